Source: an optimization exercise on an open RTL-to-GDS flow (aim: small area and a short achievable clock period). Production flows keep margins and buffers that such runs may drop.
At most, simulation tests tie the RTL to the original design; equivalence was not proved.
Order is by start time. A run may have started before the one above it ended, and the first run may already hold edits.
The series may have gaps, and a smaller design here may also do less where the tests do not look.
No functional check of the RTL was part of run 3.

==> flow/design.v <==
package regfile_pkg;
  localparam int DEF_XLEN = 32;
  localparam int DEF_NREG = 32;
  localparam int DEF_NRD  = 2;
  localparam int DEF_NWR  = 2;
  function automatic int addr_w(input int n);
    addr_w = (n > 1) ? $clog2(n) : 1;
  endfunction
  typedef logic [DEF_XLEN-1:0] xlen_t;
  typedef logic [addr_w(DEF_NREG)-1:0] reg_addr_t;
endpackage
module regfile_scoreboard
#(
  parameter int NREG     = regfile_pkg::DEF_NREG,
  parameter int NRD      = regfile_pkg::DEF_NRD,
  parameter int NWR      = regfile_pkg::DEF_NWR,
  parameter int ZERO_REG = 1,
  parameter int AW       = regfile_pkg::addr_w(regfile_pkg::DEF_NREG)
) (
  input  logic            clk_i,
  input  logic            rst_n_i,
  input  logic            iss_en_i,
  input  logic [AW-1:0]   iss_addr_i,
  input  logic [NWR-1:0]  wr_en_i,
  input  logic [NWR*AW-1:0] wr_addr_i,
  input  logic [NRD*AW-1:0] rd_addr_i,
  output logic [NRD-1:0]  rd_busy_o
);
  logic [NREG-1:0] busy, busy_nxt;
  always_comb begin
    busy_nxt = busy;
    for (int w = 0; w < NWR; w++)
      if (wr_en_i[w]) busy_nxt[wr_addr_i[w*AW +: AW]] = 1'b0;
    if (iss_en_i) busy_nxt[iss_addr_i] = 1'b1;
    if (ZERO_REG != 0) busy_nxt[0] = 1'b0;
  end
  always_ff @(posedge clk_i or negedge rst_n_i)
    if (!rst_n_i) busy <= '0;
    else busy <= busy_nxt;
  always_comb
    for (int p = 0; p < NRD; p++) rd_busy_o[p] = busy_nxt[rd_addr_i[p*AW +: AW]];
endmodule
module regfile_mp
#(
  parameter int XLEN     = regfile_pkg::DEF_XLEN,
  parameter int NREG     = regfile_pkg::DEF_NREG,
  parameter int NRD      = regfile_pkg::DEF_NRD,
  parameter int NWR      = regfile_pkg::DEF_NWR,
  parameter int ZERO_REG = 1,
  localparam int AW      = regfile_pkg::addr_w(NREG)
) (
  input  logic              clk_i,
  input  logic              rst_n_i,
  input  logic [NRD-1:0]    rd_en_i,
  input  logic [NRD*AW-1:0] rd_addr_i,
  output logic [NRD*XLEN-1:0] rd_data_o,
  output logic [NRD-1:0]    rd_busy_o,
  input  logic [NWR-1:0]    wr_en_i,
  input  logic [NWR*AW-1:0] wr_addr_i,
  input  logic [NWR*XLEN-1:0] wr_data_i,
  input  logic              iss_en_i,
  input  logic [AW-1:0]     iss_addr_i
);
  logic [NREG-1:0][XLEN-1:0] mem;
  logic [NREG-1:0][XLEN-1:0] mem_nxt;
  logic [NRD-1:0][XLEN-1:0]  rd_val;
  logic [NRD-1:0]  sb_busy;
  always_comb begin
    mem_nxt = mem;
    for (int w = 0; w < NWR; w++)
      if (wr_en_i[w]) mem_nxt[wr_addr_i[w*AW +: AW]] = wr_data_i[w*XLEN +: XLEN];
    if (ZERO_REG != 0) mem_nxt[0] = '0;
  end
  always_comb
    for (int p = 0; p < NRD; p++) rd_val[p] = mem_nxt[rd_addr_i[p*AW +: AW]];
  regfile_scoreboard #(
    .NREG(NREG), .NRD(NRD), .NWR(NWR), .ZERO_REG(ZERO_REG), .AW(AW)
  ) u_sb (
    .clk_i(clk_i),
    .rst_n_i(rst_n_i),
    .iss_en_i(iss_en_i),
    .iss_addr_i(iss_addr_i),
    .wr_en_i(wr_en_i),
    .wr_addr_i(wr_addr_i),
    .rd_addr_i(rd_addr_i),
    .rd_busy_o(sb_busy)
  );
  always_ff @(posedge clk_i or negedge rst_n_i)
    if (!rst_n_i) begin
      mem <= '0;
      rd_data_o <= '0;
      rd_busy_o <= '0;
    end else begin
      mem <= mem_nxt;
      for (int p = 0; p < NRD; p++)
        if (rd_en_i[p]) begin
          rd_data_o[p*XLEN +: XLEN] <= rd_val[p];
          rd_busy_o[p] <= sb_busy[p];
        end
    end
endmodule
==> flow/run.sh <==
#!/bin/bash
# synth_recipe.tcl (not shown) runs the flow's synth.tcl, then flattens the netlist and writes it again
# the make line also repeats each setting of config.mk as NAME=value (left out here)
make -C /OpenROAD-flow-scripts/flow DESIGN_CONFIG=/design/flow/config.mk WORK_HOME=/design/flow/orfs CLKGATE_MAP_FILE= SYNTH_SCRIPT=/design/flow/synth_recipe.tcl finish
==> flow/config.mk <==
export PLATFORM = sky130hd
export DESIGN_NAME = regfile_mp
export DESIGN_NICKNAME = regfile_mp
export VERILOG_FILES = /design/flow/design.v
export SDC_FILE = /design/flow/constraint.sdc
export NUM_CORES = 4
export LEC_CHECK = 0
export CAP_MARGIN = 30
export CELL_PAD_IN_SITES_DETAIL_PLACEMENT = 1
export CELL_PAD_IN_SITES_GLOBAL_PLACEMENT = 3
export CORE_MARGIN = 2
export CORE_UTILIZATION = 15
export PLACE_DENSITY = 0.25
export SLEW_MARGIN = 30
==> flow/constraint.sdc <==
create_clock -name core_clock -period 7.5 [get_ports {clk_i}]
set_input_delay 1.5000 -clock core_clock [delete_from_list [all_inputs] [get_ports {clk_i}]]
set_output_delay 1.5000 -clock core_clock [all_outputs]
set_load 0.01 [all_outputs]
==> results of run 1 <==
[cells by family (layout without fill, tap and decap cells)]
group | count (synthesis) | count (layout)
AO/OA/AOI/OAI | 2691 | 2691
XOR/XNOR | 10 | 10
adder cells (fa/ha/maj) | 7 | 7
buffers and inverters | 1067 | 1649
flip-flops | 1089 | 1089
multiplexers | 758 | 758
other | 0 | 160
AND/OR/NAND/NOR | 2797 | 2797
[synth_stat cells, types with 84 or more instances]
master / n / area share, %
buf_1: 84 / 0.45
mux2i_1: 614 / 8.7
nor3_1: 144 / 1.0
nand3_1: 257 / 1.8
buf_2: 168 / 1.2
inv_1: 148 / 0.79
a21oi_1: 521 / 3.7
a31oi_1: 332 / 2.9
dfrtp_1: 1089 / 39
o21ai_0: 518 / 3.7
o221ai_1: 88 / 1.1
o22ai_1: 285 / 2.5
nand2_1: 1065 / 5.7
a211oi_1: 98 / 1.0
clkbuf_1: 611 / 3.2
nor2_1: 918 / 4.9
[cell usage in the layout, fill, tap and decap left out, types with 66 or more instances in the layout]
master / count
a211oi_1: 95
a21oi_1: 517
a221oi_1: 66
a22oi_1: 78
a31oi_1: 323
buf_12: 91
buf_4: 919
clkbuf_16: 188
clkdlybuf4s50_1: 80
dfrtp_1: 1088
diode_2: 160
inv_1: 141
mux2_2: 82
mux2i_1: 614
nand2_1: 1014
nand3_1: 245
nor2_1: 846
nor3_1: 122
o211ai_1: 82
o21ai_0: 509
o221ai_1: 86
o22ai_1: 285
[final cells by class]
class | instances | area share, %
multi-input cells | 6263 | 43.7
flip-flops and latches | 1089 | 29.4
repair buffers | 1186 | 11.2
well taps | 6223 | 8.40
clock buffers | 292 | 5.95
inverters | 153 | 0.643
diodes | 160 | 0.432
clock inverters | 18 | 0.246
[final timing paths]
kind | startpoint | to | slack [ps]
hold / removal | rst_n_i | mem[263] | 440
setup / recovery | wr_addr_i[1] | rd_data_o[49] | 600
min in group core_clock | mem[877] | mem[877] | 530
max in group asynchronous | rst_n_i | mem[669] | 5270
setup reg to reg | mem[74] | rd_data_o[10] | 4520
hold reg to reg | mem[877] | mem[877] | 530
[through the flow]
stage / instance area (sq um) / std cells / utilization, % / TNS (ps)
after detailed placement: 86500 / 14913 / 18.4 / -975
final: 92700 / 15384 / 19.7 / 0
after global placement: 85700 / 14888 / 18.2 / -7640
after CTS: 92200 / 15223 / 19.6 / 0
after floorplan: 70700 / 8419 / - / 0
after global routing: 92400 / 15276 / 19.7 / 0
[critical path, delay by kind of cell]
family	cells	cell delay, ps
buffers and inverters	6	2240
AOI/OAI and AO/OA	5	1840
and+or+nand+nor	5	1400
adders and majority gates	2	720
[registers in the layout, indices dropped and copies added (netlist names)]
name	flops
mem	992
rd_data_o	64
u_sb.busy	31
rd_busy_o	2
[per-layer routing]
layer | up-vias | wire [um]
li1 | 32315 | -
met1 | 48144 | 425000
met2 | 5355 | 415000
met3 | 1167 | 60500
met4 | 38 | 59800
met5 | - | 237
==> flow_metrics.py, run 1 <==
metrics = {
    "logic_synthesis": {
        "synth_edf_count": 0,
        "yosysWarnings": 2,
        "synthAdderAreaFrac_pct": 0.124,
        "synth_compound_area_share_pct": 25.2,
        "synth-simple-area-share_pct": 17.7,
        "syn_area_sq_um": 70700,
        "ys_seq_area_share_pct": 38.6,
        "synth_comb_area_leader": "compound AO/OA/AOI/OAI gates",
        "post_synth_num_cell_types": 118,
        "ys_ff_latch": 1089,
        "async_flop_share_pct": 100,
        "synth_fp_nets": 8522,
        "synth_xor_xnor_area_share_pct": 0.188,
        "synth_cells": 8419,
        "synth_ff_type": "dfrtp_1",
        "muxShareOfSynthArea_pct": 11.9,
        "syn_area_per_cell_sq_um": 8.39,
    },
    "detailed_routing": {
        "vias_per_cell": 5.66,
        "ant_nets": 0,
        "wirelength_um": 960000,
        "drt_iter0_drc": 12197,
        "wl_per_cell_um": 62.4,
        "vias": 87019,
        "drtPass1Iterations": 6,
        "drc": 0,
    },
    "global_routing": {
        "grt_max_degree": 114,
        "grt_usage_pct": 38.9,
        "grtUsageMet1_pct": 52.6,
        "first_global_vias": 81833,
        "antenna_found_initial": 258,
        "met3_usage_pct": 6.11,
        "grt_overflow": 0,
        "use_met2_pct": 58.9,
        "busiest_layer": "met2",
        "grt_pass1_wl_um": 1160000,
    },
    "worst_setup_path": {
        "crit_arrival_ps": 7760,
        "critPathKind": "in -> reg",
        "path_cells": "clkdlybuf4s50_1 -> inv_1 -> ha_1 -> nand2b_1 -> nor2_1 -> ha_1 -> nor4_4 -> buf_4 -> buf_4 -> nand3_1 -> a31oi_1 -> o21ai_0 -> a31o_2 -> a211oi_1 -> buf_4 -> a211oi_2 -> buf_4 -> nor4_1",
        "crit_path_max_incr_delay_ps": 890,
        "crit_path_start_kind": "input pin",
        "cp.required_ps": 8360,
        "reg2reg_depth": 8,
        "cp_slowest_cell": "nor4_4",
        "cp_max_fo": 12,
        "cp-end-kind": "register",
        "critPathMostFrequentCell": "buf_4",
    },
    "die": {
        "die_area_sq_um": 477000,
        "die_w_um": 690,
        "start_util_pct": 15.0,
        "die_h_um": 690,
        "num_rows": 252,
        "core_sq_um": 470000,
        "pin_count": 162,
    },
    "clocking": {
        "clock_path_buffers": 4,
        "ctsRootBufferMaster": "clkbuf_16",
        "clk_pin_slew_ps": 60,
        "ctsResizeCount": 0,
        "cts-hold-fix-buffers": 0,
        "htreeDepth": 4,
        "cts_sinks": 1089,
        "post_cts_buffers": 0,
        "cts_tree": "done",
        "cts_buffers": 183,
        "worst_skew_pair.late_latency_ps": 960,
    },
    "cells_and_area": {
        "nets": 8979,
        "multi_input_area_sq_um": 40500,
        "syn2layout_area_growth_pct": 31.1,
        "seqCellArea_sq_um": 27300,
        "drive_above_1_share_pct": 20.8,
        "fillers": 54245,
    },
    "timing": {
        "maxSlewViolCount": 0,
        "slew_headroom_pct": 19.6,
        "finalHoldViolCount": 0,
        "hold_ws_ps": 444,
        "period_minus_slack_ps": 6900,
        "finalSetupViolations": 0,
        "rsz0062_at_grt": "no",
        "finalClockSkew_ps": 31.0,
        "worst_slack_ps": 598,
        "tightest_slew_ps": 1200,
        "fmax_mhz": 145,
        "min_period_over_period_pct": 92.0,
    },
    "placement": {
        "hpwl_um": 696000,
        "dp_slack_ps": -320,
        "place.gp.congestion": 0.920,
        "port_buffers": 161,
    },
    "outcome": {
        "status": "timing/DRC/antenna clean",
    },
    "worst_hold_path": {
        "worstHoldPathType": "in -> async",
    },
    "job": {
        "timing.max_cap.violations": 0,
    },
}
Power of run 1 is not shown: the default activity estimate is doubtful for this run.
==> run 2, diff against run 1 <==
--- a/flow/design.v
+++ b/flow/design.v
@@ -23,7 +23,7 @@
   input  logic [AW-1:0]   iss_addr_i,
   input  logic [NWR-1:0]  wr_en_i,
   input  logic [NWR*AW-1:0] wr_addr_i,
-  input  logic [NRD*AW-1:0] rd_addr_i,
+  input  logic [NRD*NREG-1:0] rd_sel_i,
   output logic [NRD-1:0]  rd_busy_o
 );
   logic [NREG-1:0] busy, busy_nxt;
@@ -38,7 +38,7 @@
     if (!rst_n_i) busy <= '0;
     else busy <= busy_nxt;
   always_comb
-    for (int p = 0; p < NRD; p++) rd_busy_o[p] = busy_nxt[rd_addr_i[p*AW +: AW]];
+    for (int p = 0; p < NRD; p++) rd_busy_o[p] = |(rd_sel_i[p*NREG +: NREG] & busy_nxt);
 endmodule
 module regfile_mp
 #(
@@ -61,18 +61,73 @@
   input  logic              iss_en_i,
   input  logic [AW-1:0]     iss_addr_i
 );
-  logic [NREG-1:0][XLEN-1:0] mem;
-  logic [NREG-1:0][XLEN-1:0] mem_nxt;
-  logic [NRD-1:0][XLEN-1:0]  rd_val;
-  logic [NRD-1:0]  sb_busy;
-  always_comb begin
-    mem_nxt = mem;
-    for (int w = 0; w < NWR; w++)
-      if (wr_en_i[w]) mem_nxt[wr_addr_i[w*AW +: AW]] = wr_data_i[w*XLEN +: XLEN];
-    if (ZERO_REG != 0) mem_nxt[0] = '0;
+  localparam int R0 = (ZERO_REG != 0) ? 1 : 0;
+  logic [NREG*XLEN-1:0] mem;
+  logic [NREG-1:0]      vld;
+  logic [NWR*NREG-1:0]  wsel;
+  logic [(NWR+1)*NREG-1:0] whit_w;
+  assign whit_w[NWR*NREG +: NREG] = '0;
+  for (genvar w = 0; w < NWR; w++) begin : g_wsel
+    for (genvar r = 0; r < NREG; r++) begin : g_r
+      if (r < R0) begin : g_z
+        assign wsel[w*NREG + r] = 1'b0;
+      end else begin : g_n
+        assign wsel[w*NREG + r] = wr_en_i[w] && (wr_addr_i[w*AW +: AW] == AW'(r)) &&
+                                  !whit_w[(w+1)*NREG + r];
+      end
+      assign whit_w[w*NREG + r] = whit_w[(w+1)*NREG + r] | wsel[w*NREG + r];
+    end
   end
-  always_comb
-    for (int p = 0; p < NRD; p++) rd_val[p] = mem_nxt[rd_addr_i[p*AW +: AW]];
+  for (genvar r = 0; r < NREG; r++) begin : g_row
+    if (r < R0) begin : g_zero
+      assign mem[r*XLEN +: XLEN] = '0;
+      assign vld[r] = 1'b0;
+    end else begin : g_reg
+      logic [NWR*XLEN-1:0] term;
+      logic [XLEN-1:0]     nxt, q;
+      logic                v;
+      for (genvar w = 0; w < NWR; w++) begin : g_t
+        assign term[w*XLEN +: XLEN] = wr_data_i[w*XLEN +: XLEN] & {XLEN{wsel[w*NREG + r]}};
+      end
+      always_comb begin
+        nxt = q & {XLEN{!whit_w[r]}};
+        for (int w = 0; w < NWR; w++) nxt = nxt | term[w*XLEN +: XLEN];
+      end
+      always_ff @(posedge clk_i) q <= nxt;
+      assign mem[r*XLEN +: XLEN] = q;
+      always_ff @(posedge clk_i or negedge rst_n_i)
+        if (!rst_n_i) v <= 1'b0;
+        else if (whit_w[r]) v <= 1'b1;
+      assign vld[r] = v;
+    end
+  end
+  logic [NRD*NREG-1:0] rsel_addr;
+  logic [NRD-1:0]      sb_busy;
+  logic [NRD*XLEN-1:0] rd_nxt;
+  for (genvar p = 0; p < NRD; p++) begin : g_rd
+    logic [NREG-1:0]     rsel;
+    logic [NWR:0]        found;
+    logic [NWR-1:0]      bsel;
+    logic [AW-1:0]       ra;
+    assign ra = rd_addr_i[p*AW +: AW];
+    assign found[NWR] = 1'b0;
+    for (genvar w = 0; w < NWR; w++) begin : g_b
+      assign bsel[w] = wr_en_i[w] && (wr_addr_i[w*AW +: AW] == ra) &&
+                       (ZERO_REG == 0 || ra != '0) && !found[w+1];
+      assign found[w] = found[w+1] | bsel[w];
+    end
+    for (genvar r = 0; r < NREG; r++) begin : g_r
+      assign rsel_addr[p*NREG + r] = (ra == AW'(r)) && (r >= R0);
+      assign rsel[r] = rsel_addr[p*NREG + r] && vld[r] && !found[0];
+    end
+    always_comb begin
+      logic [XLEN-1:0] v;
+      v = '0;
+      for (int r = 0; r < NREG; r++) v = v | (mem[r*XLEN +: XLEN] & {XLEN{rsel[r]}});
+      for (int w = 0; w < NWR; w++) v = v | (wr_data_i[w*XLEN +: XLEN] & {XLEN{bsel[w]}});
+      rd_nxt[p*XLEN +: XLEN] = v;
+    end
+  end
   regfile_scoreboard #(
     .NREG(NREG), .NRD(NRD), .NWR(NWR), .ZERO_REG(ZERO_REG), .AW(AW)
   ) u_sb (
@@ -82,19 +137,17 @@
     .iss_addr_i(iss_addr_i),
     .wr_en_i(wr_en_i),
     .wr_addr_i(wr_addr_i),
-    .rd_addr_i(rd_addr_i),
+    .rd_sel_i(rsel_addr),
     .rd_busy_o(sb_busy)
   );
   always_ff @(posedge clk_i or negedge rst_n_i)
     if (!rst_n_i) begin
-      mem <= '0;
       rd_data_o <= '0;
       rd_busy_o <= '0;
     end else begin
-      mem <= mem_nxt;
       for (int p = 0; p < NRD; p++)
         if (rd_en_i[p]) begin
-          rd_data_o[p*XLEN +: XLEN] <= rd_val[p];
+          rd_data_o[p*XLEN +: XLEN] <= rd_nxt[p*XLEN +: XLEN];
           rd_busy_o[p] <= sb_busy[p];
         end
     end
==> run 2 against run 1 <==
  * Maximum frequency is 26% higher
  * Still clean on timing, DRC and antenna
  * Critical path type unchanged
  * Setup slack better by 1400 ps
  * Synthesized cell count is 17% lower
  * Clock-buffer cell count is 12 lower
  * Highest routed layer is now met4
  * Via count is 28% lower
  * Sequential share of layout area is 1.4 points higher
  * First-iteration DRC count is 49% lower
  * Non-clock buffer count is 673 lower
  * Wire length is 39% lower
  * Register-to-register slack better by 40 ps
  * Core utilization is 0.79 points lower
==> flow_metrics.py, run 2 <==
metrics = {
    "cells_and_area": {
        "nets": 6971,
        "final_common_cell": "mux2i_1",
        "regMostFlops": "g_row.g_reg.q",
        "largest_reg_flops": 992,
        "fillers": 45406,
        "top_regs": "g_row.g_reg.q x992, rd_data_o x64",
        "syn2layout_area_growth_pct": 25.4,
        "drive_above_1_share_pct": 11.0,
        "layout_common_cells": "994 x mux2i_1, 992 x dfxtp_1, 907 x nand2_1, 742 x o21ai_0, 361 x a221oi_1",
    },
    "detailed_routing": {
        "vias": 62757,
        "ant_nets": 0,
        "drc": 0,
        "wirelength_um": 590000,
        "vias_per_cell": 5.12,
        "drtPass1Iterations": 6,
        "wl_per_cell_um": 48.1,
        "drt_iter0_drc": 6234,
    },
    "worst_setup_path": {
        "cp_max_fo": 21,
        "crit_arrival_ps": 6260,
        "crit_path_start_kind": "input pin",
        "critPathKind": "in -> reg",
        "rrSetupSlack_ps": 4560,
        "cp-end-kind": "register",
        "reg2reg_depth": 8,
        "cp.required_ps": 8310,
    },
    "die": {
        "die_w_um": 635,
        "pin_count": 162,
        "core_sq_um": 396000,
        "num_rows": 231,
        "die_h_um": 635,
        "start_util_pct": 15.1,
        "die_area_sq_um": 404000,
    },
    "job": {
        "timing.max_cap.violations": 0,
    },
    "clocking": {
        "cts_sinks": 1120,
        "cts-hold-fix-buffers": 0,
        "ctsRootBufferMaster": "clkbuf_16",
        "cts_tree": "done",
        "clk_pin_slew_ps": 60,
        "worst_skew_pair.late_latency_ps": 920,
        "post_cts_buffers": 0,
        "cts_buffers": 177,
        "clock_path_buffers": 4,
        "htreeDepth": 4,
        "ctsResizeCount": 0,
    },
    "logic_synthesis": {
        "ys_ff_latch": 1120,
        "synth_most_common_cell": "mux2i_1",
        "synth_ff_type": "dfxtp_1",
        "syn_area_sq_um": 59800,
        "post_synth_num_cell_types": 72,
        "synth_top_area_share_pct": 33.2,
        "synth_area_leaders": "dfxtp_1 33%, mux2i_1 17%, o21ai_0 6.2%",
        "synth_edf_count": 0,
        "ys_seq_area_share_pct": 38.6,
        "async_flop_share_pct": 11.4,
        "synth_cells": 7018,
        "yosysTopAreaCell": "dfxtp_1",
        "synth_fp_nets": 7128,
        "yosysWarnings": 2,
        "syn_area_per_cell_sq_um": 8.52,
        "synth_common_cells": "997 x mux2i_1, 992 x dfxtp_1, 916 x nand2_1, 744 x o21ai_0, 732 x clkbuf_1",
    },
    "timing": {
        "min_period_over_period_pct": 72.7,
        "maxSlewViolCount": 0,
        "period_minus_slack_ps": 5460,
        "tightest_slew_ps": 1090,
        "finalClockSkew_ps": 42.2,
        "rsz0062_at_grt": "no",
        "fmax_mhz": 183,
        "tns_ps": 0,
        "finalHoldViolCount": 0,
        "slew_headroom_pct": 27.5,
        "finalSetupViolations": 0,
    },
    "global_routing": {
        "grt_overflow": 0,
        "grt_usage_pct": 28.3,
        "use_met2_pct": 46.2,
        "grt_max_degree": 66,
        "busiest_layer": "met2",
        "grtUsageMet1_pct": 38.7,
        "first_global_vias": 61714,
        "antenna_found_initial": 70,
        "met3_usage_pct": 3.33,
        "grt_pass1_wl_um": 746000,
    },
    "outcome": {
        "status": "timing/DRC/antenna clean",
    },
    "worst_hold_path": {
        "whs_path_depth": 1,
        "worstHoldPathType": "reg -> reg",
    },
    "placement": {
        "place.gp.congestion": 0.761,
        "hpwl_um": 349000,
        "port_buffers": 161,
    },
}
-- run 2: path summary, 6_finish.rpt --
| kind | end | startpoint |
|---|---|---|
| max | rd_data_o[34] | rd_addr_i[7] |
| min | g_row[10].g_reg.v | g_row[10].g_reg.v |
| max reg2reg | rd_data_o[47] | g_row[24].g_reg.v |
| min reg2reg | g_row[10].g_reg.v | g_row[10].g_reg.v |
| max in group asynchronous | g_row[22].g_reg.v | rst_n_i |
| min in group asynchronous | u_sb.busy[25] | rst_n_i |
-- run 2: worst max-delay path, stage by stage --
cell	delay, ps
clkdlybuf4s50_1	1090
or3_1	270
nor2_1	100
nor4_4	320
buf_4	370
buf_4	530
nor4_2	140
buf_4	460
a22o_1	320
a221oi_1	460
nand4b_1	240
o32a_1	390
-- run 2: final cells by class --
class                      instances  area (sq um)  area share, %
multi-input combinational       5035         34200           45.7
sequential                      1120         23100           30.8
tap                             5242          6560           8.75
clock buffer                     280          5370           7.17
timing repair buffer             513          5250           7.00
clock inverter                    32           359          0.479
antenna                           29          72.6         0.0968
inverter                          14          53.8         0.0718
-- run 2: through the flow --
| step | worst slack (ps) | area [sq um] | hold WS, ps | utilization [%] | std cells |
|---|---|---|---|---|---|
| 3_3_place_gp | 1190 | 68800 | 493 | 17.4 | 11909 |
| 3_5_place_dp | 1260 | 69200 | 489 | 17.5 | 11924 |
| 5_1_grt | 1980 | 74900 | 529 | 18.9 | 12237 |
| 4_1_cts | 2200 | 74900 | 507 | 18.9 | 12236 |
| 6_report | 2040 | 75000 | 505 | 18.9 | 12265 |
| 2_1_floorplan | 2910 | 59800 | 458 | - | 7018 |
-- run 2: cells by family after synthesis --
kind of cell / count (synthesis) / share of synthesized area, %
buffers and inverters: 863 / 5.58
adder cells (fa/ha/maj): 14 / 0.293
AO/OA/AOI/OAI: 2236 / 25.5
XOR/XNOR: 28 / 0.410
AND/OR/NAND/NOR: 1759 / 12.9
flip-flops: 1120 / 38.6
multiplexers: 998 / 16.7
-- run 2: metal layers --
metal	part of all wire, %	vias to the layer above
met5	0	-
met4	3.4	0
met3	4.3	720
met2	46	2501
met1	46	33658
li1	-	25878
Power of run 2 is not shown: the default activity estimate is doubtful for this run.
==> run 3, diff against run 2 <==
--- a/flow/design.v
+++ b/flow/design.v
@@ -62,8 +62,10 @@
   input  logic [AW-1:0]     iss_addr_i
 );
   localparam int R0 = (ZERO_REG != 0) ? 1 : 0;
-  logic [NREG*XLEN-1:0] mem;
-  logic [NREG-1:0]      vld;
+  localparam int NROW = NREG - R0;           
+  localparam int NT = NROW + NWR + 1;
+  logic [NROW*XLEN-1:0] mem;
+  logic [NROW-1:0]      vld;
   logic [NWR*NREG-1:0]  wsel;
   logic [(NWR+1)*NREG-1:0] whit_w;
   assign whit_w[NWR*NREG +: NREG] = '0;
@@ -78,54 +80,65 @@
       assign whit_w[w*NREG + r] = whit_w[(w+1)*NREG + r] | wsel[w*NREG + r];
     end
   end
-  for (genvar r = 0; r < NREG; r++) begin : g_row
-    if (r < R0) begin : g_zero
-      assign mem[r*XLEN +: XLEN] = '0;
-      assign vld[r] = 1'b0;
-    end else begin : g_reg
-      logic [NWR*XLEN-1:0] term;
-      logic [XLEN-1:0]     nxt, q;
-      logic                v;
-      for (genvar w = 0; w < NWR; w++) begin : g_t
-        assign term[w*XLEN +: XLEN] = wr_data_i[w*XLEN +: XLEN] & {XLEN{wsel[w*NREG + r]}};
-      end
-      always_comb begin
-        nxt = q & {XLEN{!whit_w[r]}};
-        for (int w = 0; w < NWR; w++) nxt = nxt | term[w*XLEN +: XLEN];
-      end
-      always_ff @(posedge clk_i) q <= nxt;
-      assign mem[r*XLEN +: XLEN] = q;
-      always_ff @(posedge clk_i or negedge rst_n_i)
-        if (!rst_n_i) v <= 1'b0;
-        else if (whit_w[r]) v <= 1'b1;
-      assign vld[r] = v;
-    end
+  for (genvar i = 0; i < NROW; i++) begin : g_row
+    localparam int R = R0 + i;
+    logic [XLEN-1:0] nxt, q;
+    logic            v;
+    logic [NWR:0]    sel;
+    assign sel[0] = !whit_w[R];
+    for (genvar w = 0; w < NWR; w++) begin : g_s
+      assign sel[w+1] = wsel[w*NREG + R];
+    end
+    for (genvar b = 0; b < XLEN; b++) begin : g_b
+      logic [NWR:0] dat;
+      assign dat[0] = q[b];
+      for (genvar w = 0; w < NWR; w++) begin : g_d
+        assign dat[w+1] = wr_data_i[w*XLEN + b];
+      end
+      regfile_ao #(.N(NWR+1)) u_ao (.sel_i(sel), .dat_i(dat), .y_o(nxt[b]));
+    end
+    always_ff @(posedge clk_i) q <= nxt;
+    always_ff @(posedge clk_i or negedge rst_n_i)
+      if (!rst_n_i) v <= 1'b0;
+      else if (whit_w[R]) v <= 1'b1;
+    assign mem[i*XLEN +: XLEN] = q;
+    assign vld[i] = v;
   end
   logic [NRD*NREG-1:0] rsel_addr;
   logic [NRD-1:0]      sb_busy;
   logic [NRD*XLEN-1:0] rd_nxt;
   for (genvar p = 0; p < NRD; p++) begin : g_rd
-    logic [NREG-1:0]     rsel;
-    logic [NWR:0]        found;
-    logic [NWR-1:0]      bsel;
-    logic [AW-1:0]       ra;
+    logic [NT-1:0]   sel;
+    logic [NWR:0]    found;
+    logic [NWR-1:0]  bsel;
+    logic [AW-1:0]   ra;
+    logic            en;
     assign ra = rd_addr_i[p*AW +: AW];
+    assign en = rd_en_i[p];
     assign found[NWR] = 1'b0;
     for (genvar w = 0; w < NWR; w++) begin : g_b
       assign bsel[w] = wr_en_i[w] && (wr_addr_i[w*AW +: AW] == ra) &&
                        (ZERO_REG == 0 || ra != '0) && !found[w+1];
       assign found[w] = found[w+1] | bsel[w];
+      assign sel[NROW + w] = en && bsel[w];
     end
     for (genvar r = 0; r < NREG; r++) begin : g_r
       assign rsel_addr[p*NREG + r] = (ra == AW'(r)) && (r >= R0);
-      assign rsel[r] = rsel_addr[p*NREG + r] && vld[r] && !found[0];
-    end
-    always_comb begin
-      logic [XLEN-1:0] v;
-      v = '0;
-      for (int r = 0; r < NREG; r++) v = v | (mem[r*XLEN +: XLEN] & {XLEN{rsel[r]}});
-      for (int w = 0; w < NWR; w++) v = v | (wr_data_i[w*XLEN +: XLEN] & {XLEN{bsel[w]}});
-      rd_nxt[p*XLEN +: XLEN] = v;
+      if (r >= R0) begin : g_s
+        assign sel[r - R0] = en && rsel_addr[p*NREG + r] && vld[r - R0] && !found[0];
+      end
+    end
+    assign sel[NT-1] = !en;
+    for (genvar b = 0; b < XLEN; b++) begin : g_bit
+      logic [NT-1:0] dat;
+      for (genvar i = 0; i < NROW; i++) begin : g_m
+        assign dat[i] = mem[i*XLEN + b];
+      end
+      for (genvar w = 0; w < NWR; w++) begin : g_w
+        assign dat[NROW + w] = wr_data_i[w*XLEN + b];
+      end
+      assign dat[NT-1] = rd_data_o[p*XLEN + b];
+      regfile_ao #(.N(NT)) u_ao (.sel_i(sel), .dat_i(dat), .y_o(rd_nxt[p*XLEN + b]));
     end
   end
   regfile_scoreboard #(
@@ -145,10 +158,44 @@
       rd_data_o <= '0;
       rd_busy_o <= '0;
     end else begin
+      rd_data_o <= rd_nxt;
       for (int p = 0; p < NRD; p++)
-        if (rd_en_i[p]) begin
-          rd_data_o[p*XLEN +: XLEN] <= rd_nxt[p*XLEN +: XLEN];
-          rd_busy_o[p] <= sb_busy[p];
-        end
-    end
-endmodule
+        if (rd_en_i[p]) rd_busy_o[p] <= sb_busy[p];
+    end
+endmodule
+module regfile_ao #(
+  parameter int N = 3
+) (
+  input  logic [N-1:0] sel_i,
+  input  logic [N-1:0] dat_i,
+  output logic         y_o
+);
+  localparam int NG = (N + 2) / 3;
+  logic [NG-1:0] g_n;
+  for (genvar g = 0; g < NG; g++) begin : g_grp
+    localparam int K = (N - 3*g >= 3) ? 3 : N - 3*g;
+    regfile_aoi #(.K(K)) u_aoi (.sel_i(sel_i[3*g +: K]), .dat_i(dat_i[3*g +: K]), .y_no(g_n[g]));
+  end
+  if (NG == 1) begin : g_one
+    assign y_o = !g_n[0];
+  end else begin : g_many
+    regfile_nand #(.N(NG)) u_nand (.a_i(g_n), .y_o(y_o));
+  end
+endmodule
+module regfile_aoi #(
+  parameter int K = 3
+) (
+  input  logic [K-1:0] sel_i,
+  input  logic [K-1:0] dat_i,
+  output logic         y_no
+);
+  assign y_no = !(|(sel_i & dat_i));
+endmodule
+module regfile_nand #(
+  parameter int N = 2
+) (
+  input  logic [N-1:0] a_i,
+  output logic         y_o
+);
+  assign y_o = !(&a_i);
+endmodule
==> flow/config.mk (replaced) <==
export PLATFORM = sky130hd
export DESIGN_NAME = regfile_mp
export DESIGN_NICKNAME = regfile_mp
export VERILOG_FILES = /design/flow/design.v
export SDC_FILE = /design/flow/constraint.sdc
export NUM_CORES = 4
export LEC_CHECK = 0
export CAP_MARGIN = 30
export CORE_MARGIN = 2
export CORE_UTILIZATION = 50
export PLACE_DENSITY = 0.6
export SLEW_MARGIN = 30
export SYNTH_HIERARCHICAL = 1
export SYNTH_MINIMUM_KEEP_SIZE = 0
==> run 3 against run 2 <==
  * Still clean
  * Sequential cell count unchanged
  * Global-route usage rose by 20 points
  * Maximum frequency shrank 9.5%
  * Core utilization increased by 42 points
  * Die area decreased by 74%
  * Clock-buffer cell count is 90 lower
  * Critical path type unchanged
==> flow_metrics.py, run 3 <==
metrics = {
    "outcome": {
        "status": "timing/DRC/antenna clean",
    },
    "cells_and_area": {
        "final_common_cell": "a222oi_1",
        "layout_common_cells": "1698 x a222oi_1, 1021 x inv_1, 992 x dfxtp_1, 221 x buf_4, 213 x nand4_1",
        "largest_reg_flops": 992,
        "top_regs": "g_row.q x992, rd_data_o x64",
        "syn2layout_area_growth_pct": 20.0,
        "nets": 5572,
        "regMostFlops": "g_row.q",
        "drive_above_1_share_pct": 11.2,
        "stdcell_area_sq_um": 61000,
    },
    "detailed_routing": {
        "wl_per_cell_um": 38.0,
        "ant_nets": 0,
        "drc": 0,
        "drt_iter0_drc": 19537,
        "vias_per_cell": 8.29,
        "vias": 57403,
        "drtPass1Iterations": 20,
        "wirelength_um": 263000,
    },
    "clocking": {
        "clk_pin_slew_ps": 60,
        "cts_sinks": 1120,
        "ctsResizeCount": 0,
        "cts_buffers": 118,
        "clock_path_buffers": 3,
        "ctsRootBufferMaster": "clkbuf_16",
        "htreeDepth": 3,
        "cts_tree": "done",
        "worst_skew_pair.late_latency_ps": 750,
        "post_cts_buffers": 0,
        "cts-hold-fix-buffers": 0,
    },
    "logic_synthesis": {
        "syn_area_per_cell_sq_um": 10.1,
        "yosysWarnings": 8,
        "synth_fp_nets": 5136,
        "synth_cells": 5029,
        "syn_area_sq_um": 50800,
    },
    "global_routing": {
        "first_global_vias": 52669,
        "grt_max_degree": 81,
        "grt_pass1_wl_um": 370000,
        "antenna_found_initial": 5,
        "grt_usage_pct": 48.0,
        "grt_overflow": 0,
    },
    "worst_setup_path": {
        "critPathKind": "in -> reg",
        "reg2reg_depth": 6,
        "crit_arrival_ps": 6630,
        "r2r-end": "rd_data_o[60]",
        "rrSetupSlack_ps": 4560,
        "cp-end-kind": "register",
        "startpoint": "rd_addr_i[9]",
        "crit_path_start_kind": "input pin",
        "reg2reg_from": "g_row[18].v",
        "cp_max_fo": 32,
        "cp.required_ps": 8100,
        "crit_end": "rd_data_o[60]",
    },
    "timing": {
        "worst_slack_ps": 1470,
        "tightest_slew_ps": 1140,
        "period_minus_slack_ps": 6030,
        "min_period_over_period_pct": 80.4,
        "tns_ps": 0,
        "rsz0062_at_grt": "no",
        "finalSetupViolations": 0,
        "fmax_mhz": 166,
        "finalClockSkew_ps": 22.7,
        "maxSlewViolCount": 0,
        "slew_headroom_pct": 23.8,
        "finalHoldViolCount": 0,
    },
    "die": {
        "die_area_sq_um": 104000,
        "start_util_pct": 50.6,
        "num_rows": 116,
        "die_w_um": 323,
        "core_sq_um": 100000,
        "pin_count": 162,
        "die_h_um": 323,
    },
    "worst_hold_path": {
        "worstHoldPathType": "reg -> reg",
        "min_from": "g_row[19].v",
    },
    "placement": {
        "hpwl_um": 157000,
        "dp_slack_ps": 1080,
        "place.gp.congestion": 1.02,
        "port_buffers": 161,
        "dpl-instance-area_sq_um": 57000,
    },
    "job": {
        "timing.max_cap.violations": 0,
    },
}
run 3: cell types whose count changed in the layout (fill, tap and decap cells not counted), moves of 295 or more:
cell,before,now
a21oi_1,303,8
a222oi_1,1,1698
a22o_1,315,4
nand2_1,907,136
a221oi_1,361,11
a22oi_1,347,12
inv_1,12,1021
o21ai_0,742,12
mux2i_1,994,1
run 3: worst min path at each step:
stage	end	slack (ps)	depth (start not counted)
5_1_grt	g_row[3].v	530	1
2_1_floorplan	u_sb.busy[29]	450	2
6_report	g_row[19].v	500	1
3_5_place_dp	g_row[19].v	480	1
3_3_place_gp	g_row[19].v	490	1
4_1_cts	g_row[19].v	500	1
run 3: stage by stage:
step                      util [%]  cells  hold slack, ps
after floorplan                  -   5029             451
after global placement        55.9   6670             488
after detailed placement      56.7   6701             485
after CTS                     60.6   6916             500
after global routing          60.7   6918             528
final                         60.7   6921             498
run 3: layer usage:
layer	wire length [um]	part of all wire, %	GRT usage, %
met1	88100	33	60.7
met4	24800	9.4	35.8
met5	13	0.0049	0.185
met2	104000	40	67.5
met3	46100	18	16.1
run 3: worst max-delay path: stages:
cell and delay [ps]:
clkdlybuf4s50_1 990, or3_4 310, nor2_8 50, nor4_4 890, buf_4 500, nor4_2 90
buf_4 290, a222oi_1 950, nand4_1 530, or3_1 500
run 3: area by class of cell:
class,instances,area [sq um]
fill,8715,39500
multi-input combinational,2788,24300
sequential,1120,23100
timing repair buffer,414,4100
inverter,1023,3840
clock buffer,190,3590
tap,1357,1700
clock inverter,25,364
antenna,4,10.0
Power of run 3 is not shown: the default activity estimate is doubtful for this run.
==> run 4, diff against run 3 <==
--- a/flow/design.v
+++ b/flow/design.v
@@ -125,7 +125,7 @@
     for (genvar r = 0; r < NREG; r++) begin : g_r
       assign rsel_addr[p*NREG + r] = (ra == AW'(r)) && (r >= R0);
       if (r >= R0) begin : g_s
-        assign sel[r - R0] = en && rsel_addr[p*NREG + r] && vld[r - R0] && !found[0];
+        assign sel[r - R0] = en && rsel_addr[p*NREG + r] && vld[r - R0] && !whit_w[r];
       end
     end
     assign sel[NT-1] = !en;
@@ -179,8 +179,28 @@
   if (NG == 1) begin : g_one
     assign y_o = !g_n[0];
   end else begin : g_many
-    regfile_nand #(.N(NG)) u_nand (.a_i(g_n), .y_o(y_o));
-  end
+    localparam int NP = (NG + 1) / 2;
+    localparam int NQ = (NP + 2) / 3;
+    logic [NP-1:0] pr;
+    logic [NQ-1:0] qn;
+    for (genvar i = 0; i < NP; i++) begin : g_p
+      localparam int KP = (NG - 2*i >= 2) ? 2 : 1;
+      regfile_nand #(.N(KP)) u_p (.a_i(g_n[2*i +: KP]), .y_o(pr[i]));
+    end
+    for (genvar i = 0; i < NQ; i++) begin : g_q
+      localparam int KQ = (NP - 3*i >= 3) ? 3 : NP - 3*i;
+      regfile_nor #(.N(KQ)) u_q (.a_i(pr[3*i +: KQ]), .y_o(qn[i]));
+    end
+    regfile_nand #(.N(NQ)) u_r (.a_i(qn), .y_o(y_o));
+  end
+endmodule
+module regfile_nor #(
+  parameter int N = 2
+) (
+  input  logic [N-1:0] a_i,
+  output logic         y_o
+);
+  assign y_o = !(|a_i);
 endmodule
 module regfile_aoi #(
   parameter int K = 3
==> flow/flow/run.sh (new file) <==
#!/bin/bash
# Standard ORFS layout (standard.sh, unchanged synthesis) with two changes:
#  - ports are buffered with buf_2 instead of the default delay buffer;
#  - CTS clusters up to 20 sinks (100 um across) per leaf buffer and inserts no dummy loads.
set -euo pipefail
export BUFFER_PORTS_ARGS="-buffer_cell sky130_fd_sc_hd__buf_2"
export CTS_ARGS="-sink_clustering_enable -repair_clock_nets -sink_clustering_size 20 -sink_clustering_max_diameter 100 -dont_use_dummy_load"
bash standard.sh > orfs_make.log 2>&1
==> flow/standard.sh (new file) <==
#!/bin/bash
# synth_recipe.tcl (not shown) runs the flow's synth.tcl, then flattens the netlist and writes it again
# the make line also repeats each setting of config.mk as NAME=value (left out here)
make -C /OpenROAD-flow-scripts/flow DESIGN_CONFIG=/design/flow/config.mk WORK_HOME=/design/flow/orfs CLKGATE_MAP_FILE= SYNTH_SCRIPT=/design/flow/synth_recipe.tcl "${@:-finish}"
==> flow/config.mk (replaced) <==
export PLATFORM = sky130hd
export DESIGN_NAME = regfile_mp
export DESIGN_NICKNAME = regfile_mp
export VERILOG_FILES = /design/flow/design.v
export SDC_FILE = /design/flow/constraint.sdc
export NUM_CORES = 4
export LEC_CHECK = 0
export CAP_MARGIN = 20
export CELL_PAD_IN_SITES_DETAIL_PLACEMENT = 1
export CELL_PAD_IN_SITES_GLOBAL_PLACEMENT = 3
export CORE_MARGIN = 2
export CORE_UTILIZATION = 20
export PLACE_DENSITY = 0.3
export SETUP_SLACK_MARGIN = 4.0
export SLEW_MARGIN = 20
export SYNTH_HIERARCHICAL = 1
export SYNTH_MINIMUM_KEEP_SIZE = 0
removed: flow/run.sh
==> run 4 against run 3 <==
  * Core utilization decreased by 34 points
  * Highest routed layer unchanged
  * Die area rose to 2.6 times the previous value
  * Wire length increased by 67%
  * Cell area is 14% higher
  * Register-to-register slack improved by 130 ps
==> flow_metrics.py, run 4 <==
metrics = {
    "cells_and_area": {
        "layout_common_cells": "1698 x a222oi_1, 1019 x inv_1, 992 x dfxtp_1, 549 x nand2_1, 351 x buf_4",
        "nets": 6197,
        "stdcell_area_sq_um": 69600,
        "syn2layout_area_growth_pct": 32.5,
        "final_common_cell": "a222oi_1",
        "regMostFlops": "g_row.q",
        "fillers": 29317,
        "largest_reg_flops": 992,
        "top_regs": "g_row.q x992, rd_data_o x64",
        "fin_util_pct": 26.6,
        "drive_above_1_share_pct": 22.1,
    },
    "clocking": {
        "cts_sinks": 1120,
        "ctsRootBufferMaster": "clkbuf_16",
        "clock_path_buffers": 3,
        "cts_tree": "done",
        "clk_pin_slew_ps": 70,
        "worst_skew_pair.late_latency_ps": 810,
        "htreeDepth": 3,
        "cts_buffers": 95,
        "cts-hold-fix-buffers": 0,
    },
    "logic_synthesis": {
        "syn_area_per_cell_sq_um": 9.85,
        "syn_area_sq_um": 52600,
        "synth_cells": 5333,
        "synth_fp_nets": 5440,
        "yosysWarnings": 8,
    },
    "detailed_routing": {
        "wirelength_um": 439000,
        "route.met2.wl_um": 195000,
        "met3_length_um": 34500,
        "drc": 0,
        "vias": 60345,
        "vias_per_cell": 6.27,
        "drtPass1Iterations": 13,
        "ant_nets": 0,
        "drt_iter0_drc": 13338,
        "wl_per_cell_um": 45.6,
        "m1WireLength_um": 192000,
        "top_layer": "met5",
    },
    "timing": {
        "maxSlewViolCount": 0,
        "slew_headroom_pct": 24.8,
        "finalSetupViolations": 0,
        "period_minus_slack_ps": 3900,
        "finalClockSkew_ps": 99.5,
        "tightest_slew_ps": 1130,
        "fmax_mhz": 257,
        "min_period_over_period_pct": 52.0,
        "finalHoldViolCount": 0,
        "tns_ps": 0,
        "rsz0062_at_grt": "yes",
    },
    "worst_setup_path": {
        "crit_path_start_kind": "input pin",
        "cp.required_ps": 8110,
        "crit_arrival_ps": 4510,
        "cp_max_fo": 6,
        "crit_family": "simple AND/OR/NAND/NOR gates",
        "cp.buffers_inverters": 5,
        "cp-end-kind": "register",
        "cp_slowest_cell": "nor3_4",
        "crit_path_max_incr_delay_ps": 720,
        "critPathKind": "in -> reg",
        "path_cells": "buf_16 -> nor4bb_4 -> buf_6 -> a22oi_2 -> buf_12 -> nand2_8 -> nor3_4 -> buf_12 -> buf_8 -> a222oi_1 -> nand2_1 -> nor3_4 -> nand2_1",
    },
    "global_routing": {
        "grt_overflow": 0,
        "grt_usage_pct": 31.5,
        "grt_max_degree": 65,
        "grt_pass1_wl_um": 572000,
        "antenna_found_initial": 40,
        "first_global_vias": 57914,
    },
    "placement": {
        "place.gp.congestion": 0.791,
        "dpl-instance-area_sq_um": 60400,
        "port_buffers": 161,
        "hpwl_um": 251000,
    },
    "die": {
        "die_h_um": 517,
        "start_util_pct": 20.1,
        "die_w_um": 517,
        "core_sq_um": 262000,
        "pin_count": 162,
        "num_rows": 188,
        "die_area_sq_um": 267000,
    },
    "outcome": {
        "status": "timing/DRC/antenna clean",
    },
    "worst_hold_path": {
        "worstHoldPathType": "reg -> reg",
    },
    "job": {
        "timing.max_cap.violations": 0,
    },
}
[run 4: cell type report]
type / count / area, sq um / share of cell area [%]
Antenna cell: 14 / 35.0 / 0.0503
Clock buffer: 95 / 2380 / 3.41
Inverter: 1028 / 3870 / 5.56
Multi-Input combinational cell: 3089 / 27600 / 39.6
Sequential cell: 1120 / 23100 / 33.1
Tap cell: 3515 / 4400 / 6.32
Timing Repair Buffer: 756 / 8330 / 12.0
[run 4: repair_timing]
| item | CTS | global route |
|---|---|---|
| pin swaps | 288 | 193 |
| gates cloned | 50 | 5 |
| setup endpoints to repair | 762 | 153 |
| gates resized for setup | 583 | 83 |
| setup buffers | 228 | 53 |
[run 4: final timing paths]
| path | startpoint | slack (ps) | depth (start not counted) | endpoint |
|---|---|---|---|---|
| max | wr_addr_i[2] | 3600 | 13 | rd_data_o[5] |
| max reg2reg | g_row[15].v | 4690 | 8 | rd_data_o[5] |
| min | g_row[28].v | 490 | 1 | g_row[28].v |
| min reg2reg | g_row[28].v | 490 | 1 | g_row[28].v |
| max in group asynchronous | rst_n_i | 4980 | 2 | rd_data_o[5] |
| min in group asynchronous | rst_n_i | 780 | 1 | u_sb.busy[22] |
[run 4: per-layer routing]
metal	GRT usage [%]	vias up
li1	-	24111
met1	43.3	32393
met2	49.6	3218
met3	5.01	617
met4	11.2	6
met5	0	-
[run 4: stage by stage]
step           instances  hold WS, ps  worst slack (ps)
2_1_floorplan       5333          435              3440
3_3_place_gp        9171          449              1370
3_5_place_dp        9172          452              1350
4_1_cts             9545          481              3710
5_1_grt             9607          507              3570
6_report            9617          486              3600
Power of run 4 is not shown: the default activity estimate is doubtful for this run.
==> run 5, diff against run 4 <==
==> flow/config.mk (replaced) <==
export PLATFORM = sky130hd
export DESIGN_NAME = regfile_mp
export DESIGN_NICKNAME = regfile_mp
export VERILOG_FILES = /design/flow/design.v
export SDC_FILE = /design/flow/constraint.sdc
export NUM_CORES = 4
export LEC_CHECK = 0
export CAP_MARGIN = 20
export CELL_PAD_IN_SITES_DETAIL_PLACEMENT = 1
export CELL_PAD_IN_SITES_GLOBAL_PLACEMENT = 2
export CORE_MARGIN = 2
export CORE_UTILIZATION = 30
export PLACE_DENSITY = 0.4
export SETUP_SLACK_MARGIN = 3.85
export SLEW_MARGIN = 20
export SYNTH_HIERARCHICAL = 1
export SYNTH_MINIMUM_KEEP_SIZE = 0
export TNS_END_PERCENT = 10
==> run 5 against run 4 <==
  * Setup slack worse by 52 ps
  * Core utilization increased by 10 points
  * Non-clock buffer count fell by 187
  * First-iteration DRC count is 10% higher
  * Synthesized cell count did not move
  * Via count shrank 1.4%
  * Global-route usage up 5.2 points
  * Synthesized area unchanged
  * Worst hold slack better by 6.7 ps
  * Critical path depth fell by 1
  * Highest routed layer unchanged
==> flow_metrics.py, run 5 <==
metrics = {
    "placement": {
        "dpl-instance-area_sq_um": 58600,
        "port_buffers": 161,
        "place.gp.congestion": 0.958,
        "hpwl_um": 214000,
        "dp_slack_ps": 1450,
    },
    "global_routing": {
        "grt_max_degree": 84,
        "grt_pass1_wl_um": 470000,
        "antenna_found_initial": 15,
        "first_global_vias": 55361,
        "grt_overflow": 0,
        "grt_usage_pct": 36.7,
    },
    "clocking": {
        "clk_pin_slew_ps": 90,
        "worst_skew_pair.late_latency_ps": 750,
        "cts_sinks": 1120,
        "clock_path_buffers": 3,
        "cts-hold-fix-buffers": 0,
        "htreeDepth": 3,
        "ctsRootBufferMaster": "clkbuf_16",
        "cts_buffers": 70,
        "cts_tree": "done",
    },
    "cells_and_area": {
        "top_regs": "g_row.q x992, rd_data_o x64",
        "layout_common_cells": "1698 x a222oi_1, 1020 x inv_1, 992 x dfxtp_1, 589 x nand2_1, 271 x buf_4",
        "multi_input_area_sq_um": 27200,
        "largest_reg_flops": 992,
        "stdcell_area_sq_um": 64300,
        "seqCellArea_sq_um": 23100,
        "syn2layout_area_growth_pct": 22.4,
        "drive_above_1_share_pct": 18.5,
        "fillers": 19323,
        "final_common_cell": "a222oi_1",
        "regMostFlops": "g_row.q",
        "nets": 5985,
    },
    "worst_setup_path": {
        "cp.required_ps": 8070,
        "critPathKind": "in -> reg",
        "cp_slowest_cell": "a222oi_1",
        "cp_max_fo": 10,
        "path_cells": "buf_16 -> nor4bb_2 -> buf_4 -> a22oi_2 -> buf_12 -> nand2_8 -> nor3_4 -> buf_12 -> a222oi_1 -> nand2_1 -> nor3_4 -> nand2_1",
        "crit_arrival_ps": 4520,
        "crit_path_max_incr_delay_ps": 790,
        "crit_family": "simple AND/OR/NAND/NOR gates",
        "crit_path_start_kind": "input pin",
        "cp.buffers_inverters": 4,
        "cp-end-kind": "register",
    },
    "timing": {
        "maxSlewViolCount": 0,
        "tightest_slew_ps": 1290,
        "worst_slack_ps": 3550,
        "tns_ps": 0,
        "finalSetupViolations": 0,
        "min_period_over_period_pct": 52.7,
        "period_minus_slack_ps": 3950,
        "hold_ws_ps": 493,
        "finalHoldViolCount": 0,
        "finalClockSkew_ps": 76.6,
        "slew_headroom_pct": 12.7,
        "fmax_mhz": 253,
        "rsz0062_at_grt": "yes",
    },
    "detailed_routing": {
        "wirelength_um": 354000,
        "drt_iter0_drc": 14675,
        "drtPass1Iterations": 12,
        "vias": 59487,
        "drc": 0,
        "wl_per_cell_um": 43.1,
        "vias_per_cell": 7.25,
        "ant_nets": 0,
    },
    "die": {
        "die_area_sq_um": 179000,
        "die_h_um": 423,
        "die_w_um": 423,
        "core_sq_um": 174000,
        "num_rows": 153,
        "start_util_pct": 30.2,
        "pin_count": 162,
    },
    "logic_synthesis": {
        "syn_area_sq_um": 52600,
        "synth_cells": 5333,
        "syn_area_per_cell_sq_um": 9.85,
        "yosysWarnings": 8,
        "synth_fp_nets": 5440,
    },
    "outcome": {
        "status": "timing/DRC/antenna clean",
    },
    "worst_hold_path": {
        "worstHoldPathType": "reg -> reg",
    },
    "job": {
        "timing.max_cap.violations": 0,
    },
}
## run 5: cell type report
class	instances	area share, %
inverter	1028	6.01
tap	2325	4.52
antenna	2	0.00778
clock buffer	70	2.72
sequential	1120	35.9
multi-input combinational	3089	42.2
timing repair buffer	569	8.64
## run 5: metal layers
layer | track usage [%] | vias to the layer above | routed length [um]
met2 | 54.5 | 4110 | 151000
met5 | 0 | - | 47
li1 | - | 23632 | -
met4 | 11.4 | 6 | 13300
met3 | 9.01 | 633 | 42600
met1 | 52.0 | 31106 | 147000
## run 5: repair_timing
action | 4_1_cts | 5_1_grt
pin swaps | 80 | 81
setup buffers | 61 | 91
resized for setup | 286 | 197
gates cloned | 8 | 22
setup endpoints to repair | 466 | 87
## run 5: stage by stage
step                      utilization [%]  instances
after floorplan                         -       5333
after global placement               33.7       7948
after detailed placement             33.7       7949
after CTS                            35.8       8088
after global routing                 37.0       8202
final                                37.0       8203
## run 5: final timing paths
kind,start,to,slack [ps],depth (start not counted)
worst max-delay path,wr_addr_i[4],rd_data_o[12],3550,12
worst min-delay path,g_row[27].v,g_row[27].v,490,1
worst max register to register,g_row[15].v,rd_data_o[12],4770,7
worst min register to register,g_row[27].v,g_row[27].v,490,1
max in group asynchronous,rst_n_i,rd_data_o[7],4850,2
min in group asynchronous,rst_n_i,rd_data_o[10],920,1
Power of run 5 is not shown: the default activity estimate is doubtful for this run.
==> run 6, diff against run 5 <==
==> flow/flow/run.sh (replaced) <==
#!/bin/bash
# Standard ORFS layout (standard.sh, unchanged synthesis) with three changes:
#  - ports are buffered with buf_2 instead of the default delay buffer;
#  - CTS clusters up to 20 sinks (100 um across) per leaf buffer and inserts no dummy loads;
#  - timing repair may resize a cell to any drive strength (MATCH_CELL_FOOTPRINT=0), not
#    only to cells of the same width.
set -euo pipefail
export BUFFER_PORTS_ARGS="-buffer_cell sky130_fd_sc_hd__buf_2"
export CTS_ARGS="-sink_clustering_enable -repair_clock_nets -sink_clustering_size 20 -sink_clustering_max_diameter 100 -dont_use_dummy_load"
bash standard.sh MATCH_CELL_FOOTPRINT=0 finish > orfs_make.log 2>&1
==> run 6 against run 5 <==
  * Still clean
  * Sequential share of layout area rose by 0.37 points
  * Global-route usage rose by 0.40 points
  * Synthesized cell count did not move
  * Core utilization fell by 0.38 points
  * Die area did not move
  * First-iteration DRC count fell by 3.1%
==> flow_metrics.py, run 6 <==
metrics = {
    "detailed_routing": {
        "ant_nets": 0,
        "vias": 59282,
        "drtPass1Iterations": 15,
        "wl_per_cell_um": 42.7,
        "drc": 0,
        "wirelength_um": 350000,
        "vias_per_cell": 7.22,
        "drt_iter0_drc": 14223,
    },
    "die": {
        "die_h_um": 423,
        "die_area_sq_um": 179000,
        "start_util_pct": 30.2,
        "pin_count": 162,
        "num_rows": 153,
        "die_w_um": 423,
        "core_sq_um": 174000,
    },
    "cells_and_area": {
        "layout_common_cells": "1698 x a222oi_1, 1023 x inv_1, 992 x dfxtp_1, 600 x nand2_1, 314 x buf_4",
        "final_common_cell": "a222oi_1",
        "nets": 5983,
        "multi_input_area_sq_um": 26900,
        "top_regs": "g_row.q x992, rd_data_o x64",
        "regMostFlops": "g_row.q",
        "stdcell_area_sq_um": 63700,
        "fillers": 19376,
        "largest_reg_flops": 992,
        "syn2layout_area_growth_pct": 21.1,
        "seqCellArea_sq_um": 23100,
        "drive_above_1_share_pct": 17.9,
    },
    "clocking": {
        "clock_path_buffers": 3,
        "ctsRootBufferMaster": "clkbuf_16",
        "cts_buffers": 70,
        "cts_tree": "done",
        "worst_skew_pair.late_latency_ps": 730,
        "htreeDepth": 3,
        "clk_pin_slew_ps": 90,
        "cts_sinks": 1120,
        "cts-hold-fix-buffers": 0,
    },
    "logic_synthesis": {
        "yosysWarnings": 8,
        "synth_fp_nets": 5440,
        "syn_area_sq_um": 52600,
        "synth_cells": 5333,
        "syn_area_per_cell_sq_um": 9.85,
    },
    "worst_setup_path": {
        "reg2reg_from": "g_row[15].v",
        "rrSetupSlack_ps": 4640,
        "critPathKind": "in -> reg",
        "cp.required_ps": 8070,
        "crit_path_max_incr_delay_ps": 700,
        "path_cells": "buf_16 -> nor4bb_4 -> buf_4 -> buf_4 -> a22oi_4 -> buf_12 -> nand2_8 -> nor3_4 -> buf_12 -> a222oi_1 -> nand2_1 -> nor3_4 -> nand2_1",
        "cp_slowest_cell": "a222oi_1",
        "crit_arrival_ps": 4550,
        "cp_max_fo": 7,
        "cp-end-kind": "register",
        "reg2reg_depth": 8,
        "r2r-end": "rd_data_o[18]",
        "crit_path_start_kind": "input pin",
    },
    "placement": {
        "place.gp.congestion": 0.964,
        "hpwl_um": 213000,
        "dpl-instance-area_sq_um": 58800,
        "port_buffers": 161,
    },
    "worst_hold_path": {
        "worstHoldPathType": "reg -> reg",
        "min_from": "g_row[26].v",
        "whs_path_depth": 1,
        "min_delay_worst_endpoint": "g_row[26].v",
    },
    "timing": {
        "tightest_slew_ps": 1220,
        "finalSetupViolations": 0,
        "fmax_mhz": 252,
        "finalClockSkew_ps": 53.0,
        "rsz0062_at_grt": "yes",
        "tns_ps": 0,
        "min_period_over_period_pct": 53.0,
        "period_minus_slack_ps": 3970,
        "slew_headroom_pct": 18.6,
        "finalHoldViolCount": 0,
        "maxSlewViolCount": 0,
    },
    "global_routing": {
        "antenna_found_initial": 21,
        "grt_pass1_wl_um": 473000,
        "grt_usage_pct": 37.1,
        "grt_overflow": 0,
        "first_global_vias": 55841,
        "grt_max_degree": 86,
    },
    "job": {
        "timing.max_cap.violations": 0,
    },
    "outcome": {
        "status": "timing/DRC/antenna clean",
    },
}
==> run 6: through the flow <==
stage	hold slack [ps]	setup slack [ps]	std cells	util, %
finish	471	3530	8209	36.6
detailed placement	452	1830	7967	33.8
global placement	448	1860	7965	33.8
CTS	471	3570	8145	36.0
floorplan	435	3440	5333	-
global route	489	3540	8202	36.6
==> run 6: critical path, delay by kind of cell <==
| kind | cells | cell delay, ps |
|---|---|---|
| simple gates | 6 | 1520 |
| compound gates | 2 | 760 |
| buf+inv | 5 | 750 |
==> run 6: layer usage <==
metal / wire (um) / global-route usage [%] / vias up
met5: 133 / 0.323 / -
met4: 16400 / 15.5 / 13
met3: 38600 / 8.39 / 753
met2: 152000 / 56.4 / 3959
met1: 143000 / 50.4 / 30937
li1: - / - / 23620
==> run 6: worst max-delay path by stage <==
stage                        startpoint             to  slack, ps
after floorplan            wr_addr_i[2]  rd_data_o[32]       3440
after global placement     wr_addr_i[9]  rd_data_o[53]       1860
after detailed placement   wr_addr_i[9]  rd_data_o[53]       1830
after CTS                 iss_addr_i[0]   rd_busy_o[0]       3570
after global routing       wr_addr_i[3]  rd_data_o[21]       3540
final                      wr_addr_i[4]  rd_data_o[18]       3530
==> run 6: area by class of cell <==
type | instances | area share, %
timing repair buffer | 568 | 8.06
multi-input combinational | 3088 | 42.3
clock buffer | 70 | 2.75
antenna | 10 | 0.0393
tap | 2325 | 4.57
sequential | 1120 | 36.2
inverter | 1028 | 6.08
==> run 6: what timing repair did <==
action                                  4_1_cts  5_1_grt
resized for setup                           233       81
endpoints found under the setup margin      466      135
setup buffers                                96       45
pin swaps                                    73       50
gates cloned                                 12        8
Power of run 6 is not shown: the default activity estimate is doubtful for this run.
==> run 7, diff against run 6 <==
==> flow/flow/run.sh (replaced) <==
#!/bin/bash
# Standard ORFS layout (standard.sh, unchanged synthesis) with two changes:
#  - ports are buffered with buf_2 instead of the default delay buffer;
#  - CTS clusters up to 20 sinks (100 um across) per leaf buffer and inserts no dummy loads.
set -euo pipefail
export BUFFER_PORTS_ARGS="-buffer_cell sky130_fd_sc_hd__buf_2"
export CTS_ARGS="-sink_clustering_enable -repair_clock_nets -sink_clustering_size 20 -sink_clustering_max_diameter 100 -dont_use_dummy_load"
bash standard.sh > orfs_make.log 2>&1
==> flow/config.mk (replaced) <==
export PLATFORM = sky130hd
export DESIGN_NAME = regfile_mp
export DESIGN_NICKNAME = regfile_mp
export VERILOG_FILES = /design/flow/design.v
export SDC_FILE = /design/flow/constraint.sdc
export NUM_CORES = 4
export LEC_CHECK = 0
export CAP_MARGIN = 10
export CELL_PAD_IN_SITES_DETAIL_PLACEMENT = 1
export CELL_PAD_IN_SITES_GLOBAL_PLACEMENT = 2
export CORE_MARGIN = 2
export CORE_UTILIZATION = 25
export PLACE_DENSITY = 0.35
export SETUP_SLACK_MARGIN = 3.85
export SLEW_MARGIN = 10
export SYNTH_HIERARCHICAL = 1
export SYNTH_MINIMUM_KEEP_SIZE = 0
export TNS_END_PERCENT = 10
==> run 7 against run 6 <==
  * Highest routed layer unchanged
  * Synthesized cell count stayed put
  * Maximum frequency is 1.4% higher
  * Register-to-register slack hardly changed
==> flow_metrics.py, run 7 <==
metrics = {
    "outcome": {
        "status": "timing/DRC/antenna clean",
    },
    "cells_and_area": {
        "top_regs": "g_row.q x992, rd_data_o x64",
        "largest_reg_flops": 992,
        "nets": 6122,
        "syn2layout_area_growth_pct": 26.2,
        "regMostFlops": "g_row.q",
        "drive_above_1_share_pct": 20.6,
        "final_common_cell": "a222oi_1",
        "layout_common_cells": "1698 x a222oi_1, 1019 x inv_1, 992 x dfxtp_1, 595 x nand2_1, 415 x buf_4",
        "fillers": 23539,
    },
    "worst_hold_path": {
        "worstHoldPathType": "reg -> reg",
    },
    "detailed_routing": {
        "ant_nets": 0,
        "drt_iter0_drc": 14446,
        "drtPass1Iterations": 13,
        "wl_per_cell_um": 44.1,
        "wirelength_um": 389000,
        "drc": 0,
        "vias_per_cell": 6.80,
        "vias": 60045,
    },
    "clocking": {
        "cts_sinks": 1120,
        "cts_tree": "done",
        "clock_path_buffers": 3,
        "worst_skew_pair.late_latency_ps": 770,
        "cts_buffers": 77,
        "cts-hold-fix-buffers": 0,
        "htreeDepth": 3,
        "ctsRootBufferMaster": "clkbuf_16",
        "clk_pin_slew_ps": 100,
    },
    "global_routing": {
        "grt_max_degree": 49,
        "antenna_found_initial": 27,
        "first_global_vias": 56111,
        "grt_pass1_wl_um": 510000,
        "grt_usage_pct": 33.8,
        "grt_overflow": 0,
    },
    "logic_synthesis": {
        "yosysWarnings": 8,
        "syn_area_per_cell_sq_um": 9.85,
        "synth_cells": 5333,
        "synth_fp_nets": 5440,
        "syn_area_sq_um": 52600,
    },
    "timing": {
        "tightest_slew_ps": 1150,
        "min_period_over_period_pct": 52.3,
        "fmax_mhz": 255,
        "period_minus_slack_ps": 3920,
        "finalHoldViolCount": 0,
        "finalSetupViolations": 0,
        "finalClockSkew_ps": 63.9,
        "tns_ps": 0,
        "maxSlewViolCount": 0,
        "slew_headroom_pct": 23.1,
        "rsz0062_at_grt": "yes",
    },
    "worst_setup_path": {
        "crit_arrival_ps": 4550,
        "crit_path_start_kind": "input pin",
        "cp.required_ps": 8130,
        "cp_max_fo": 8,
        "path_cells": "buf_16 -> nor4bb_4 -> buf_4 -> a22oi_2 -> buf_12 -> nand2_8 -> nor3_4 -> buf_12 -> buf_6 -> a222oi_1 -> nand2_1 -> nor3_4 -> nand2_1",
        "cp_slowest_cell": "a222oi_1",
        "critPathKind": "in -> reg",
        "crit_path_max_incr_delay_ps": 790,
        "cp-end-kind": "register",
    },
    "placement": {
        "place.gp.congestion": 0.922,
        "port_buffers": 161,
        "hpwl_um": 233000,
    },
    "die": {
        "die_h_um": 462,
        "die_area_sq_um": 214000,
        "core_sq_um": 209000,
        "num_rows": 168,
        "die_w_um": 462,
        "pin_count": 162,
        "start_util_pct": 25.1,
    },
    "job": {
        "timing.max_cap.violations": 0,
    },
}
==> run 7: layer usage <==
layer	up-vias	share of wire, %	GRT usage, %
met5	-	0.014	0
met4	8	3.7	10.9
met3	552	10	7.40
met2	3598	44	52.1
li1	23918	-	-
met1	31969	42	46.8
==> run 7: critical path: cells and delay by family <==
family	cells	cell delay [ps]
AOI/OAI and AO/OA	2	880
buffers and inverters	5	740
and+or+nand+nor	6	1390
==> run 7: path summary, 6_finish.rpt <==
| path | from | endpoint | slack (ps) | cells after the start |
|---|---|---|---|---|
| worst max-delay path | wr_addr_i[3] | rd_data_o[56] | 3580 | 13 |
| worst min-delay path | g_row[13].v | g_row[13].v | 470 | 1 |
| worst max register to register | g_row[17].v | rd_data_o[56] | 4640 | 8 |
| worst min register to register | g_row[13].v | g_row[13].v | 470 | 1 |
| max in group asynchronous | rst_n_i | rd_data_o[4] | 5380 | 2 |
| min in group asynchronous | rst_n_i | g_row[11].v | 740 | 1 |
==> run 7: per-stage QoR <==
stage                     cells  utilization, %  cell area, sq um  hold slack, ps  setup WS (ps)
after floorplan            5333               -             53400             435           3440
after global placement     8472            28.5             59600             450           1890
after detailed placement   8472            28.5             59600             452           1850
after CTS                  8677            30.6             64100             466           3800
after global routing       8820            31.7             66300             488           3580
final                      8824            31.7             66300             466           3580
==> run 7: final cells by class <==
class / count / area, sq um / share of cell area, %
multi-input combinational: 3089 / 27300 / 41.1
antenna: 6 / 15.0 / 0.0226
tap: 2805 / 3510 / 5.29
sequential: 1120 / 23100 / 34.8
inverter: 1028 / 3900 / 5.88
timing repair buffer: 699 / 6630 / 10.0
clock buffer: 77 / 1930 / 2.91
==> run 7: timing repair <==
action	in CTS	in global routing
gates cloned	12	19
resized for setup	261	171
endpoints found under the setup margin	544	226
pin swaps	81	110
setup buffers	116	122
Power of run 7 is not shown: the default activity estimate is doubtful for this run.
==> run 8, diff against run 7 <==
==> flow/flow/run.sh (replaced) <==
#!/bin/bash
# Standard ORFS layout (standard.sh, unchanged synthesis) with three changes:
#  - ports are buffered with buf_2 instead of the default delay buffer;
#  - CTS clusters up to 20 sinks (100 um across) per leaf buffer and inserts no dummy loads;
#  - timing repair may resize a cell to any drive strength (MATCH_CELL_FOOTPRINT=0), not
#    only to cells of the same width.
set -euo pipefail
export BUFFER_PORTS_ARGS="-buffer_cell sky130_fd_sc_hd__buf_2"
export CTS_ARGS="-sink_clustering_enable -repair_clock_nets -sink_clustering_size 20 -sink_clustering_max_diameter 100 -dont_use_dummy_load"
bash standard.sh MATCH_CELL_FOOTPRINT=0 finish > orfs_make.log 2>&1
--- a/flow/config.mk
+++ b/flow/config.mk
@@ -9,8 +9,8 @@
 export CELL_PAD_IN_SITES_DETAIL_PLACEMENT = 1
 export CELL_PAD_IN_SITES_GLOBAL_PLACEMENT = 2
 export CORE_MARGIN = 2
-export CORE_UTILIZATION = 25
-export PLACE_DENSITY = 0.35
+export CORE_UTILIZATION = 30
+export PLACE_DENSITY = 0.4
 export SETUP_SLACK_MARGIN = 3.85
 export SLEW_MARGIN = 10
 export SYNTH_HIERARCHICAL = 1
==> run 8 against run 7 <==
  * Still clean on timing, DRC and antenna
  * Non-clock buffer count down 132
  * Wire length down 10%
  * Worst hold slack better by 9.9 ps
  * Global-route usage up 3.4 points
  * Via count down 1.3%
  * Cell area down 4.2%
  * Core utilization up 4.8 points
  * Highest routed layer unchanged
  * Sequential cell count unchanged
  * Synthesized area unchanged
  * Register-to-register slack about the same
==> flow_metrics.py, run 8 <==
metrics = {
    "outcome": {
        "status": "timing/DRC/antenna clean",
    },
    "worst_setup_path": {
        "cp.required_ps": 8070,
        "crit_path_start_kind": "input pin",
        "crit_arrival_ps": 4670,
        "cp_max_fo": 7,
        "critPathKind": "in -> reg",
        "cp_slowest_cell": "a222oi_1",
        "crit_path_max_incr_delay_ps": 620,
        "critPathMostFrequentCell": "buf_12",
        "cp-end-kind": "register",
        "path_cells": "buf_16 -> nor4bb_4 -> buf_4 -> buf_6 -> buf_12 -> a22oi_4 -> buf_12 -> nand2_8 -> nor4_4 -> buf_12 -> buf_8 -> buf_12 -> a222oi_1 -> nand2_1 -> nor3_4 -> nand2_1",
    },
    "timing": {
        "rsz0062_at_grt": "yes",
        "finalHoldViolCount": 0,
        "fmax_mhz": 244,
        "min_period_over_period_pct": 54.7,
        "tns_ps": 0,
        "slew_headroom_pct": 15.7,
        "finalClockSkew_ps": 73.7,
        "maxSlewViolCount": 0,
        "period_minus_slack_ps": 4100,
        "tightest_slew_ps": 1260,
        "finalSetupViolations": 0,
    },
    "clocking": {
        "clock_path_buffers": 3,
        "ctsRootBufferMaster": "clkbuf_16",
        "htreeDepth": 3,
        "cts_tree": "done",
        "cts-hold-fix-buffers": 0,
        "clk_pin_slew_ps": 90,
        "cts_sinks": 1120,
        "worst_skew_pair.late_latency_ps": 720,
        "cts_buffers": 70,
    },
    "die": {
        "pin_count": 162,
        "die_w_um": 423,
        "die_h_um": 423,
        "die_area_sq_um": 179000,
        "core_sq_um": 174000,
        "start_util_pct": 30.2,
        "num_rows": 153,
    },
    "placement": {
        "hpwl_um": 212000,
        "place.gp.congestion": 0.964,
        "port_buffers": 161,
    },
    "cells_and_area": {
        "syn2layout_area_growth_pct": 20.9,
        "layout_common_cells": "1698 x a222oi_1, 1022 x inv_1, 992 x dfxtp_1, 603 x nand2_1, 318 x buf_4",
        "final_common_cell": "a222oi_1",
        "nets": 5983,
        "regMostFlops": "g_row.q",
        "fillers": 19445,
        "fin_util_pct": 36.5,
        "top_regs": "g_row.q x992, rd_data_o x64",
        "drive_above_1_share_pct": 17.9,
        "largest_reg_flops": 992,
    },
    "global_routing": {
        "first_global_vias": 55948,
        "grt_overflow": 0,
        "grt_usage_pct": 37.2,
        "antenna_found_initial": 23,
        "grt_max_degree": 86,
        "grt_pass1_wl_um": 474000,
    },
    "logic_synthesis": {
        "synth_cells": 5333,
        "syn_area_sq_um": 52600,
        "syn_area_per_cell_sq_um": 9.85,
        "synth_fp_nets": 5440,
        "yosysWarnings": 8,
    },
    "detailed_routing": {
        "wl_per_cell_um": 42.7,
        "ant_nets": 0,
        "drt_iter0_drc": 14363,
        "drc": 0,
        "vias_per_cell": 7.22,
        "wirelength_um": 350000,
        "vias": 59258,
        "drtPass1Iterations": 13,
    },
    "worst_hold_path": {
        "worstHoldPathType": "reg -> reg",
    },
    "job": {
        "timing.max_cap.violations": 0,
    },
}
[run 8: stage by stage]
step | hold slack (ps) | std cells | area [sq um] | worst slack, ps
floorplan | 435 | 5333 | 53400 | 3440
global placement | 448 | 7965 | 58800 | 1860
detailed placement | 452 | 7965 | 58800 | 1840
CTS | 468 | 8169 | 63100 | 3660
global route | 491 | 8201 | 63500 | 3520
finish | 476 | 8210 | 63500 | 3400
[run 8: cell type report]
class / instances / area (sq um) / share of cell area, %
Multi-Input combinational cell: 3089 / 26900 / 42.3
Sequential cell: 1120 / 23100 / 36.3
Timing Repair Buffer: 567 / 5000 / 7.88
Inverter: 1028 / 3870 / 6.09
Tap cell: 2325 / 2910 / 4.58
Clock buffer: 70 / 1750 / 2.76
Antenna cell: 11 / 27.5 / 0.0433
[run 8: path summary, 6_finish.rpt]
kind | start | slack, ps | cells after the start | end
worst max-delay path | wr_addr_i[2] | 3400 | 16 | rd_data_o[48]
worst min-delay path | g_row[25].v | 480 | 1 | g_row[25].v
min in group asynchronous | rst_n_i | 930 | 1 | g_row[6].v
max in group asynchronous | rst_n_i | 5010 | 2 | rd_data_o[39]
worst max register to register | g_row[15].v | 4640 | 8 | rd_data_o[17]
worst min register to register | g_row[25].v | 480 | 1 | g_row[25].v
[run 8: routing by layer]
layer	global-route usage (%)	up-vias	wire length, um
li1	-	23626	-
met1	49.9	30934	142000
met2	57.2	3976	153000
met3	9.06	708	39400
met4	14.9	14	15900
met5	0.323	-	170
[run 8: what timing repair did]
| item | in CTS | in global routing |
|---|---|---|
| setup buffers | 123 | 26 |
| setup endpoints to repair | 624 | 222 |
| gates cloned | 11 | 4 |
| pin swaps | 92 | 26 |
| resized for setup | 283 | 20 |
[run 8: worst max-delay path, delay by kind of cell]
| family | cells | cell delay [ps] |
|---|---|---|
| simple gates | 6 | 1390 |
| buf+inv | 8 | 1060 |
| compound gates | 2 | 670 |
Power of run 8 is not shown: the default activity estimate is doubtful for this run.
==> run 9, diff against run 8 <==
--- a/flow/design.v
+++ b/flow/design.v
@@ -104,6 +104,16 @@
     assign mem[i*XLEN +: XLEN] = q;
     assign vld[i] = v;
   end
+  logic [NREG-1:0] rd_whit;
+  for (genvar r = 0; r < NREG; r++) begin : g_rdw
+    logic [NWR-1:0] dec;
+    for (genvar w = 0; w < NWR; w++) begin : g_w
+      regfile_dec #(.R(r), .AW(AW)) u_dec (
+        .en_i(wr_en_i[w]), .a_i(wr_addr_i[w*AW +: AW]), .y_o(dec[w])
+      );
+    end
+    assign rd_whit[r] = |dec;
+  end
   logic [NRD*NREG-1:0] rsel_addr;
   logic [NRD-1:0]      sb_busy;
   logic [NRD*XLEN-1:0] rd_nxt;
@@ -125,7 +135,7 @@
     for (genvar r = 0; r < NREG; r++) begin : g_r
       assign rsel_addr[p*NREG + r] = (ra == AW'(r)) && (r >= R0);
       if (r >= R0) begin : g_s
-        assign sel[r - R0] = en && rsel_addr[p*NREG + r] && vld[r - R0] && !whit_w[r];
+        assign sel[r - R0] = en && rsel_addr[p*NREG + r] && vld[r - R0] && !rd_whit[r];
       end
     end
     assign sel[NT-1] = !en;
@@ -219,3 +229,13 @@
 );
   assign y_o = !(&a_i);
 endmodule
+module regfile_dec #(
+  parameter int R  = 1,
+  parameter int AW = 5
+) (
+  input  logic          en_i,
+  input  logic [AW-1:0] a_i,
+  output logic          y_o
+);
+  assign y_o = en_i && (a_i == AW'(R));
+endmodule
--- a/flow/config.mk
+++ b/flow/config.mk
@@ -5,14 +5,14 @@
 export SDC_FILE = /design/flow/constraint.sdc
 export NUM_CORES = 4
 export LEC_CHECK = 0
-export CAP_MARGIN = 10
+export CAP_MARGIN = 20
 export CELL_PAD_IN_SITES_DETAIL_PLACEMENT = 1
 export CELL_PAD_IN_SITES_GLOBAL_PLACEMENT = 2
 export CORE_MARGIN = 2
 export CORE_UTILIZATION = 30
 export PLACE_DENSITY = 0.4
 export SETUP_SLACK_MARGIN = 3.85
-export SLEW_MARGIN = 10
+export SLEW_MARGIN = 20
 export SYNTH_HIERARCHICAL = 1
 export SYNTH_MINIMUM_KEEP_SIZE = 0
 export TNS_END_PERCENT = 10
==> run 9 against run 8 <==
  * Still clean
  * Cell count up 0.50%
  * Synthesized area grew 1.0%
  * Clock-buffer cell count unchanged
  * Sequential cell count unchanged
  * Sequential share of layout area rose by 0.26 points
  * Clock skew decreased by 4.7 ps
  * Wire length is 1.6% lower
  * Core utilization fell by 0.65 points
  * First-iteration DRC count grew 4.5%
  * Cell area shrank 0.71%
  * Setup slack better by 400 ps
==> flow_metrics.py, run 9 <==
metrics = {
    "detailed_routing": {
        "drt_iter0_drc": 15004,
        "drc": 0,
        "vias_per_cell": 7.23,
        "wl_per_cell_um": 41.8,
        "drtPass1Iterations": 15,
        "ant_nets": 0,
        "vias": 59632,
        "wirelength_um": 345000,
    },
    "die": {
        "core_sq_um": 176000,
        "pin_count": 162,
        "start_util_pct": 30.2,
        "die_area_sq_um": 180000,
        "die_w_um": 425,
        "num_rows": 154,
        "die_h_um": 425,
    },
    "worst_setup_path": {
        "reg2reg_from": "g_row[12].v",
        "path_cells": "clkbuf_4 -> buf_12 -> nand4bb_1 -> nor3_2 -> nor2_1 -> nand2_1 -> nor3_4 -> buf_4 -> buf_6 -> a222oi_1 -> nand2_1 -> nor3_4 -> nand2_1",
        "rrSetupSlack_ps": 4940,
        "cp_max_fo": 26,
        "cp.required_ps": 8080,
        "crit_arrival_ps": 4280,
        "crit_path_max_incr_delay_ps": 500,
        "critPathMostFrequentCell": "nand2_1",
        "critPathKind": "in -> reg",
        "crit_path_start_kind": "input pin",
        "cp-end-kind": "register",
        "cp_slowest_cell": "nor3_4",
        "startpoint": "wr_addr_i[6]",
    },
    "logic_synthesis": {
        "synth_cells": 5466,
        "synth_fp_nets": 5573,
        "syn_area_sq_um": 53100,
        "syn_area_per_cell_sq_um": 9.71,
        "yosysWarnings": 8,
    },
    "worst_hold_path": {
        "worstHoldPathType": "reg -> reg",
        "min_from": "g_row[6].v",
    },
    "cells_and_area": {
        "layout_common_cells": "1698 x a222oi_1, 1015 x inv_1, 992 x dfxtp_1, 593 x nand2_1, 250 x buf_4",
        "fillers": 19781,
        "regMostFlops": "g_row.q",
        "fin_util_pct": 35.9,
        "syn2layout_area_growth_pct": 18.8,
        "drive_above_1_share_pct": 16.6,
        "seqCellArea_sq_um": 23100,
        "multi_input_area_sq_um": 28000,
        "nets": 6013,
        "largest_reg_flops": 992,
        "top_regs": "g_row.q x992, rd_data_o x64",
        "final_common_cell": "a222oi_1",
    },
    "clocking": {
        "ctsRootBufferMaster": "clkbuf_16",
        "clock_path_buffers": 3,
        "worst_skew_pair.late_latency_ps": 750,
        "cts_sinks": 1120,
        "cts-hold-fix-buffers": 0,
        "htreeDepth": 3,
        "cts_tree": "done",
        "cts_buffers": 70,
        "clk_pin_slew_ps": 90,
    },
    "timing": {
        "fmax_mhz": 270,
        "finalHoldViolCount": 0,
        "tns_ps": 0,
        "slew_headroom_pct": 22.2,
        "rsz0062_at_grt": "yes",
        "finalClockSkew_ps": 69.0,
        "maxSlewViolCount": 0,
        "finalSetupViolations": 0,
        "period_minus_slack_ps": 3700,
        "min_period_over_period_pct": 49.4,
        "tightest_slew_ps": 1140,
    },
    "outcome": {
        "status": "timing/DRC/antenna clean",
    },
    "global_routing": {
        "first_global_vias": 56606,
        "grt_pass1_wl_um": 469000,
        "grt_max_degree": 52,
        "grt_usage_pct": 36.5,
        "antenna_found_initial": 25,
        "grt_overflow": 0,
    },
    "placement": {
        "port_buffers": 161,
        "place.gp.congestion": 0.888,
        "hpwl_um": 208000,
    },
    "job": {
        "timing.max_cap.violations": 0,
    },
}
run 9: cell types whose count changed in the layout (fill, tap and decap cells not counted), sizes merged, moves of 26 or more:
cell | before | now
nand2 | 634 | 607
nor3b | 7 | 35
nand4b | 0 | 26
nor2 | 164 | 232
nand2b | 45 | 16
or3 | 6 | 38
nor3 | 200 | 260
buf | 551 | 447
a22oi | 42 | 12
run 9: per-layer routing:
metal  global-route usage (%)  wire, um
met1                     49.7    143000
met2                     55.7    150000
met3                     8.58     38100
met4                     13.5     14200
met5                        0        31
run 9: layout make-up:
| type | count | area share, % |
|---|---|---|
| Antenna cell | 7 | 0.0278 |
| Clock buffer | 70 | 2.78 |
| Inverter | 1023 | 6.10 |
| Multi-Input combinational cell | 3238 | 44.4 |
| Sequential cell | 1120 | 36.6 |
| Tap cell | 2340 | 4.64 |
| Timing Repair Buffer | 453 | 5.47 |
run 9: repair_timing:
action | 4_1_cts | 5_1_grt
pin swaps | 27 | 50
setup buffers | 15 | 44
gates cloned | 1 | 2
gates resized for setup | 130 | 150
setup endpoints to repair | 1059 | 600
run 9: path summary, 6_finish.rpt:
path | endpoint | cells past startpoint
min | g_row[6].v | 1
max in group asynchronous | u_sb.busy[28] | 2
min reg2reg | g_row[6].v | 1
max reg2reg | rd_data_o[4] | 7
min in group asynchronous | rd_data_o[17] | 1
max | rd_data_o[22] | 13
run 9: metrics by stage:
step                      worst slack, ps  cells  hold WS [ps]  cell area [sq um]
final                                3800   8251           471              63100
after global routing                 3750   8245           488              63100
after CTS                            3740   8198           475              62100
after detailed placement             2340   8112           456              59600
after global placement               2310   8111           454              59600
after floorplan                      3570   5466           439              53700
run 9: worst max-delay path, delay by kind of cell:
family                 cells  cell delay, ps
AOI/OAI and AO/OA          1             400
and+or+nand+nor            8            1460
buffers and inverters      4             850
Power of run 9 is not shown: the default activity estimate is doubtful for this run.
==> run 10, diff against run 9 <==
--- a/flow/design.v
+++ b/flow/design.v
@@ -190,7 +190,7 @@
     assign y_o = !g_n[0];
   end else begin : g_many
     localparam int NP = (NG + 1) / 2;
-    localparam int NQ = (NP + 2) / 3;
+    localparam int NQ = (NP + 1) / 2;
     logic [NP-1:0] pr;
     logic [NQ-1:0] qn;
     for (genvar i = 0; i < NP; i++) begin : g_p
@@ -198,8 +198,8 @@
       regfile_nand #(.N(KP)) u_p (.a_i(g_n[2*i +: KP]), .y_o(pr[i]));
     end
     for (genvar i = 0; i < NQ; i++) begin : g_q
-      localparam int KQ = (NP - 3*i >= 3) ? 3 : NP - 3*i;
-      regfile_nor #(.N(KQ)) u_q (.a_i(pr[3*i +: KQ]), .y_o(qn[i]));
+      localparam int KQ = (NP - 2*i >= 2) ? 2 : 1;
+      regfile_nor #(.N(KQ)) u_q (.a_i(pr[2*i +: KQ]), .y_o(qn[i]));
     end
     regfile_nand #(.N(NQ)) u_r (.a_i(qn), .y_o(y_o));
   end
==> run 10 against run 9 <==
  * Still clean
  * Core utilization rose by 0.33 points
  * Global-route usage is 1.3 points higher
  * Worst hold slack gained 2.7 ps
  * Wire length rose by 2.8%
  * Cell area is 0.17% lower
  * Setup slack worse by 170 ps
  * Critical path depth down 3
  * Die area is 0.89% lower
  * Via count grew 1.3%
  * Sequential cell count unchanged
  * Sequential share of layout area increased by 0.061 points
  * Non-clock buffer count increased by 9
  * Critical path type unchanged
==> flow_metrics.py, run 10 <==
metrics = {
    "detailed_routing": {
        "vias_per_cell": 7.27,
        "wl_per_cell_um": 42.6,
        "route.met2.wl_um": 152000,
        "met3_length_um": 41000,
        "drtPass1Iterations": 14,
        "m1WireLength_um": 141000,
        "drc": 0,
        "drt_iter0_drc": 14950,
        "vias": 60400,
        "ant_nets": 0,
        "top_layer": "met5",
        "wirelength_um": 354000,
    },
    "cells_and_area": {
        "largest_reg_flops": 992,
        "drive_above_1_share_pct": 16.1,
        "final_common_cell": "a222oi_1",
        "top_regs": "g_row.q x992, rd_data_o x64",
        "stdcell_area_sq_um": 63000,
        "syn2layout_area_growth_pct": 19.7,
        "nets": 6093,
        "regMostFlops": "g_row.q",
        "layout_common_cells": "1698 x a222oi_1, 1015 x inv_1, 992 x dfxtp_1, 535 x nand2_1, 252 x buf_4",
    },
    "timing": {
        "finalHoldViolCount": 0,
        "tns_ps": 0,
        "worst_slack_ps": 3630,
        "finalClockSkew_ps": 82.0,
        "slew_headroom_pct": 15.2,
        "fmax_mhz": 258,
        "min_period_over_period_pct": 51.6,
        "period_minus_slack_ps": 3870,
        "finalSetupViolations": 0,
        "maxSlewViolCount": 0,
        "rsz0062_at_grt": "yes",
        "tightest_slew_ps": 1270,
        "hold_ws_ps": 473,
    },
    "worst_setup_path": {
        "cp_slowest_cell": "buf_4",
        "cp_max_fo": 43,
        "crit_arrival_ps": 4490,
        "crit_path_max_incr_delay_ps": 590,
        "crit_family": "buffers and inverters",
        "cp.buffers_inverters": 5,
        "cp-end-kind": "register",
        "crit_path_start_kind": "input pin",
        "cp.required_ps": 8120,
        "path_cells": "buf_2 -> buf_12 -> and2b_1 -> nand3_4 -> nor2_4 -> buf_4 -> nor2_4 -> buf_4 -> a222oi_1 -> inv_1",
        "critPathKind": "in -> reg",
    },
    "clocking": {
        "cts_tree": "done",
        "worst_skew_pair.late_latency_ps": 740,
        "ctsRootBufferMaster": "clkbuf_16",
        "cts_buffers": 70,
        "clk_pin_slew_ps": 90,
        "htreeDepth": 3,
        "cts_sinks": 1120,
        "clock_path_buffers": 3,
    },
    "die": {
        "die_h_um": 423,
        "start_util_pct": 30.2,
        "core_sq_um": 174000,
        "pin_count": 162,
        "die_w_um": 423,
        "die_area_sq_um": 179000,
        "num_rows": 153,
    },
    "logic_synthesis": {
        "syn_area_per_cell_sq_um": 9.51,
        "syn_area_sq_um": 52600,
        "synth_fp_nets": 5637,
        "yosysWarnings": 8,
        "synth_cells": 5530,
    },
    "global_routing": {
        "grt_pass1_wl_um": 482000,
        "grt_usage_pct": 37.8,
        "first_global_vias": 57769,
        "antenna_found_initial": 11,
        "grt_overflow": 0,
        "grt_max_degree": 95,
    },
    "placement": {
        "place.gp.congestion": 0.868,
        "port_buffers": 161,
        "dpl-instance-area_sq_um": 59200,
        "hpwl_um": 207000,
        "dp_slack_ps": 2330,
    },
    "job": {
        "timing.max_cap.violations": 0,
    },
    "worst_hold_path": {
        "worstHoldPathType": "reg -> reg",
    },
    "outcome": {
        "status": "timing/DRC/antenna clean",
    },
}
## run 10: routing by layer
layer | vias to the layer above | track usage, %
li1 | 24166 | -
met1 | 31508 | 50.0
met2 | 4029 | 56.8
met3 | 695 | 9.38
met4 | 2 | 19.3
met5 | - | 0
## run 10: final cells by class
class / count / area [sq um]
Inverter: 1023 / 3860
Sequential cell: 1120 / 23100
Timing Repair Buffer: 462 / 3570
Fill cell: 19554 / 111000
Tap cell: 2325 / 2910
Clock buffer: 70 / 1750
Antenna cell: 1 / 2.50
Multi-Input combinational cell: 3309 / 27800
## run 10: timing repair
item / 4_1_cts / 5_1_grt
hold buffers: 0 / 0
setup buffers: 36 / 40
pin swaps: 30 / 53
gates resized for setup: 183 / 203
setup endpoints to repair: 1035 / 776
cloned: 7 / 1
## run 10: worst register-to-register path: stages (launching register included)
cell and delay [ps]:
dfrtp_1 400, nand2_1 170, nor3_4 60, buf_4 350, a222oi_1 460, nand2_1 140
nor2_1 510, nand3_1 150
## run 10: final timing paths
kind | startpoint | endpoint | slack [ps] | cells past startpoint
hold reg to reg | g_row[18].v | g_row[18].v | 470 | 1
hold / removal | g_row[18].v | g_row[18].v | 470 | 1
min in group asynchronous | rst_n_i | rd_data_o[59] | 710 | 1
setup / recovery | wr_addr_i[5] | g_row[5].q[15] | 3630 | 10
setup reg to reg | g_row[2].v | rd_data_o[47] | 5110 | 7
max in group asynchronous | rst_n_i | u_sb.busy[15] | 5580 | 2
## run 10: per-stage QoR
stage                     instances  util [%]
after floorplan                5530         -
after global placement         8150      34.0
after global routing           8309      36.2
after CTS                      8268      35.6
final                          8310      36.2
after detailed placement       8155      34.0
Power of run 10 is not shown: the default activity estimate is doubtful for this run.
==> run 11, diff against run 10 <==
--- a/flow/design.v
+++ b/flow/design.v
@@ -64,6 +64,7 @@
   localparam int R0 = (ZERO_REG != 0) ? 1 : 0;
   localparam int NROW = NREG - R0;           
   localparam int NT = NROW + NWR + 1;
+  localparam int NSPL = 2;
   logic [NROW*XLEN-1:0] mem;
   logic [NROW-1:0]      vld;
   logic [NWR*NREG-1:0]  wsel;
@@ -139,6 +140,18 @@
       end
     end
     assign sel[NT-1] = !en;
+    logic [NROW-1:0]    row_rd, row_wr;
+    logic [NSPL*NT-1:0] sel_s;
+    for (genvar i = 0; i < NROW; i++) begin : g_rw
+      assign row_rd[i] = rsel_addr[p*NREG + R0 + i];
+      assign row_wr[i] = rd_whit[R0 + i];
+    end
+    for (genvar q = 0; q < NSPL; q++) begin : g_split
+      regfile_rsel #(.NROW(NROW), .NWR(NWR)) u_rsel (
+        .en_i(en), .row_i(row_rd), .vld_i(vld), .wr_i(row_wr), .byp_i(bsel),
+        .sel_o(sel_s[q*NT +: NT])
+      );
+    end
     for (genvar b = 0; b < XLEN; b++) begin : g_bit
       logic [NT-1:0] dat;
       for (genvar i = 0; i < NROW; i++) begin : g_m
@@ -148,7 +161,7 @@
         assign dat[NROW + w] = wr_data_i[w*XLEN + b];
       end
       assign dat[NT-1] = rd_data_o[p*XLEN + b];
-      regfile_ao #(.N(NT)) u_ao (.sel_i(sel), .dat_i(dat), .y_o(rd_nxt[p*XLEN + b]));
+      regfile_ao #(.N(NT)) u_ao (.sel_i(sel_s[(b*NSPL/XLEN)*NT +: NT]), .dat_i(dat), .y_o(rd_nxt[p*XLEN + b]));
     end
   end
   regfile_scoreboard #(
@@ -190,7 +203,7 @@
     assign y_o = !g_n[0];
   end else begin : g_many
     localparam int NP = (NG + 1) / 2;
-    localparam int NQ = (NP + 1) / 2;
+    localparam int NQ = (NP + 2) / 3;
     logic [NP-1:0] pr;
     logic [NQ-1:0] qn;
     for (genvar i = 0; i < NP; i++) begin : g_p
@@ -198,8 +211,8 @@
       regfile_nand #(.N(KP)) u_p (.a_i(g_n[2*i +: KP]), .y_o(pr[i]));
     end
     for (genvar i = 0; i < NQ; i++) begin : g_q
-      localparam int KQ = (NP - 2*i >= 2) ? 2 : 1;
-      regfile_nor #(.N(KQ)) u_q (.a_i(pr[2*i +: KQ]), .y_o(qn[i]));
+      localparam int KQ = (NP - 3*i >= 3) ? 3 : NP - 3*i;
+      regfile_nor #(.N(KQ)) u_q (.a_i(pr[3*i +: KQ]), .y_o(qn[i]));
     end
     regfile_nand #(.N(NQ)) u_r (.a_i(qn), .y_o(y_o));
   end
@@ -239,3 +252,18 @@
 );
   assign y_o = en_i && (a_i == AW'(R));
 endmodule
+module regfile_rsel #(
+  parameter int NROW = 31,
+  parameter int NWR  = 2
+) (
+  input  logic              en_i,
+  input  logic [NROW-1:0]   row_i,
+  input  logic [NROW-1:0]   vld_i,
+  input  logic [NROW-1:0]   wr_i,
+  input  logic [NWR-1:0]    byp_i,
+  output logic [NROW+NWR:0] sel_o
+);
+  assign sel_o[NROW-1:0]       = {NROW{en_i}} & row_i & vld_i & ~wr_i;
+  assign sel_o[NROW +: NWR]    = {NWR{en_i}} & byp_i;
+  assign sel_o[NROW+NWR]       = !en_i;
+endmodule
==> run 11 against run 10 <==
  * Still clean on timing, DRC and antenna
  * Core utilization fell by 1.0 points
  * Sequential cell count did not move
  * Global-route usage fell by 1.8 points
  * Maximum frequency fell by 2.4%
  * Critical endpoint is now g_row[28].q[12]
==> flow_metrics.py, run 11 <==
metrics = {
    "outcome": {
        "status": "timing/DRC/antenna clean",
    },
    "worst_setup_path": {
        "cp_max_fo": 16,
        "cp-end-kind": "register",
        "critPathKind": "in -> reg",
        "crit_arrival_ps": 4640,
        "cp.required_ps": 8170,
        "crit_path_start_kind": "input pin",
    },
    "cells_and_area": {
        "regMostFlops": "g_row.q",
        "multi_input_area_sq_um": 28100,
        "final_common_cell": "a222oi_1",
        "largest_reg_flops": 992,
        "syn2layout_area_growth_pct": 16.3,
        "fillers": 20189,
        "seqCellArea_sq_um": 23100,
        "stdcell_area_sq_um": 62900,
        "drive_above_1_share_pct": 16.5,
        "nets": 5997,
        "layout_common_cells": "1698 x a222oi_1, 1023 x inv_1, 992 x dfxtp_1, 565 x nand2_1, 236 x buf_4",
        "top_regs": "g_row.q x992, rd_data_o x64",
        "fin_util_pct": 35.2,
    },
    "clocking": {
        "worst_skew_pair.late_latency_ps": 740,
        "cts-hold-fix-buffers": 0,
        "ctsRootBufferMaster": "clkbuf_16",
        "cts_buffers": 70,
        "htreeDepth": 3,
        "clk_pin_slew_ps": 90,
        "cts_tree": "done",
        "clock_path_buffers": 3,
        "cts_sinks": 1120,
    },
    "global_routing": {
        "grt_overflow": 0,
        "grt_max_degree": 52,
        "grt_pass1_wl_um": 471000,
        "first_global_vias": 55501,
        "grt_usage_pct": 36.0,
        "antenna_found_initial": 18,
    },
    "die": {
        "die_h_um": 429,
        "die_area_sq_um": 184000,
        "pin_count": 162,
        "num_rows": 155,
        "die_w_um": 429,
        "start_util_pct": 30.3,
        "core_sq_um": 179000,
    },
    "placement": {
        "place.gp.congestion": 0.942,
        "hpwl_um": 226000,
        "port_buffers": 161,
        "dpl-instance-area_sq_um": 59700,
    },
    "detailed_routing": {
        "wirelength_um": 349000,
        "ant_nets": 0,
        "drc": 0,
        "wl_per_cell_um": 42.3,
        "drt_iter0_drc": 15005,
        "drtPass1Iterations": 13,
        "vias_per_cell": 7.20,
        "vias": 59394,
    },
    "timing": {
        "hold_ws_ps": 524,
        "rsz0062_at_grt": "yes",
        "maxSlewViolCount": 0,
        "finalClockSkew_ps": 52.5,
        "period_minus_slack_ps": 3960,
        "tns_ps": 0,
        "min_period_over_period_pct": 52.8,
        "fmax_mhz": 252,
        "finalHoldViolCount": 0,
        "slew_headroom_pct": 9.40,
        "tightest_slew_ps": 1360,
        "finalSetupViolations": 0,
    },
    "logic_synthesis": {
        "syn_area_sq_um": 54100,
        "yosysWarnings": 8,
        "syn_area_per_cell_sq_um": 9.87,
        "synth_cells": 5483,
        "synth_fp_nets": 5590,
    },
    "worst_hold_path": {
        "worstHoldPathType": "reg -> reg",
    },
    "job": {
        "timing.max_cap.violations": 0,
    },
}
==> run 11: repair_timing <==
| action | in CTS | in global routing |
|---|---|---|
| pin swaps | 26 | 35 |
| cloned | 1 | 5 |
| endpoints found under the hold margin | 0 | 0 |
| endpoints found under the setup margin | 1040 | 693 |
| gates resized for setup | 130 | 125 |
| setup buffers | 15 | 30 |
==> run 11: per-stage QoR <==
| step | instances | setup WS, ps |
|---|---|---|
| 2_1_floorplan | 5483 | 3530 |
| 3_3_place_gp | 8114 | 2150 |
| 3_5_place_dp | 8121 | 2100 |
| 4_1_cts | 8207 | 3510 |
| 5_1_grt | 8243 | 3530 |
| 6_report | 8247 | 3540 |
==> run 11: layout make-up <==
type	count	share of cell area, %
Tap cell	2355	4.68
Clock buffer	70	2.78
Multi-Input combinational cell	3252	44.7
Inverter	1025	6.12
Sequential cell	1120	36.7
Timing Repair Buffer	421	5.01
Antenna cell	4	0.0159
==> run 11: layer usage <==
| layer | vias up | track usage [%] | share of wire (%) |
|---|---|---|---|
| met5 | - | 0 | 0.010 |
| met4 | 6 | 13.5 | 4.1 |
| met3 | 540 | 8.94 | 11 |
| met2 | 3726 | 55.7 | 44 |
| met1 | 30980 | 48.0 | 41 |
| li1 | 24142 | - | - |
==> run 11: path summary, 6_finish.rpt <==
kind                            startpoint               to  slack (ps)  depth (start not counted)
min                        g_row[25].q[26]  g_row[25].q[26]         520                          2
max reg2reg                    g_row[17].v     rd_data_o[3]        4930                          6
max in group asynchronous          rst_n_i       g_row[6].v        5440                          2
min reg2reg                g_row[25].q[26]  g_row[25].q[26]         520                          2
max                           wr_addr_i[1]  g_row[28].q[12]        3540                          8
min in group asynchronous          rst_n_i    rd_data_o[33]         790                          1
==> run 11: worst max-delay path, cell delays in order <==
cell and delay [ps]:
buf_4 170, buf_12 160, nand2b_1 690, buf_4 440, nor2_2 160, nor2_2 1080, a222oi_1 310, inv_1 100
Power of run 11 is not shown: the default activity estimate is doubtful for this run.
==> run 12, diff against run 11 <==
--- a/flow/design.v
+++ b/flow/design.v
@@ -64,7 +64,7 @@
   localparam int R0 = (ZERO_REG != 0) ? 1 : 0;
   localparam int NROW = NREG - R0;           
   localparam int NT = NROW + NWR + 1;
-  localparam int NSPL = 2;
+  localparam int NSPL = 4;
   logic [NROW*XLEN-1:0] mem;
   logic [NROW-1:0]      vld;
   logic [NWR*NREG-1:0]  wsel;
==> run 12 against run 11 <==
  * Clock-buffer cell count rose by 1
  * Cell area rose by 2.8%
  * Non-clock buffer count increased by 25
  * Sequential share of layout area decreased by 0.99 points
  * Clock skew up 4.1 ps
  * Maximum frequency is 0.63% higher
  * Synthesized cell count up 2.7%
  * Die area increased by 2.7%
  * Critical path depth fell by 1
  * Register-to-register slack worse by 80 ps
  * Still clean
  * Worst hold slack is essentially flat
  * Setup slack better by 25 ps
==> flow_metrics.py, run 12 <==
metrics = {
    "die": {
        "die_h_um": 434,
        "num_rows": 157,
        "die_area_sq_um": 189000,
        "core_sq_um": 183000,
        "die_w_um": 434,
        "start_util_pct": 30.3,
        "pin_count": 162,
    },
    "worst_setup_path": {
        "crit_arrival_ps": 4610,
        "cp_slowest_cell": "nor3_4",
        "cp-end-kind": "register",
        "path_cells": "buf_6 -> nor2b_1 -> nand2_1 -> nor3_4 -> buf_4 -> a222oi_1 -> inv_1",
        "crit_path_start_kind": "input pin",
        "critPathKind": "in -> reg",
        "cp_max_fo": 21,
        "crit_path_max_incr_delay_ps": 930,
        "cp.required_ps": 8170,
    },
    "clocking": {
        "cts_tree": "done",
        "clock_path_buffers": 3,
        "cts_buffers": 71,
        "clk_pin_slew_ps": 90,
        "ctsRootBufferMaster": "clkbuf_16",
        "htreeDepth": 3,
        "cts-hold-fix-buffers": 0,
        "worst_skew_pair.late_latency_ps": 750,
        "cts_sinks": 1120,
    },
    "cells_and_area": {
        "final_common_cell": "a222oi_1",
        "fillers": 20778,
        "syn2layout_area_growth_pct": 16.4,
        "largest_reg_flops": 992,
        "layout_common_cells": "1698 x a222oi_1, 1029 x inv_1, 992 x dfxtp_1, 561 x nand2_1, 252 x buf_4",
        "top_regs": "g_row.q x992, rd_data_o x64",
        "nets": 6164,
        "drive_above_1_share_pct": 16.6,
        "regMostFlops": "g_row.q",
    },
    "detailed_routing": {
        "drc": 0,
        "drt_iter0_drc": 15629,
        "vias_per_cell": 7.25,
        "wirelength_um": 372000,
        "drtPass1Iterations": 14,
        "ant_nets": 0,
        "vias": 61861,
        "wl_per_cell_um": 43.5,
    },
    "global_routing": {
        "grt_max_degree": 131,
        "antenna_found_initial": 23,
        "grt_usage_pct": 37.6,
        "grtUsageMet1_pct": 51.1,
        "grt_overflow": 0,
        "grt_pass1_wl_um": 499000,
        "busiest_layer": "met2",
        "first_global_vias": 57560,
        "use_met2_pct": 58.6,
        "met3_usage_pct": 7.14,
    },
    "logic_synthesis": {
        "synth_cells": 5631,
        "syn_area_sq_um": 55600,
        "syn_area_per_cell_sq_um": 9.87,
        "synth_fp_nets": 5738,
        "yosysWarnings": 8,
    },
    "outcome": {
        "status": "timing/DRC/antenna clean",
    },
    "timing": {
        "fmax_mhz": 254,
        "finalHoldViolCount": 0,
        "slew_headroom_pct": 16.0,
        "tightest_slew_ps": 1250,
        "rsz0062_at_grt": "yes",
        "period_minus_slack_ps": 3940,
        "finalSetupViolations": 0,
        "maxSlewViolCount": 0,
        "tns_ps": 0,
        "min_period_over_period_pct": 52.5,
        "finalClockSkew_ps": 56.6,
    },
    "placement": {
        "place.gp.congestion": 0.959,
        "port_buffers": 161,
        "hpwl_um": 251000,
    },
    "job": {
        "timing.max_cap.violations": 0,
    },
    "worst_hold_path": {
        "worstHoldPathType": "reg -> reg",
    },
}
run 12: timing repair:
action | 4_1_cts | 5_1_grt
pin swaps | 30 | 63
setup endpoints to repair | 1048 | 742
gates cloned | 4 | 3
resized for setup | 92 | 112
setup buffers | 49 | 39
run 12: worst paths after layout:
check,startpoint,end,slack (ps),depth (start not counted)
worst max-delay path,wr_addr_i[2],g_row[6].q[14],3560,7
worst min-delay path,g_row[25].q[21],g_row[25].q[21],520,2
worst max register to register,g_row[11].v,rd_data_o[52],4850,5
worst min register to register,g_row[25].q[21],g_row[25].q[21],520,2
max in group asynchronous,rst_n_i,rd_data_o[58],5420,2
min in group asynchronous,rst_n_i,g_row[1].v,770,1
run 12: critical path, delay by kind of cell:
kind	cells	cell delay [ps]
buffers and inverters	3	790
AOI/OAI and AO/OA	1	110
and+or+nand+nor	3	2140
run 12: layout make-up:
type / count / area, sq um / area share (%)
multi-input cells: 3389 / 29500 / 45.6
flip-flops and latches: 1120 / 23100 / 35.7
inverters: 1029 / 3860 / 5.97
repair buffers: 446 / 3360 / 5.20
well taps: 2464 / 3080 / 4.77
clock buffers: 71 / 1780 / 2.75
diodes: 17 / 42.5 / 0.0658
run 12: through the flow:
stage,hold slack [ps],instance area [sq um],cells,utilization (%),setup slack [ps]
global placement,491,61000,8346,33.3,1460
global route,545,64600,8520,35.2,3580
finish,524,64700,8536,35.2,3560
CTS,527,63800,8476,34.8,3580
detailed placement,505,61200,8352,33.3,2280
floorplan,451,55800,5631,-,3530
run 12: per-layer routing:
metal	vias up	wire, um
met1	32578	153000
met4	8	16200
li1	24903	-
met5	-	60
met3	567	36800
met2	3805	165000
Power of run 12 is not shown: the default activity estimate is doubtful for this run.

## afterwards: timing with drivers on the ports
The flow's constraints put no driver on any port. The routed layouts listed below were extracted and timed again, unchanged, in two steps. Step 1, drivers: a clkbuf_16 drives clk_i and a buf_2 each remaining input, both assumed. Step 2, shift: input delay + t, output delay - t, t = (earliest + latest rising clock arrival at the registers) / 2. This alone moves slack from input paths to output paths. a / b / c = no drivers / after step 1 / after step 2; a / b = the first two.
| run | shift t [ns] | setup slack, ns | worst setup path at the end |
|---|---|---|---|
| run 1 | 1.079 | 0.598 / 0.703 / -0.376 | input to register |
| run 2 | 0.999 | 2.044 / 2.113 / 1.114 | input to register |
| run 3 | 0.813 | 1.471 / 1.515 / 0.702 | input to register |
| run 4 | 0.857 | 3.602 / 3.625 / 2.768 | input to register |
| run 5 | 0.800 | 3.551 / 3.461 / 2.660 | input to register |
| run 6 | 0.804 | 3.527 / 3.444 / 2.640 | input to register |
| run 7 | 0.834 | 3.581 / 3.545 / 2.711 | input to register |
| run 8 | 0.777 | 3.399 / 3.366 / 2.588 | input to register |
| run 9 | 0.785 | 3.796 / 3.787 / 3.002 | input to register |
| run 10 | 0.793 | 3.631 / 3.704 / 2.911 | input to register |
| run 11 | 0.805 | 3.537 / 3.572 / 2.767 | input to register |
| run 12 | 0.817 | 3.562 / 3.611 / 2.794 | input to register |
With both steps, setup timing fails in run 1, where it was met with ideal ports. The setup slack of run 1, which loses most, moves by +0.105 ns with the drivers and by -0.974 ns with both steps.
